This design comes from an exercise in tuning for small area, a short achievable clock period and few clock cycles on the open sky130 flow, not from production work. RTL that was checked went through simulation tests only; none was proved equivalent to the original. The runs stand in the order in which they began. Some may have run side by side, so a run need not build on the results above it, and the first need not be the original design. The series may have gaps, and a smaller design here may also do less where the tests do not look. For run 6, only the layout was checked, not whether the RTL still works.

--- design.v ---
module lcd_img_ctrl #(
   parameter int unsigned IMG_W = 8,
   parameter int unsigned DW    = 8,
   parameter int unsigned AW    = 6
) (
   input  logic          clk,
   input  logic          reset,
   input  logic [3:0]    cmd,
   input  logic          cmd_valid,
   output logic          IROM_rd,
   output logic [AW-1:0] IROM_A,
   input  logic [DW-1:0] IROM_Q,
   output logic          IRAM_valid,
   output logic [DW-1:0] IRAM_D,
   output logic [AW-1:0] IRAM_A,
   output logic          busy,
   output logic          done
);
   localparam int unsigned   CW   = $clog2(IMG_W);
   localparam int unsigned   NPIX = IMG_W * IMG_W;
   localparam logic [AW-1:0] LAST = AW'(NPIX - 1);
   localparam logic [CW-1:0] CMAX = CW'(IMG_W - 1);
   localparam logic [CW-1:0] CMID = CW'(IMG_W / 2);
   localparam logic [CW-1:0] ONE  = CW'(1);
   typedef enum logic [2:0] {StLoad, StIdle, StExec, StWrite, StDone} state_e;
   state_e        state_q;
   logic [3:0]    cmd_q;
   logic [CW-1:0] x_q, y_q;
   logic          ld_pend_q;
   logic [AW-1:0] ld_addr_q;
   logic [DW-1:0] img [0:NPIX-1];
   logic [CW-1:0] xm1, ym1;
   logic [AW-1:0] i_tl, i_tr, i_bl, i_br;
   logic [DW-1:0] p_tl, p_tr, p_bl, p_br;
   logic [DW-1:0] n_tl, n_tr, n_bl, n_br;
   logic [DW-1:0] mx_t, mx_b, mx, mn_t, mn_b, mn;
   logic [DW+1:0] sum;
   logic          win_we;
   assign xm1  = x_q - ONE;
   assign ym1  = y_q - ONE;
   assign i_tl = {ym1, xm1};
   assign i_tr = {ym1, x_q};
   assign i_bl = {y_q, xm1};
   assign i_br = {y_q, x_q};
   assign p_tl = img[i_tl];
   assign p_tr = img[i_tr];
   assign p_bl = img[i_bl];
   assign p_br = img[i_br];
   assign mx_t = (p_tl > p_tr) ? p_tl : p_tr;
   assign mx_b = (p_bl > p_br) ? p_bl : p_br;
   assign mx   = (mx_t > mx_b) ? mx_t : mx_b;
   assign mn_t = (p_tl < p_tr) ? p_tl : p_tr;
   assign mn_b = (p_bl < p_br) ? p_bl : p_br;
   assign mn   = (mn_t < mn_b) ? mn_t : mn_b;
   assign sum  = {2'b00, p_tl} + {2'b00, p_tr} + {2'b00, p_bl} + {2'b00, p_br};
   always_comb begin
      n_tl   = p_tl;
      n_tr   = p_tr;
      n_bl   = p_bl;
      n_br   = p_br;
      win_we = 1'b0;
      if (state_q == StExec) begin
         case (cmd_q)
            4'h5: begin win_we = 1'b1; n_tl = mx; n_tr = mx; n_bl = mx; n_br = mx; end
            4'h6: begin win_we = 1'b1; n_tl = mn; n_tr = mn; n_bl = mn; n_br = mn; end
            4'h7: begin
               win_we = 1'b1;
               n_tl = sum[DW+1:2]; n_tr = sum[DW+1:2];
               n_bl = sum[DW+1:2]; n_br = sum[DW+1:2];
            end
            4'h8: begin win_we = 1'b1; n_tl = p_tr; n_tr = p_br; n_br = p_bl; n_bl = p_tl; end
            4'h9: begin win_we = 1'b1; n_tl = p_bl; n_bl = p_br; n_br = p_tr; n_tr = p_tl; end
            4'hA: begin win_we = 1'b1; n_tl = p_bl; n_bl = p_tl; n_tr = p_br; n_br = p_tr; end
            4'hB: begin win_we = 1'b1; n_tl = p_tr; n_tr = p_tl; n_bl = p_br; n_br = p_bl; end
            default: ;
         endcase
      end
   end
   always_ff @(posedge clk) begin
      if (ld_pend_q) begin
         img[ld_addr_q] <= IROM_Q;
      end else if (win_we) begin
         img[i_tl] <= n_tl;
         img[i_tr] <= n_tr;
         img[i_bl] <= n_bl;
         img[i_br] <= n_br;
      end
   end
   always_ff @(posedge clk or posedge reset) begin
      if (reset) begin
         state_q        <= StLoad;
         cmd_q          <= 4'h0;
         x_q            <= CMID;
         y_q            <= CMID;
         ld_pend_q      <= 1'b0;
         ld_addr_q      <= '0;
         IROM_rd        <= 1'b0;
         IROM_A         <= '0;
         IRAM_valid     <= 1'b0;
         IRAM_D         <= '0;
         IRAM_A         <= '0;
         busy           <= 1'b1;
         done           <= 1'b0;
      end else begin
         unique case (state_q)
            StLoad: begin
               if (!IROM_rd && !ld_pend_q && IROM_A == '0) IROM_rd <= 1'b1;
               if (IROM_rd) begin
                  ld_pend_q <= 1'b1;
                  ld_addr_q <= IROM_A;
                  if (IROM_A == LAST) IROM_rd <= 1'b0;
                  else                IROM_A  <= IROM_A + AW'(1);
               end else begin
                  ld_pend_q <= 1'b0;
               end
               if (ld_pend_q && ld_addr_q == LAST) begin
                  state_q  <= StIdle;
                  busy     <= 1'b0;
               end
            end
            StIdle: begin
               if (cmd_valid && !busy) begin
                  cmd_q    <= cmd;
                  busy     <= 1'b1;
                  state_q  <= StExec;
               end
            end
            StExec: begin
               case (cmd_q)
                  4'h0: begin
                     state_q    <= StWrite;
                     IRAM_valid <= 1'b1;
                     IRAM_A     <= '0;
                     IRAM_D     <= img[0];
                  end
                  4'h1: if (y_q > ONE)  y_q <= y_q - ONE;
                  4'h2: if (y_q < CMAX) y_q <= y_q + ONE;
                  4'h3: if (x_q > ONE)  x_q <= x_q - ONE;
                  4'h4: if (x_q < CMAX) x_q <= x_q + ONE;
                  default: ;
               endcase
               if (cmd_q != 4'h0) begin
                  busy    <= 1'b0;
                  state_q <= StIdle;
               end
            end
            StWrite: begin
               if (IRAM_A == LAST) begin
                  IRAM_valid <= 1'b0;
                  done       <= 1'b1;
                  state_q    <= StDone;
               end else begin
                  IRAM_A <= IRAM_A + AW'(1);
                  IRAM_D <= img[IRAM_A + AW'(1)];
               end
            end
            StDone: ;
            default: state_q <= StLoad;
         endcase
      end
   end
endmodule
--- run.sh ---
#!/bin/bash
# synth_recipe.tcl (not shown) runs the flow's synth.tcl, then flattens the netlist and writes it again
# the make line also repeats each setting of config.mk as NAME=value (left out here)
make -C /OpenROAD-flow-scripts/flow DESIGN_CONFIG=/design/flow/config.mk WORK_HOME=/design/flow/orfs CLKGATE_MAP_FILE= SYNTH_SCRIPT=/design/flow/synth_recipe.tcl finish
--- config.mk ---
export PLATFORM = sky130hd
export DESIGN_NAME = lcd_img_ctrl
export DESIGN_NICKNAME = lcd_img_ctrl
export VERILOG_FILES = /design/flow/design.v
export SDC_FILE = /design/flow/constraint.sdc
export NUM_CORES = 4
export LEC_CHECK = 0
export CAP_MARGIN = 20
export CELL_PAD_IN_SITES_DETAIL_PLACEMENT = 1
export CELL_PAD_IN_SITES_GLOBAL_PLACEMENT = 2
export CORE_MARGIN = 2
export CORE_UTILIZATION = 25
export PLACE_DENSITY = 0.3
export SLEW_MARGIN = 20
--- constraint.sdc ---
create_clock -name core_clock -period 12.0 [get_ports {clk}]
set_input_delay 2.4000 -clock core_clock [delete_from_list [all_inputs] [get_ports {clk}]]
set_output_delay 2.4000 -clock core_clock [all_outputs]
set_load 0.01 [all_outputs]
==> impl_metrics.yaml, run 1 <==
cts:
  ctsLongestPathBuffers: 3
  cts_root_buf: "clkbuf_16"
  hold_buffers: 0
  insertion_delay_ns: 0.78
  cts_buffers: 83
  cts_setup_buffers: 0
  clkTransAtPathRegs_ns: 0.06
  cts.sinks: 556
  h-tree-depth: 3
  post_cts_resized: 0
  cts_tree: "built"
min_path:
  whs_path_depth: 1
  min_path_type: "register to register"
synth:
  syn_inst: 5402
  synth_top_cells_by_count: "nand2_1 (534), edfxtp_1 (512), a22oi_1 (492)"
  synth_ff_type: "edfxtp_1"
  yosysSeqAreaShare_pct: 32.2
  yosys-top-cells-area: "edfxtp_1 (30%), mux4_2 (10%), a22oi_1 (7.2%), mux2i_1 (4.4%), a21oi_1 (4.2%)"
  ys_ff_latch: 556
  synth_warnings: 1
  synthArstFlopShare_pct: 7.91
  synth_area_per_cell_um2: 9.47
  synth_area_leader_cell: "edfxtp_1"
  yosysMostFrequentCell: "nand2_1"
  synth_edf_count: 512
  synth_nets: 5480
  synth_cell_types: 109
  yosysTopAreaCellShare_pct: 30.0
  syn_area_um2: 51200
routing:
  drtIter0Drc: 8857
  viasPerCell: 6.97
  num_vias: 57000
  drc_errors: 0
  detail-route-antenna-nets: 0
  drt-total-wl_mm: 442
  drt_pre_antenna_iters: 11
  avgRoutedWirePerCell_um: 54.1
placed_design:
  hpwl_mm: 318
  port_buffers: 38
  placedCellCount: 7991
  gp_congestion: 1.02
sta:
  hold_viol: 0
  grt_setup_unrepaired: "false"
  setup_tns_ns: 0
  fmax_mhz: 93.5
  slew-limit-headroom_pct: 11.1
  holdWs_ns: 0.469
  fin_crit_ns: 10.69
  min_period_over_period_pct: 89.1
  worstMarginPinSlew_ns: 1.32
  slew_violations: 0
  finalSetupViolations: 0
  fin_worst_skew_ns: 0.0537
global_route:
  grt_max_degree: 106
  grt_pass1_vias: 53800
  track_usage_pct: 41.0
  grt_overflow: 0
  grt_pass1_wl_mm: 572
  grt_antenna_before_repair: 50
die:
  start_util_pct: 25.1
  dieArea_um2: 208000
  die_w_um: 456
  die_h_um: 456
  fp.coreArea_um2: 204000
  rows: 166
  top_level_ports: 39
cells_and_area:
  final_util_pct: 29.3
  final_nets: 5476
  instances_no_fill: 8174
  fillers: 22900
  area_delta_synth_final_pct: 16.7
  layout-drive-gt1-share_pct: 20.9
status:
  status: "no timing/DRC/antenna violations"
critical_path:
  r2r_cells: 31
  startpoint_type: "register"
  cp.required_ns: 12.46
  crit_type: "register to register"
  crit_path_frequent_cell: "buf_4"
  crit_arrival_ns: 11.16
  cp-end-kind: "register"
  path_max_fanout: 39
  crit_slowest_cell: "dfrtp_4"
  cp_slowest_stage_delay_ns: 0.86
flow_run:
  maxCapViolations: 0
path summary, 6_finish.rpt:
path | slack, ns | start | end
max | 1.31 | x_q[1]$_DFFE_PP0P_ | img[23][3]$_DFFE_PP_
min | 0.47 | done$_DFFE_PP0P_ | done$_DFFE_PP0P_
max reg2reg | 1.31 | x_q[1]$_DFFE_PP0P_ | img[23][3]$_DFFE_PP_
min reg2reg | 0.47 | done$_DFFE_PP0P_ | done$_DFFE_PP0P_
max in group asynchronous | 9.29 | reset | x_q[1]$_DFFE_PP0P_
min in group asynchronous | 2.17 | reset | state_q[0]$_DFFE_PP0P_
critical path, delay by kind of cell, from the launching register on:
kind            cells  cell delay, ns
flops               1            0.86
buf+inv             6            1.92
simple gates        9            3.01
fa+ha+maj           3            1.15
compound gates     13            3.34
state kept, by name (all words and copies together) (netlist names):
signal,count
IRAM_A,6
IRAM_D,8
IRAM_valid,1
IROM_A,6
IROM_rd,1
busy,1
cmd_q,4
done,1
img,512
ld_addr_q,6
ld_pend_q,1
state_q,3
x_q,3
y_q,3
layout make-up:
class | count | area [µm²] | share of cell area (%)
clock inverters | 52 | 592 | 0.991
well taps | 2688 | 3360 | 5.63
clock buffers | 101 | 2160 | 3.62
flip-flops and latches | 556 | 16500 | 27.6
diodes | 20 | 50.0 | 0.0838
multi-input cells | 4211 | 32500 | 54.4
inverters | 84 | 318 | 0.532
repair buffers | 462 | 4270 | 7.15
through the flow:
step,cell area [µm²],worst slack (ns)
2_1_floorplan,51200,3.34
3_3_place_gp,56700,1.35
3_5_place_dp,56800,1.38
4_1_cts,59600,1.40
5_1_grt,59700,1.20
6_report,59700,1.31
cells in the final DEF (no fill, tap or decap), types with 21 or more instances in the layout:
cell	count
o221ai_1	49
and3_1	37
nor3_1	58
mux4_2	233
mux2_2	154
buf_4	362
a22oi_2	49
o21ai_1	59
inv_1	76
mux2i_1	227
a222oi_1	45
o211ai_1	78
a22oi_1	491
o22a_1	40
a221o_1	23
nor2_2	28
clkdlybuf4s50_1	38
nand2b_1	69
dfrtp_1	38
nor3b_1	37
a22o_1	21
a21oi_1	430
nand3b_1	22
nand2_1	521
o22ai_1	149
buf_12	55
nand3_1	92
nand4_1	37
and2_1	25
clkbuf_16	83
ha_1	45
edfxtp_1	512
a221oi_1	81
a2bb2oi_1	67
a31oi_1	46
a211oi_1	21
clkinv_1	25
a32oi_1	64
nor2_1	410
o21ai_0	147
layer usage:
| layer | track usage (%) | routed length (µm) | vias to the layer above |
|---|---|---|---|
| met5 | 0 | 264 | - |
| met4 | 21.7 | 26500 | 38 |
| met3 | 10.1 | 43400 | 867 |
| met2 | 59.6 | 186000 | 3818 |
| met1 | 55.7 | 186000 | 30500 |
| li1 | - | - | 21700 |
cells by family (layout without fill, tap and decap cells):
family / count (synthesis) / count (layout) / synth area share [%]
AO/OA/AOI/OAI: 2033 / 2033 / 28.5
other: 0 / 20 / 0
multiplexers: 616 / 616 / 18.1
buffers and inverters: 635 / 699 / 5.53
flip-flops: 556 / 556 / 32.2
AND/OR/NAND/NOR: 1476 / 1476 / 13.4
XOR/XNOR: 23 / 23 / 0.445
adder cells (fa/ha/maj): 63 / 63 / 1.78
Testbench counts, summed over its fixed seeds: cycles 13,286.
Power of run 1 is not shown: the default activity estimate is doubtful for this run.
==> run 2: changes to the inputs <==
==> design.v (replaced) <==
module lcd_img_ctrl #(
   parameter int unsigned IMG_W = 8,
   parameter int unsigned DW    = 8,
   parameter int unsigned AW    = 6
) (
   input  logic          clk,
   input  logic          reset,
   input  logic [3:0]    cmd,
   input  logic          cmd_valid,
   output logic          IROM_rd,
   output logic [AW-1:0] IROM_A,
   input  logic [DW-1:0] IROM_Q,
   output logic          IRAM_valid,
   output logic [DW-1:0] IRAM_D,
   output logic [AW-1:0] IRAM_A,
   output logic          busy,
   output logic          done
);
   localparam int NPIX = 64;
   function automatic logic [6:0] pe64(input logic [63:0] v);
      logic [7:0]  any8;
      logic [23:0] lo;
      logic [2:0]  g;
      logic        f;
      for (int i = 0; i < 8; i++) begin
         any8[i] = |v[i*8 +: 8];
         lo[i*3 +: 3] = 3'd0;
         for (int j = 7; j >= 0; j--) if (v[i*8 + j]) lo[i*3 +: 3] = 3'(j);
      end
      g = 3'd0;
      for (int i = 7; i >= 0; i--) if (any8[i]) g = 3'(i);
      f = |any8;
      pe64 = {f, g, lo[g*3 +: 3]};
   endfunction
   logic [2:0]    x_q, y_q;              
   logic          fin_q;                 
   logic          s1_v, s1_fwd;
   logic [3:0]    s1_op;
   logic          s2_v;
   logic [3:0]    s2_op;
   logic [2:0]    s2_x, s2_y;
   logic [DW-1:0] w_q [4];               
   logic          rv1;                   
   logic [AW-1:0] ra1;                   
   logic [NPIX-1:0] req_q;               
   logic [NPIX-1:0] dirty_q;             
   logic          wv1;
   logic [AW-1:0] wa1;
   logic [DW-1:0] img [0:NPIX-1];
   logic [2:0] xm1, ym1;
   assign xm1 = x_q - 3'd1;
   assign ym1 = y_q - 3'd1;
   logic [7:0] colW, rowW, colN, rowN;
   always_comb begin
      for (int c = 0; c < 8; c++) begin
         colW[c] = (3'(c) == x_q) || (3'(c) == xm1);
         rowW[c] = (3'(c) == y_q) || (3'(c) == ym1);
         colN[c] = (3'(c) == x_q) || (3'(c) == xm1) || (3'(c) == 3'(x_q + 3'd1) && x_q != 3'd7) ||
                   (3'(c) == 3'(x_q - 3'd2) && x_q != 3'd1);
         rowN[c] = (3'(c) == y_q) || (3'(c) == ym1) || (3'(c) == 3'(y_q + 3'd1) && y_q != 3'd7) ||
                   (3'(c) == 3'(y_q - 3'd2) && y_q != 3'd1);
      end
   end
   logic [NPIX-1:0] winmask, nbmask;
   always_comb begin
      for (int p = 0; p < NPIX; p++) begin
         winmask[p] = rowW[p/8] & colW[p%8];
         nbmask[p]  = rowN[p/8] & colN[p%8];
      end
   end
   logic [AW-1:0] wa_cls [4];
   logic [DW-1:0] rd_cls [4];
   always_comb begin
      for (int k = 0; k < 4; k++) begin
         logic cp, rp;
         logic [1:0] ch, rh;
         cp = k[0];
         rp = k[1];
         ch = cp ? xm1[2:1] : x_q[2:1];
         rh = rp ? ym1[2:1] : y_q[2:1];
         wa_cls[k] = {rh, rp, ch, cp};
         rd_cls[k] = img[wa_cls[k]];
      end
   end
   logic pend0_in_win, ready, s1_adv, take;
   assign pend0_in_win = IROM_rd & winmask[IROM_A];
   assign ready  = ((req_q & winmask) == winmask) & ~pend0_in_win;
   assign s1_adv = s1_v & ready;
   assign busy   = fin_q | (s1_v & ~ready);
   assign take   = cmd_valid & ~busy;
   logic byp_hit;
   assign byp_hit = rv1 & winmask[ra1];
   logic       a2, b2;
   assign a2 = s2_x[0];
   assign b2 = s2_y[0];
   logic [DW-1:0] p_tl, p_tr, p_bl, p_br;
   assign p_tl = w_q[{~b2, ~a2}];
   assign p_tr = w_q[{~b2,  a2}];
   assign p_bl = w_q[{ b2, ~a2}];
   assign p_br = w_q[{ b2,  a2}];
   logic [DW-1:0] mx_t, mx_b, mx, mn_t, mn_b, mn;
   logic [DW+1:0] sum;
   assign mx_t = (p_tl > p_tr) ? p_tl : p_tr;
   assign mx_b = (p_bl > p_br) ? p_bl : p_br;
   assign mx   = (mx_t > mx_b) ? mx_t : mx_b;
   assign mn_t = (p_tl < p_tr) ? p_tl : p_tr;
   assign mn_b = (p_bl < p_br) ? p_bl : p_br;
   assign mn   = (mn_t < mn_b) ? mn_t : mn_b;
   assign sum  = {2'b00, p_tl} + {2'b00, p_tr} + {2'b00, p_bl} + {2'b00, p_br};
   logic [DW-1:0] n_tl, n_tr, n_bl, n_br;
   always_comb begin
      n_tl = p_tl;
      n_tr = p_tr;
      n_bl = p_bl;
      n_br = p_br;
      case (s2_op)
         4'h5: begin n_tl = mx; n_tr = mx; n_bl = mx; n_br = mx; end
         4'h6: begin n_tl = mn; n_tr = mn; n_bl = mn; n_br = mn; end
         4'h7: begin
            n_tl = sum[DW+1:2]; n_tr = sum[DW+1:2];
            n_bl = sum[DW+1:2]; n_br = sum[DW+1:2];
         end
         4'h8: begin n_tl = p_tr; n_tr = p_br; n_br = p_bl; n_bl = p_tl; end
         4'h9: begin n_tl = p_bl; n_bl = p_br; n_br = p_tr; n_tr = p_tl; end
         4'hA: begin n_tl = p_bl; n_bl = p_tl; n_tr = p_br; n_br = p_tr; end
         4'hB: begin n_tl = p_tr; n_tr = p_tl; n_bl = p_br; n_br = p_bl; end
         default: ;
      endcase
   end
   logic [DW-1:0] r_cls [4];
   always_comb begin
      for (int k = 0; k < 4; k++) begin
         logic cp, rp;
         cp = k[0];
         rp = k[1];
         case ({rp == b2, cp == a2})
            2'b00: r_cls[k] = n_tl;
            2'b01: r_cls[k] = n_tr;
            2'b10: r_cls[k] = n_bl;
            default: r_cls[k] = n_br;
         endcase
      end
   end
   logic [2:0] s2_xm1, s2_ym1;
   assign s2_xm1 = s2_x - 3'd1;
   assign s2_ym1 = s2_y - 3'd1;
   logic [7:0] colS2, rowS2;
   always_comb begin
      for (int c = 0; c < 8; c++) begin
         colS2[c] = (3'(c) == s2_x) || (3'(c) == s2_xm1);
         rowS2[c] = (3'(c) == s2_y) || (3'(c) == s2_ym1);
      end
   end
   logic [3:0] colS2m4, rowS2m4;       
   always_comb begin
      for (int c = 0; c < 4; c++) begin
         colS2m4[c] = s2_v & (colS2[c] | colS2[c+4]);
         rowS2m4[c] = rowS2[c] | rowS2[c+4];
      end
   end
   logic ld_conf, ld_ok;
   assign ld_conf = colS2m4[ra1[1:0]] & rowS2m4[ra1[4:3]];
   assign ld_ok   = rv1 & ~ld_conf;
   logic [DW-1:0] lane [16];            
   always_comb begin
      for (int l = 0; l < 16; l++) begin
         if (colS2m4[l%4] & rowS2m4[l/4]) lane[l] = r_cls[{l[2], l[0]}];
         else                             lane[l] = IROM_Q;
      end
   end
   logic [NPIX-1:0] we_s2, we_ld;
   always_comb begin
      for (int p = 0; p < NPIX; p++) begin
         we_s2[p] = s2_v & rowS2[p/8] & colS2[p%8];
         we_ld[p] = ld_ok & (ra1 == AW'(p));
      end
   end
   always_ff @(posedge clk) begin
      for (int p = 0; p < NPIX; p++) begin
         if (we_s2[p] | we_ld[p]) img[p] <= lane[((p/8)%4)*4 + (p%8)%4];
      end
   end
   logic [NPIX-1:0] need, m1, m2, lsel;
   logic [6:0]      lpick;
   assign need = ~req_q;
   assign m1   = need & winmask;
   assign m2   = need & nbmask;
   assign lsel = (|m1) ? m1 : (|m2) ? m2 : need;
   assign lpick = pe64(lsel);
   logic [NPIX-1:0] d1, wsel;
   logic [6:0]      wpick;
   assign d1    = dirty_q & ~nbmask;
   assign wsel  = (|d1) ? d1 : dirty_q;
   assign wpick = pe64(wsel);
   logic [NPIX-1:0] wgrant, lgrant;
   always_comb begin
      for (int p = 0; p < NPIX; p++) begin
         wgrant[p] = wpick[6] & (wpick[5:0] == AW'(p));
         lgrant[p] = lpick[6] & (lpick[5:0] == AW'(p));
      end
   end
   logic all_quiet;
   assign all_quiet = fin_q & ~s1_v & ~s2_v & ~(|dirty_q) & (&req_q) & ~IROM_rd & ~rv1 & ~wv1;
   always_ff @(posedge clk) begin
      if (s1_adv) begin
         for (int k = 0; k < 4; k++) begin
            if (s1_fwd)                                          w_q[k] <= r_cls[k];
            else if (byp_hit && ra1[0] == k[0] && ra1[3] == k[1]) w_q[k] <= IROM_Q;
            else                                                 w_q[k] <= rd_cls[k];
         end
         s2_op <= s1_op;
         s2_x  <= x_q;
         s2_y  <= y_q;
      end
      IRAM_D <= img[wa1];
      IRAM_A <= wa1;
      ra1    <= IROM_A;
      wa1    <= wpick[5:0];
   end
   always_ff @(posedge clk or posedge reset) begin
      if (reset) begin
         x_q        <= 3'd4;
         y_q        <= 3'd4;
         fin_q      <= 1'b0;
         s1_v       <= 1'b0;
         s1_fwd     <= 1'b0;
         s1_op      <= 4'h0;
         s2_v       <= 1'b0;
         rv1        <= 1'b0;
         req_q      <= NPIX'(1) << 27;
         dirty_q    <= '0;
         wv1        <= 1'b0;
         IROM_rd    <= 1'b1;
         IROM_A     <= AW'(27);
         IRAM_valid <= 1'b0;
         done       <= 1'b0;
      end else begin
         if (take) begin
            case (cmd)
               4'h0: fin_q <= 1'b1;
               4'h1: if (y_q > 3'd1) y_q <= y_q - 3'd1;
               4'h2: if (y_q < 3'd7) y_q <= y_q + 3'd1;
               4'h3: if (x_q > 3'd1) x_q <= x_q - 3'd1;
               4'h4: if (x_q < 3'd7) x_q <= x_q + 3'd1;
               default: ;
            endcase
         end
         if (take && cmd >= 4'h5 && cmd <= 4'hB) begin
            s1_v   <= 1'b1;
            s1_op  <= cmd;
            s1_fwd <= s1_adv;
         end else if (s1_adv) begin
            s1_v   <= 1'b0;
         end
         s2_v <= s1_adv;
         rv1     <= IROM_rd;
         IROM_rd <= lpick[6];
         IROM_A  <= lpick[5:0];
         req_q   <= (req_q | lgrant) & ~({NPIX{rv1 & ld_conf}} & (NPIX'(1) << ra1));
         dirty_q    <= (dirty_q & ~wgrant) | we_s2 | we_ld;
         wv1        <= wpick[6];
         IRAM_valid <= wv1;
         if (all_quiet) done <= 1'b1;
      end
   end
endmodule
==> impl_metrics.yaml, run 2 <==
status:
  status: "no timing/DRC/antenna violations"
sta:
  min_period_over_period_pct: 77.6
  fmax_mhz: 107
  slew-limit-headroom_pct: 12.0
  grt_setup_unrepaired: "false"
  hold_viol: 0
  setup_tns_ns: 0
  fin_crit_ns: 9.31
  slew_violations: 0
  worstMarginPinSlew_ns: 1.32
  finalSetupViolations: 0
  fin_worst_skew_ns: 0.0519
synth:
  syn_area_um2: 47000
  ys_ff_latch: 733
  synth_warnings: 7
  synth_area_per_cell_um2: 9.77
  synth_ff_type: "edfxtp_1"
  synth_top_cells_by_count: "edfxtp_1 (554), nand2_1 (451), nor2_1 (334)"
  synth_nets: 4907
  syn_inst: 4808
  synth_area_leader_cell: "edfxtp_1"
  synth_edf_count: 554
  yosysTopAreaCellShare_pct: 35.4
  yosysMostFrequentCell: "edfxtp_1"
  yosys-top-cells-area: "edfxtp_1 (35%), dfrtp_1 (7.7%), nand2_1 (3.6%), o21ai_0 (3.2%), a21oi_1 (3.1%)"
  synthArstFlopShare_pct: 20.9
  yosysSeqAreaShare_pct: 44.7
  synth_cell_types: 114
global_route:
  grt_overflow: 0
  grt_max_degree: 64
  track_usage_pct: 38.5
  grt_pass1_vias: 47700
  grt_antenna_before_repair: 26
  grt_pass1_wl_mm: 489
cells_and_area:
  area_delta_synth_final_pct: 19.2
  final_cell_mix: "edfxtp_1 (554), nand2_1 (449), o21ai_0 (294), buf_4 (292), a21oi_1 (291)"
  regMostFlops: "img"
  layout-drive-gt1-share_pct: 17.5
  fillers: 21000
  layout_commonest_cell: "edfxtp_1"
  final_nets: 5017
  reg_top3: "img x512, dirty_q x64, req_q x64"
  largest_reg_flops: 512
  finalInstanceArea_um2: 56000
  instances_no_fill: 7506
critical_path:
  cp.required_ns: 12.62
  path_max_fanout: 49
  rrSetupSlack_ns: 2.69
  cp-end-kind: "register"
  crit_arrival_ns: 9.94
  startpoint_type: "register"
  crit_type: "register to register"
die:
  die_w_um: 438
  top_level_ports: 39
  start_util_pct: 25.1
  fp.coreArea_um2: 187000
  dieArea_um2: 191000
  die_h_um: 438
  rows: 159
routing:
  drc_errors: 0
  drt_pre_antenna_iters: 6
  detail-route-antenna-nets: 0
  viasPerCell: 6.52
  drtIter0Drc: 6471
  num_vias: 48900
  drt-total-wl_mm: 380
  avgRoutedWirePerCell_um: 50.6
cts:
  cts.sinks: 733
  clkTransAtPathRegs_ns: 0.06
  post_cts_resized: 0
  hold_buffers: 0
  cts_root_buf: "clkbuf_16"
  cts_setup_buffers: 0
  h-tree-depth: 3
  cts_tree: "built"
  insertion_delay_ns: 0.77
  cts_buffers: 94
  ctsLongestPathBuffers: 3
min_path:
  min_path_type: "register to register"
placed_design:
  gp_congestion: 1.01
  placedInstanceArea_um2: 52600
  hpwl_mm: 282
  port_buffers: 38
  placedCellCount: 7316
flow_run:
  maxCapViolations: 0
-- run 2: cell types whose count changed after synthesis, sizes merged, moves of 52 or more --
cell / previous run / this run
buf: 200 / 110
mux2i: 228 / 74
a2bb2oi: 67 / 8
nand2: 536 / 451
a21oi: 435 / 315
nor2: 444 / 335
a22o: 21 / 93
mux4: 233 / 38
inv: 82 / 165
dfrtp: 41 / 145
o21ai: 211 / 330
clkbuf: 351 / 213
nand4: 38 / 90
a22oi: 542 / 189
-- run 2: routing by layer --
layer	vias to the layer above	part of all wire, %	track usage [%]
li1	19200	-	-
met1	25700	39	46.8
met3	961	7.5	7.42
met2	2984	45	60.3
met5	-	0.016	0
met4	8	8.8	29.3
-- run 2: area by class of cell --
type / instances / area (µm²) / area share [%]
clock buffers: 116 / 2590 / 4.62
flip-flops and latches: 733 / 21000 / 37.5
inverters: 169 / 642 / 1.15
repair buffers: 337 / 2710 / 4.83
well taps: 2495 / 3120 / 5.57
clock inverters: 60 / 813 / 1.45
multi-input cells: 3583 / 25100 / 44.8
diodes: 13 / 32.5 / 0.0581
-- run 2: kinds of logic after synthesis --
logic type                 Yosys count  share of synthesized area [%]
buffers and inverters              492                           4.28
adders and majority gates           84                           2.49
xor gates and xnor gates            26                          0.533
and+or+nand+nor                   1396                           14.3
muxes                              228                           6.18
AOI/OAI and AO/OA                 1849                           27.5
DFF                                733                           44.7
-- run 2: path summary, 6_finish.rpt --
| kind | startpoint | to | cells past startpoint |
|---|---|---|---|
| max in group asynchronous | reset | done$_DFFE_PP0P_ | 4 |
| min in group asynchronous | reset | IROM_A[2]$_DFF_PP0_ | 2 |
| hold / removal | s1_op[1]$_DFFE_PP0P_ | s2_op[1]$_DFFE_PP_ | 0 |
| setup reg to reg | y_q[1]$_DFFE_PP0P_ | req_q[50]$_DFF_PP0_ | 18 |
| setup / recovery | y_q[1]$_DFFE_PP0P_ | req_q[50]$_DFF_PP0_ | 18 |
| hold reg to reg | s1_op[1]$_DFFE_PP0P_ | s2_op[1]$_DFFE_PP_ | 0 |
-- run 2: through the flow --
step / setup slack, ns / hold WS [ns] / util (%)
global route: 2.60 / 0.457 / 29.9
CTS: 2.98 / 0.449 / 29.9
global placement: 2.85 / 0.436 / 28.0
floorplan: 4.75 / 0.354 / -
finish: 2.69 / 0.450 / 29.9
detailed placement: 3.03 / 0.436 / 28.1
-- run 2: critical path: stages, from the launching register on --
cell,delay (ns)
dfrtp_1,0.50
inv_1,0.32
ha_1,0.56
xor2_4,0.34
a22o_1,1.00
o21ai_0,0.29
o211ai_1,0.23
a211o_1,0.21
or3_2,0.20
buf_4,0.53
a21oi_1,0.28
or4_1,0.59
a211oi_1,0.84
nand4_1,0.81
or4_1,0.90
o21ai_0,0.34
or3_1,0.24
nand3_2,0.57
a21oi_1,0.36
Testbench counts for the RTL of run 2, summed over its fixed seeds: cycles 4,574.
Power of run 2 is not shown: the default activity estimate is doubtful for this run.
==> run 3: changes to the inputs <==
==> design.v (replaced) <==
module lcd_img_ctrl #(
   parameter int unsigned IMG_W = 8,
   parameter int unsigned DW    = 8,
   parameter int unsigned AW    = 6
) (
   input  logic          clk,
   input  logic          reset,
   input  logic [3:0]    cmd,
   input  logic          cmd_valid,
   output logic          IROM_rd,
   output logic [AW-1:0] IROM_A,
   input  logic [DW-1:0] IROM_Q,
   output logic          IRAM_valid,
   output logic [DW-1:0] IRAM_D,
   output logic [AW-1:0] IRAM_A,
   output logic          busy,
   output logic          done
);
   localparam int NPIX = 64;
   function automatic logic [6:0] pe64(input logic [63:0] v);
      logic [7:0]  any8;
      logic [23:0] lo;
      logic [2:0]  g;
      logic        f;
      for (int i = 0; i < 8; i++) begin
         any8[i] = |v[i*8 +: 8];
         lo[i*3 +: 3] = 3'd0;
         for (int j = 7; j >= 0; j--) if (v[i*8 + j]) lo[i*3 +: 3] = 3'(j);
      end
      g = 3'd0;
      for (int i = 7; i >= 0; i--) if (any8[i]) g = 3'(i);
      f = |any8;
      pe64 = {f, g, lo[g*3 +: 3]};
   endfunction
   function automatic logic [63:0] dec64(input logic [5:0] a);
      dec64 = 64'd1 << a;
   endfunction
   function automatic logic [7:0] win_cols(input logic [2:0] c);
      win_cols = 8'b11 << (c - 3'd1);
   endfunction
   function automatic logic [7:0] nb_cols(input logic [2:0] c);
      logic [7:0] r;
      r = win_cols(c);
      if (c != 3'd7) r = r | (8'd1 << (c + 3'd1));
      if (c != 3'd1) r = r | (8'd1 << (c - 3'd2));
      nb_cols = r;
   endfunction
   logic [2:0]    x_q, y_q;              
   logic [7:0]    colW, rowW;            
   logic [7:0]    colN, rowN;            
   logic          fin_q;                 
   logic          s1_v, s1_fwd;
   logic [3:0]    s1_op;
   logic          s2_v;
   logic [7:0]    colS2, rowS2;          
   logic [DW-1:0] w_q [4];               
   logic          s2_mx, s2_mn, s2_avg, s2_perm;
   logic [7:0]    s2_src;
   logic          rv1;                   
   logic [AW-1:0] ra1;                   
   logic [NPIX-1:0] req_q;               
   logic [NPIX-1:0] dirty_q;             
   logic          wv1;
   logic [AW-1:0] wa1;
   logic [DW-1:0] img [0:NPIX-1];
   logic ready, s1_adv, take;
   logic [2:0] x_n, y_n;
   always_comb begin
      x_n = x_q;
      y_n = y_q;
      if (take) begin
         case (cmd)
            4'h1: if (y_q != 3'd1) y_n = y_q - 3'd1;
            4'h2: if (y_q != 3'd7) y_n = y_q + 3'd1;
            4'h3: if (x_q != 3'd1) x_n = x_q - 3'd1;
            4'h4: if (x_q != 3'd7) x_n = x_q + 3'd1;
            default: ;
         endcase
      end
   end
   logic [NPIX-1:0] winmask, nbmask;
   always_comb begin
      for (int p = 0; p < NPIX; p++) begin
         winmask[p] = rowW[p/8] & colW[p%8];
         nbmask[p]  = rowN[p/8] & colN[p%8];
      end
   end
   assign ready  = &(req_q | ~winmask);
   assign s1_adv = s1_v & ready;
   assign busy   = fin_q | (s1_v & ~ready);
   assign take   = cmd_valid & ~busy;
   logic [DW-1:0] rd_cls [4];
   always_comb begin
      for (int k = 0; k < 4; k++) begin
         logic [2:0] col, row;
         col = 3'd0;
         row = 3'd0;
         for (int c = 0; c < 8; c++) begin
            if (colW[c] && (c % 2) == k % 2) col = 3'(c);
            if (rowW[c] && (c % 2) == k / 2) row = 3'(c);
         end
         rd_cls[k] = img[{row, col}];
      end
   end
   logic [3:0] byp;
   always_comb begin
      for (int k = 0; k < 4; k++)
         byp[k] = rv1 & rowW[ra1[5:3]] & colW[ra1[2:0]] & (ra1[0] == k[0]) & (ra1[3] == k[1]);
   end
   function automatic logic [1:0] slot_cls(input logic [1:0] slot, input logic a, input logic b);
      slot_cls = {slot[1] ? b : ~b, slot[0] ? a : ~a};
   endfunction
   function automatic logic [1:0] cls_slot(input logic [1:0] k, input logic a, input logic b);
      cls_slot = {k[1] == b, k[0] == a};
   endfunction
   function automatic logic [1:0] perm_src(input logic [3:0] op, input logic [1:0] dst);
      logic [1:0] r;
      r = dst;
      case (op)
         4'h8: case (dst) 2'd0: r = 2'd1; 2'd1: r = 2'd3; 2'd3: r = 2'd2; default: r = 2'd0; endcase
         4'h9: case (dst) 2'd0: r = 2'd2; 2'd2: r = 2'd3; 2'd3: r = 2'd1; default: r = 2'd0; endcase
         4'hA: case (dst) 2'd0: r = 2'd2; 2'd2: r = 2'd0; 2'd1: r = 2'd3; default: r = 2'd1; endcase
         4'hB: case (dst) 2'd0: r = 2'd1; 2'd1: r = 2'd0; 2'd2: r = 2'd3; default: r = 2'd2; endcase
         default: r = dst;
      endcase
      perm_src = r;
   endfunction
   logic [7:0] s1_src;                   
   always_comb begin
      for (int k = 0; k < 4; k++)
         s1_src[k*2 +: 2] = slot_cls(perm_src(s1_op, cls_slot(2'(k), x_q[0], y_q[0])), x_q[0], y_q[0]);
   end
   logic ge01, ge02, ge03, ge12, ge13, ge23;
   assign ge01 = w_q[0] >= w_q[1];
   assign ge02 = w_q[0] >= w_q[2];
   assign ge03 = w_q[0] >= w_q[3];
   assign ge12 = w_q[1] >= w_q[2];
   assign ge13 = w_q[1] >= w_q[3];
   assign ge23 = w_q[2] >= w_q[3];
   logic [3:0] mxw, mnw;
   assign mxw[0] =  ge01 &  ge02 &  ge03;
   assign mxw[1] = ~ge01 &  ge12 &  ge13;
   assign mxw[2] = ~ge02 & ~ge12 &  ge23;
   assign mxw[3] = ~ge03 & ~ge13 & ~ge23;
   assign mnw[0] = ~ge01 & ~ge02 & ~ge03;
   assign mnw[1] =  ge01 & ~ge12 & ~ge13;
   assign mnw[2] =  ge02 &  ge12 & ~ge23;
   assign mnw[3] =  ge03 &  ge13 &  ge23;
   logic [DW+1:0] sum;
   logic [DW:0]   sum01, sum23;
   assign sum01 = {1'b0, w_q[0]} + {1'b0, w_q[1]};
   assign sum23 = {1'b0, w_q[2]} + {1'b0, w_q[3]};
   assign sum   = {1'b0, sum01} + {1'b0, sum23};
   logic [DW-1:0] r_cls [4];
   always_comb begin
      for (int k = 0; k < 4; k++) begin
         r_cls[k] = s2_avg ? sum[DW+1:2] : '0;
         for (int i = 0; i < 4; i++) begin
            if ((s2_mx & mxw[i]) | (s2_mn & mnw[i]) | (s2_perm & (s2_src[k*2 +: 2] == 2'(i))))
               r_cls[k] = r_cls[k] | w_q[i];
         end
      end
   end
   logic [3:0] colS2m4, rowS2m4;       
   always_comb begin
      for (int c = 0; c < 4; c++) begin
         colS2m4[c] = s2_v & (colS2[c] | colS2[c+4]);
         rowS2m4[c] = rowS2[c] | rowS2[c+4];
      end
   end
   logic ld_conf, ld_ok;
   assign ld_conf = colS2m4[ra1[1:0]] & rowS2m4[ra1[4:3]];
   assign ld_ok   = rv1 & ~ld_conf;
   logic [DW-1:0] lane [16];            
   always_comb begin
      for (int l = 0; l < 16; l++) begin
         if (colS2m4[l%4] & rowS2m4[l/4]) lane[l] = r_cls[{l[2], l[0]}];
         else                             lane[l] = IROM_Q;
      end
   end
   logic [NPIX-1:0] we_s2, we_ld, ra1_dec;
   assign ra1_dec = dec64(ra1);
   always_comb begin
      for (int p = 0; p < NPIX; p++) begin
         we_s2[p] = s2_v & rowS2[p/8] & colS2[p%8];
         we_ld[p] = ld_ok & ra1_dec[p];
      end
   end
   always_ff @(posedge clk) begin
      for (int p = 0; p < NPIX; p++) begin
         if (we_s2[p] | we_ld[p]) img[p] <= lane[((p/8)%4)*4 + (p%8)%4];
      end
   end
   logic [NPIX-1:0] need, m1, m2, lsel;
   logic [6:0]      lpick;
   assign need  = ~req_q & ~({NPIX{IROM_rd}} & dec64(IROM_A));
   assign m1    = need & winmask;
   assign m2    = need & nbmask;
   assign lsel  = (|m1) ? m1 : (|m2) ? m2 : need;
   assign lpick = pe64(lsel);
   logic [NPIX-1:0] dirty_e, d1, wsel;
   logic [6:0]      wpick;
   assign dirty_e = (dirty_q & ~({NPIX{wv1}} & dec64(wa1))) | we_s2 | we_ld;
   assign d1      = dirty_e & ~nbmask;
   assign wsel    = (|d1) ? d1 : dirty_e;
   assign wpick   = pe64(wsel);
   logic all_quiet;
   assign all_quiet = fin_q & ~s1_v & ~s2_v & ~(|dirty_e) & (&req_q) & ~IROM_rd & ~rv1 & ~wv1;
   always_ff @(posedge clk) begin
      if (s1_adv) begin
         for (int k = 0; k < 4; k++) begin
            if (s1_fwd)      w_q[k] <= r_cls[k];
            else if (byp[k]) w_q[k] <= IROM_Q;
            else             w_q[k] <= rd_cls[k];
         end
         s2_mx   <= s1_op == 4'h5;
         s2_mn   <= s1_op == 4'h6;
         s2_avg  <= s1_op == 4'h7;
         s2_perm <= s1_op >= 4'h8;
         s2_src  <= s1_src;
         colS2   <= colW;
         rowS2   <= rowW;
      end
      IRAM_D <= img[wa1];
      IRAM_A <= wa1;
      ra1    <= IROM_A;
      wa1    <= wpick[5:0];
   end
   always_ff @(posedge clk or posedge reset) begin
      if (reset) begin
         x_q        <= 3'd4;
         y_q        <= 3'd4;
         colW       <= win_cols(3'd4);
         rowW       <= win_cols(3'd4);
         colN       <= nb_cols(3'd4);
         rowN       <= nb_cols(3'd4);
         fin_q      <= 1'b0;
         s1_v       <= 1'b0;
         s1_fwd     <= 1'b0;
         s1_op      <= 4'h0;
         s2_v       <= 1'b0;
         rv1        <= 1'b0;
         req_q      <= '0;
         dirty_q    <= '0;
         wv1        <= 1'b0;
         IROM_rd    <= 1'b1;
         IROM_A     <= AW'(27);
         IRAM_valid <= 1'b0;
         done       <= 1'b0;
      end else begin
         x_q  <= x_n;
         y_q  <= y_n;
         colW <= win_cols(x_n);
         rowW <= win_cols(y_n);
         colN <= nb_cols(x_n);
         rowN <= nb_cols(y_n);
         if (take && cmd == 4'h0) fin_q <= 1'b1;
         if (take && cmd >= 4'h5 && cmd <= 4'hB) begin
            s1_v   <= 1'b1;
            s1_op  <= cmd;
            s1_fwd <= s1_adv;
         end else if (s1_adv) begin
            s1_v   <= 1'b0;
         end
         s2_v <= s1_adv;
         rv1     <= IROM_rd;
         IROM_rd <= lpick[6];
         IROM_A  <= lpick[5:0];
         req_q   <= (req_q | ({NPIX{IROM_rd}} & dec64(IROM_A))) & ~({NPIX{rv1 & ld_conf}} & ra1_dec);
         dirty_q    <= dirty_e;
         wv1        <= wpick[6];
         IRAM_valid <= wv1;
         if (all_quiet) done <= 1'b1;
      end
   end
endmodule
==> impl_metrics.yaml, run 3 <==
routing:
  num_vias: 49700
  drt-total-wl_mm: 401
  drtIter0Drc: 8844
  drt_pre_antenna_iters: 12
  detail-route-antenna-nets: 0
  drc_errors: 0
  viasPerCell: 6.78
  avgRoutedWirePerCell_um: 54.7
synth:
  syn_inst: 4638
  synthArstFlopShare_pct: 23.6
  synth_cell_types: 114
  yosysSeqAreaShare_pct: 48.5
  yosysTopAreaCellShare_pct: 37.3
  synth_area_per_cell_um2: 9.93
  ys_ff_latch: 783
  synth_warnings: 6
  syn_area_um2: 46000
  synth_edf_count: 572
  synth_area_leader_cell: "edfxtp_1"
  synth_top_cells_by_count: "nand2_1 (593), edfxtp_1 (572), o21ai_0 (334)"
  yosysMostFrequentCell: "nand2_1"
  yosys-top-cells-area: "edfxtp_1 (37%), dfrtp_1 (9.0%), nand2_1 (4.8%), a22oi_1 (4.3%), o21ai_0 (3.6%)"
  synth_nets: 4746
  synth_ff_type: "edfxtp_1"
critical_path:
  cp-end-kind: "register"
  reg2reg_from: "ra1[3]$_DFF_P_"
  cp_slowest_stage_delay_ns: 0.97
  startpoint_type: "register"
  cp.required_ns: 12.65
  crit_type: "register to register"
  cpLargestDelayFamily: "simple AND/OR/NAND/NOR gates"
  path_buf_inv: 3
  crit_arrival_ns: 8.10
  path_max_fanout: 42
  crit_slowest_cell: "o21ai_2"
  cp_cell_sequence: "nor2b_1, and2_1, nand2_1, o21ai_2, nor2_2, inv_1, a222oi_1, and3_1, nand4_1, buf_4, nor2_2, buf_4, o21ai_0, nand4_1, nor3b_1, a211oi_2, mux4_2, mux2i_1"
  crit_start: "ra1[3]$_DFF_P_"
sta:
  slew_violations: 0
  min_period_over_period_pct: 62.0
  finalSetupViolations: 0
  grt_setup_unrepaired: "false"
  fin_crit_ns: 7.44
  worstMarginPinSlew_ns: 1.34
  setup_tns_ns: 0
  fin_worst_skew_ns: 0.0593
  fmax_mhz: 134
  hold_viol: 0
  slew-limit-headroom_pct: 10.6
cells_and_area:
  multi_input_area_um2: 22400
  largest_reg_flops: 512
  area_delta_synth_final_pct: 17.2
  final_cell_mix: "nand2_1 (592), edfxtp_1 (572), o21ai_0 (305), a21oi_1 (303), nor2_1 (268)"
  layout_commonest_cell: "nand2_1"
  fillers: 20700
  regArea_um2: 22400
  layout-drive-gt1-share_pct: 12.1
  reg_top3: "img x512, dirty_q x64, req_q x64"
  regMostFlops: "img"
  final_nets: 4869
cts:
  insertion_delay_ns: 0.78
  hold_buffers: 0
  cts.sinks: 783
  clkTransAtPathRegs_ns: 0.06
  cts_tree: "built"
  cts_setup_buffers: 0
  cts_buffers: 98
  cts_root_buf: "clkbuf_16"
  post_cts_resized: 0
  h-tree-depth: 3
  ctsLongestPathBuffers: 3
global_route:
  grt_antenna_before_repair: 61
  grt_pass1_vias: 46400
  grt_max_degree: 67
  grt_overflow: 0
  grt_pass1_wl_mm: 511
  track_usage_pct: 41.8
die:
  fp.coreArea_um2: 183000
  top_level_ports: 39
  dieArea_um2: 188000
  die_h_um: 433
  start_util_pct: 25.2
  die_w_um: 433
  rows: 157
status:
  status: "no timing/DRC/antenna violations"
placed_design:
  hpwl_mm: 316
  gp_congestion: 1.05
  port_buffers: 38
min_path:
  min_path_type: "register to register"
  hold_start: "s1_v$_DFFE_PP0P_"
flow_run:
  maxCapViolations: 0
run 3: changes by cell type after synthesis, sizes merged, moves of 32 or more:
cell and change:
o22ai -152, nand2 +142, mux2 -105, a22oi +73
o221ai -61, a222oi +58, mux2i -53, a211oi +45
and3 +45, inv -39, o21ai +36, nand3 -33
nor2 -32
run 3: per-stage QoR:
stage	instances	setup WS [ns]	hold WS [ns]	utilization [%]	area (µm²)
after floorplan	4638	4.60	0.326	-	46000
after global placement	7121	5.06	0.490	27.6	50500
after detailed placement	7122	4.78	0.504	27.6	50600
after CTS	7303	4.79	0.517	29.4	53800
after global routing	7312	4.17	0.546	29.4	53900
final	7335	4.56	0.509	29.5	53900
run 3: cells by family after synthesis:
logic type	count (synthesis)	share of synthesized area [%]
muxes	40	1.12
adders and majority gates	93	2.79
DFF	783	48.5
AOI/OAI and AO/OA	1784	27.3
buffers and inverters	399	3.58
and+or+nand+nor	1526	16.5
xor gates and xnor gates	13	0.247
run 3: per-layer routing:
layer	vias up	global-route usage [%]	wire length [µm]
li1	18600	-	-
met1	26200	58.1	172000
met2	3928	58.1	161000
met3	902	13.8	46700
met4	36	18.8	21300
met5	-	0	233
run 3: path summary, 6_finish.rpt:
path                                         end  slack, ns  cells past startpoint
max                               wa1[2]$_DFF_P_       4.56                     18
min                             s1_v$_DFFE_PP0P_       0.51                      1
max reg2reg                       wa1[2]$_DFF_P_       4.56                     18
min reg2reg                     s1_v$_DFFE_PP0P_       0.51                      1
max in group asynchronous  dirty_q[43]$_DFF_PP0_       8.41                      3
min in group asynchronous    req_q[37]$_DFF_PP0_       2.09                      2
run 3: area by class of cell:
cell class,instances,area share (%)
Antenna cell,29,0.135
Clock buffer,132,4.99
Clock inverter,49,1.08
Inverter,127,0.898
Multi-Input combinational cell,3456,41.4
Sequential cell,783,41.4
Tap cell,2464,5.72
Timing Repair Buffer,295,4.30
Testbench counts for the RTL of run 3, summed over its fixed seeds: cycles 4,539.
Power of run 3 is not shown: the default activity estimate is doubtful for this run.
==> run 4: changes to the inputs <==
--- a/design.v
+++ b/design.v
@@ -37,15 +37,4 @@
    endfunction
-   function automatic logic [7:0] win_cols(input logic [2:0] c);
-      win_cols = 8'b11 << (c - 3'd1);
-   endfunction
-   function automatic logic [7:0] nb_cols(input logic [2:0] c);
-      logic [7:0] r;
-      r = win_cols(c);
-      if (c != 3'd7) r = r | (8'd1 << (c + 3'd1));
-      if (c != 3'd1) r = r | (8'd1 << (c - 3'd2));
-      nb_cols = r;
-   endfunction
    logic [2:0]    x_q, y_q;              
    logic [7:0]    colW, rowW;            
-   logic [7:0]    colN, rowN;            
    logic          fin_q;                 
@@ -62,2 +51,4 @@
    logic [NPIX-1:0] dirty_q;             
+   logic            fresh_q;             
+   logic [NPIX-1:0] req_v, dirty_v;      
    logic          wv1;
@@ -65,4 +56,7 @@
    logic [DW-1:0] img [0:NPIX-1];
+   assign req_v   = req_q;
+   assign dirty_v = dirty_q;
    logic ready, s1_adv, take;
    logic [2:0] x_n, y_n;
+   logic [7:0] colW_n, rowW_n;
    always_comb begin
@@ -70,8 +64,10 @@
       y_n = y_q;
+      colW_n = colW;
+      rowW_n = rowW;
       if (take) begin
          case (cmd)
-            4'h1: if (y_q != 3'd1) y_n = y_q - 3'd1;
-            4'h2: if (y_q != 3'd7) y_n = y_q + 3'd1;
-            4'h3: if (x_q != 3'd1) x_n = x_q - 3'd1;
-            4'h4: if (x_q != 3'd7) x_n = x_q + 3'd1;
+            4'h1: if (!rowW[0]) begin y_n = y_q - 3'd1; rowW_n = rowW >> 1; end
+            4'h2: if (!rowW[7]) begin y_n = y_q + 3'd1; rowW_n = rowW << 1; end
+            4'h3: if (!colW[0]) begin x_n = x_q - 3'd1; colW_n = colW >> 1; end
+            4'h4: if (!colW[7]) begin x_n = x_q + 3'd1; colW_n = colW << 1; end
             default: ;
@@ -80,2 +76,5 @@
    end
+   logic [7:0] colN, rowN;               
+   assign colN = colW | (colW << 1) | (colW >> 1);
+   assign rowN = rowW | (rowW << 1) | (rowW >> 1);
    logic [NPIX-1:0] winmask, nbmask;
@@ -87,7 +86,16 @@
    end
-   assign ready  = &(req_q | ~winmask);
-   assign s1_adv = s1_v & ready;
-   assign busy   = fin_q | (s1_v & ~ready);
-   assign take   = cmd_valid & ~busy;
+   logic ready_q, busy_q, rdy_n, s1_v_n;
+   logic [NPIX-1:0] req_n;
+   assign ready  = ready_q;
+   assign s1_adv = s1_v & ready_q;
+   assign busy   = busy_q;
+   assign take   = cmd_valid & ~busy_q;
+   assign rdy_n  = ~fresh_q & (&(req_n | ~winmask));
+   always_comb begin
+      if (take && cmd >= 4'h5 && cmd <= 4'hB) s1_v_n = 1'b1;
+      else if (s1_adv)                        s1_v_n = 1'b0;
+      else                                    s1_v_n = s1_v;
+   end
    logic [DW-1:0] rd_cls [4];
+   logic [AW-1:0] wa_cls [4];
    always_comb begin
@@ -101,2 +109,3 @@
          end
+         wa_cls[k] = {row, col};
          rd_cls[k] = img[{row, col}];
@@ -182,2 +191,4 @@
    assign ra1_dec = dec64(ra1);
+   assign req_n   = ((req_v & ~{NPIX{fresh_q}}) | ({NPIX{IROM_rd}} & dec64(IROM_A))) &
+                    ~({NPIX{rv1 & ld_conf}} & ra1_dec);
    always_comb begin
@@ -193,32 +204,46 @@
    end
-   logic [NPIX-1:0] need, m1, m2, lsel;
-   logic [6:0]      lpick;
-   assign need  = ~req_q & ~({NPIX{IROM_rd}} & dec64(IROM_A));
-   assign m1    = need & winmask;
-   assign m2    = need & nbmask;
-   assign lsel  = (|m1) ? m1 : (|m2) ? m2 : need;
-   assign lpick = pe64(lsel);
-   logic [NPIX-1:0] dirty_e, d1, wsel;
-   logic [6:0]      wpick;
-   assign dirty_e = (dirty_q & ~({NPIX{wv1}} & dec64(wa1))) | we_s2 | we_ld;
-   assign d1      = dirty_e & ~nbmask;
-   assign wsel    = (|d1) ? d1 : dirty_e;
-   assign wpick   = pe64(wsel);
+   logic [NPIX-1:0] need, m2;
+   logic [6:0]      pick_nb, pick_any;
+   logic [3:0]      wneed;
+   logic [AW-1:0]   pick_win;
+   logic            lfound;
+   logic [AW-1:0]   laddr;
+   assign need     = ~req_v & ~({NPIX{IROM_rd}} & dec64(IROM_A));
+   assign m2       = need & nbmask;
+   assign pick_nb  = pe64(m2);
+   assign pick_any = pe64(need);
+   always_comb begin
+      for (int k = 0; k < 4; k++) begin
+         wneed[k] = 1'b0;
+         for (int p = 0; p < NPIX; p++)
+            if ((p % 2) == k % 2 && ((p / 8) % 2) == k / 2) wneed[k] = wneed[k] | (need[p] & winmask[p]);
+      end
+      pick_win = wa_cls[3];
+      for (int k = 2; k >= 0; k--) if (wneed[k]) pick_win = wa_cls[k];
+      if (|wneed)          begin lfound = 1'b1;        laddr = pick_win;       end
+      else if (pick_nb[6]) begin lfound = 1'b1;        laddr = pick_nb[5:0];   end
+      else                 begin lfound = pick_any[6]; laddr = pick_any[5:0]; end
+   end
+   logic [NPIX-1:0] dirty_c;
+   logic [6:0]      pick_far, pick_dirty;
+   assign dirty_c    = (dirty_v & ~({NPIX{wv1}} & dec64(wa1))) | we_s2;
+   assign pick_far   = pe64(dirty_c & ~nbmask);
+   assign pick_dirty = pe64(dirty_c);
    logic all_quiet;
-   assign all_quiet = fin_q & ~s1_v & ~s2_v & ~(|dirty_e) & (&req_q) & ~IROM_rd & ~rv1 & ~wv1;
+   assign all_quiet = fin_q & ~s1_v & ~s2_v & ~(|dirty_v) & (&req_v) & ~IROM_rd & ~rv1 & ~wv1;
    always_ff @(posedge clk) begin
-      if (s1_adv) begin
-         for (int k = 0; k < 4; k++) begin
-            if (s1_fwd)      w_q[k] <= r_cls[k];
-            else if (byp[k]) w_q[k] <= IROM_Q;
-            else             w_q[k] <= rd_cls[k];
-         end
-         s2_mx   <= s1_op == 4'h5;
-         s2_mn   <= s1_op == 4'h6;
-         s2_avg  <= s1_op == 4'h7;
-         s2_perm <= s1_op >= 4'h8;
-         s2_src  <= s1_src;
-         colS2   <= colW;
-         rowS2   <= rowW;
-      end
+      for (int k = 0; k < 4; k++) begin
+         if (s1_fwd)      w_q[k] <= r_cls[k];
+         else if (byp[k]) w_q[k] <= IROM_Q;
+         else             w_q[k] <= rd_cls[k];
+      end
+      s2_mx   <= s1_op == 4'h5;
+      s2_mn   <= s1_op == 4'h6;
+      s2_avg  <= s1_op == 4'h7;
+      s2_perm <= s1_op >= 4'h8;
+      s2_src  <= s1_src;
+      colS2   <= colW;
+      rowS2   <= rowW;
+      req_q   <= req_n;
+      dirty_q <= (dirty_c | we_ld) & ~{NPIX{fresh_q}};
       IRAM_D <= img[wa1];
@@ -226,3 +251,3 @@
       ra1    <= IROM_A;
-      wa1    <= wpick[5:0];
+      wa1    <= pick_far[6] ? pick_far[5:0] : pick_dirty[5:0];
    end
@@ -232,8 +257,8 @@
          y_q        <= 3'd4;
-         colW       <= win_cols(3'd4);
-         rowW       <= win_cols(3'd4);
-         colN       <= nb_cols(3'd4);
-         rowN       <= nb_cols(3'd4);
+         colW       <= 8'b0001_1000;
+         rowW       <= 8'b0001_1000;
          fin_q      <= 1'b0;
          s1_v       <= 1'b0;
+         ready_q    <= 1'b0;
+         busy_q     <= 1'b0;
          s1_fwd     <= 1'b0;
@@ -242,7 +267,6 @@
          rv1        <= 1'b0;
-         req_q      <= '0;
-         dirty_q    <= '0;
+         fresh_q    <= 1'b1;
          wv1        <= 1'b0;
          IROM_rd    <= 1'b1;
-         IROM_A     <= AW'(27);
+         IROM_A     <= AW'(36);
          IRAM_valid <= 1'b0;
@@ -250,15 +274,14 @@
       end else begin
+         fresh_q <= 1'b0;
          x_q  <= x_n;
          y_q  <= y_n;
-         colW <= win_cols(x_n);
-         rowW <= win_cols(y_n);
-         colN <= nb_cols(x_n);
-         rowN <= nb_cols(y_n);
+         colW <= colW_n;
+         rowW <= rowW_n;
          if (take && cmd == 4'h0) fin_q <= 1'b1;
+         s1_v    <= s1_v_n;
+         ready_q <= rdy_n;
+         busy_q  <= (fin_q | (take && cmd == 4'h0)) | (s1_v_n & ~rdy_n);
          if (take && cmd >= 4'h5 && cmd <= 4'hB) begin
-            s1_v   <= 1'b1;
             s1_op  <= cmd;
             s1_fwd <= s1_adv;
-         end else if (s1_adv) begin
-            s1_v   <= 1'b0;
          end
@@ -266,7 +289,5 @@
          rv1     <= IROM_rd;
-         IROM_rd <= lpick[6];
-         IROM_A  <= lpick[5:0];
-         req_q   <= (req_q | ({NPIX{IROM_rd}} & dec64(IROM_A))) & ~({NPIX{rv1 & ld_conf}} & ra1_dec);
-         dirty_q    <= dirty_e;
-         wv1        <= wpick[6];
+         IROM_rd <= lfound | fresh_q;
+         IROM_A  <= fresh_q ? AW'(35) : laddr;
+         wv1        <= pick_dirty[6] & ~fresh_q;
          IRAM_valid <= wv1;
--- a/config.mk
+++ b/config.mk
@@ -11,4 +11,4 @@
 export CORE_MARGIN = 2
-export CORE_UTILIZATION = 25
-export PLACE_DENSITY = 0.3
+export CORE_UTILIZATION = 60
+export PLACE_DENSITY = 0.7
 export SLEW_MARGIN = 20
==> impl_metrics.yaml, run 4 <==
status:
  status: "did not finish"
  stop_stage: "3_1_place_gp_skip_io"
  error_message: "[ERROR GPL-0301] Utilization 108.911 % exceeds 100%."
synth:
  synth_nets: 4837
  synth_warnings: 7
  synth_ff_type: "edfxtp_1"
  yosys-top-cells-area: "edfxtp_1 (34%), dfxtp_1 (9.6%), a22oi_1 (7.7%), nand2_1 (5.1%), a21oi_1 (4.1%)"
  yosysSeqAreaShare_pct: 46.2
  synth_fa_ha_area_share_pct: 2.25
  synth_compound_area_share_pct: 28.5
  synth_mux_area_share_pct: 1.18
  synth_area_leader_cell: "edfxtp_1"
  synth_top_cells_by_count: "nand2_1 (612), edfxtp_1 (512), a22oi_1 (460)"
  synth-xor-area-share_pct: 0.235
  yosysTopAreaCellShare_pct: 34.4
  synth_edf_count: 512
  synth_area_per_cell_um2: 9.42
  synthArstFlopShare_pct: 5.22
  synth_cell_types: 119
  syn_area_um2: 44700
  yosysMostFrequentCell: "nand2_1"
  synthSimpleGateAreaFrac_pct: 18.2
  synth_comb_area_leader: "compound AO/OA/AOI/OAI gates"
  syn_inst: 4751
  ys_ff_latch: 766
die:
  rows: 100
  die_h_um: 277
  die_w_um: 277
  start_util_pct: 60.4
run 4: cells by family after synthesis:
group / after synthesis
AND/OR/NAND/NOR: 1645
multiplexers: 45
other: 1
AO/OA/AOI/OAI: 1838
flip-flops: 766
XOR/XNOR: 12
buffers and inverters: 373
adder cells (fa/ha/maj): 71
Testbench counts for the RTL of run 4, summed over its fixed seeds: cycles 4,547.
==> run 5: changes to the inputs <==
==> flow/run.sh (new file) <==
#!/bin/bash
# Own flow: the standard layout (standard synthesis, floorplan, placement, CTS, routing)
# at the design's clock period and constraints, with repair_timing asked to leave extra
# setup margin so that it also speeds up paths that already meet the 12 ns clock.
# The make output goes to flow_make.log here; each ORFS step keeps its own log under orfs/logs.
set -euo pipefail
bash standard.sh SETUP_SLACK_MARGIN=7.5 finish > flow_make.log 2>&1
==> standard.sh (new file) <==
#!/bin/bash
# synth_recipe.tcl (not shown) runs the flow's synth.tcl, then flattens the netlist and writes it again
# the make line also repeats each setting of config.mk as NAME=value (left out here)
make -C /OpenROAD-flow-scripts/flow DESIGN_CONFIG=/design/flow/config.mk WORK_HOME=/design/flow/orfs CLKGATE_MAP_FILE= SYNTH_SCRIPT=/design/flow/synth_recipe.tcl "${@:-finish}"
removed: run.sh
==> impl_metrics.yaml, run 5 <==
synth:
  syn_area_um2: 44700
  synth_edf_count: 512
  synth_ff_type: "edfxtp_1"
  synth_cell_types: 119
  synthArstFlopShare_pct: 5.22
  synth_warnings: 7
  synth_area_leader_cell: "edfxtp_1"
  synth_top_cells_by_count: "nand2_1 (612), edfxtp_1 (512), a22oi_1 (460)"
  yosysTopAreaCellShare_pct: 34.4
  yosysSeqAreaShare_pct: 46.2
  synth_area_per_cell_um2: 9.42
  yosysMostFrequentCell: "nand2_1"
  yosys-top-cells-area: "edfxtp_1 (34%), dfxtp_1 (9.6%), a22oi_1 (7.7%), nand2_1 (5.1%), a21oi_1 (4.1%)"
  ys_ff_latch: 766
  syn_inst: 4751
  synth_nets: 4837
die:
  die_h_um: 277
  start_util_pct: 60.4
  die_w_um: 277
  rows: 100
status:
  stop_stage: "3_1_place_gp_skip_io"
  status: "did not finish"
  error_message: "[ERROR GPL-0301] Utilization 108.911 % exceeds 100%."
-- run 5: cell counts after synthesis --
No cell type changed its count.
-- run 5: cell families after synthesis --
logic type / Yosys count / share of synthesized area, %
XOR/XNOR: 12 / 0.235
other: 1 / 0.00838
AO/OA/AOI/OAI: 1838 / 28.5
flip-flops: 766 / 46.2
AND/OR/NAND/NOR: 1645 / 18.2
multiplexers: 45 / 1.18
adder cells (fa/ha/maj): 71 / 2.25
buffers and inverters: 373 / 3.38
==> run 6: changes to the inputs <==
--- a/design.v
+++ b/design.v
@@ -228,3 +228,9 @@
    logic [6:0]      pick_far, pick_dirty;
-   assign dirty_c    = (dirty_v & ~({NPIX{wv1}} & dec64(wa1))) | we_s2;
+   logic [3:0] chg;
+   logic [NPIX-1:0] dset_s2;
+   always_comb begin
+      for (int k = 0; k < 4; k++) chg[k] = r_cls[k] != w_q[k];
+      for (int p = 0; p < NPIX; p++) dset_s2[p] = we_s2[p] & chg[{(p / 8) % 2 == 1, p % 2 == 1}];
+   end
+   assign dirty_c    = (dirty_v & ~({NPIX{wv1}} & dec64(wa1))) | dset_s2;
    assign pick_far   = pe64(dirty_c & ~nbmask);
--- a/config.mk
+++ b/config.mk
@@ -8,7 +8,7 @@
 export CAP_MARGIN = 20
-export CELL_PAD_IN_SITES_DETAIL_PLACEMENT = 1
-export CELL_PAD_IN_SITES_GLOBAL_PLACEMENT = 2
+export CELL_PAD_IN_SITES_DETAIL_PLACEMENT = 0
+export CELL_PAD_IN_SITES_GLOBAL_PLACEMENT = 1
 export CORE_MARGIN = 2
-export CORE_UTILIZATION = 60
-export PLACE_DENSITY = 0.7
+export CORE_UTILIZATION = 50
+export PLACE_DENSITY = 0.75
 export SLEW_MARGIN = 20
==> impl_metrics.yaml, run 6 <==
cts:
  cts_buffers: 85
  h-tree-depth: 3
  cts_root_buf: "clkbuf_16"
  ctsLongestPathBuffers: 3
  hold_buffers: 0
  cts.sinks: 766
synth:
  yosysTopAreaCellShare_pct: 33.8
  synth_area_per_cell_um2: 9.23
  ys_ff_latch: 766
  synth_nets: 5018
  synth_area_leader_cell: "edfxtp_1"
  yosys-top-cells-area: "edfxtp_1 (34%), dfxtp_1 (9.4%), a21oi_1 (5.9%), nand2_1 (5.3%), a22oi_1 (5.3%)"
  synth_ff_type: "edfxtp_1"
  synthArstFlopShare_pct: 5.22
  syn_inst: 4932
  yosysMostFrequentCell: "nand2_1"
  synth_warnings: 7
  synth_cell_types: 124
  yosysSeqAreaShare_pct: 45.4
  synth_top_cells_by_count: "nand2_1 (640), a21oi_1 (537), edfxtp_1 (512)"
  syn_area_um2: 45500
  synth_edf_count: 512
status:
  status: "did not finish"
  error_message: "[ERROR GRT-0232] Routing congestion too high. Check the congestion heatmap in the GUI."
  stop_stage: "5_1_grt"
placed_design:
  hpwl_mm: 218
  port_buffers: 38
  dp_slack_ns: 4.14
  gp_congestion: 1.27
die:
  die_w_um: 306
  top_level_ports: 39
  start_util_pct: 50.5
  die_h_um: 306
  rows: 110
global_route:
  track_usage_pct: 64.1
  grt_max_degree: 83
  grt_overflow: 1
run 6: kinds of logic after synthesis:
kind of cell             count (synthesis)  share of synthesized area (%)
adder cells (fa/ha/maj)                 71                           2.22
AO/OA/AOI/OAI                         1959                           30.0
AND/OR/NAND/NOR                       1693                           17.7
flip-flops                             766                           45.4
XOR/XNOR                                12                          0.231
other                                    1                        0.00824
buffers and inverters                  383                           3.31
multiplexers                            47                           1.20
run 6: how the worst max path moves through the flow:
stage | to | slack (ns) | cells past startpoint
after detailed placement | wa1[1]$_DFF_P_ | 4.14 | 22
after floorplan | wa1[1]$_DFF_P_ | 5.75 | 25
after CTS | wa1[1]$_DFF_P_ | 5.22 | 25
after global placement | wa1[1]$_DFF_P_ | 4.21 | 22
run 6: what timing repair did:
item,4_1_cts
resized for setup,332
gates cloned,5
setup endpoints to repair,471
setup buffers,126
endpoints found under the hold margin,0
pin swaps,96
run 6: routing by layer:
layer	GRT usage, %	GRT overflow
met1	69.1	1
met2	81.7	0
met3	43.1	0
met4	58.2	0
met5	18.8	0
run 6: through the flow:
step           hold WS, ns  instance area (µm²)  util, %  cells
2_1_floorplan        0.329                45800        -   4932
3_3_place_gp         0.441                48100     53.4   6060
3_5_place_dp         0.447                48200     53.4   6062
4_1_cts              0.456                53900     59.8   6352
==> run 7: changes to the inputs <==
--- a/design.v
+++ b/design.v
@@ -110,3 +110,3 @@
          wa_cls[k] = {row, col};
-         rd_cls[k] = img[{row, col}];
+         rd_cls[k] = img[{row[2:1], k[1], col[2:1], k[0]}];
       end
@@ -228,9 +228,22 @@
    logic [6:0]      pick_far, pick_dirty;
-   logic [3:0] chg;
+   logic [15:0] eqm;                    
+   logic [3:0]  chg, unch;
    logic [NPIX-1:0] dset_s2;
    always_comb begin
-      for (int k = 0; k < 4; k++) chg[k] = r_cls[k] != w_q[k];
+      for (int i = 0; i < 4; i++)
+         for (int j = 0; j < 4; j++)
+            eqm[i*4+j] = (i == j) ? 1'b1 : (w_q[i] == w_q[j]);
+      for (int k = 0; k < 4; k++) begin
+         unch[k] = s2_avg & eqm[0*4+1] & eqm[0*4+2] & eqm[0*4+3];
+         for (int i = 0; i < 4; i++) begin
+            if ((s2_mx & mxw[i]) | (s2_mn & mnw[i]) | (s2_perm & (s2_src[k*2 +: 2] == 2'(i))))
+               unch[k] = unch[k] | eqm[i*4+k];
+         end
+         chg[k] = ~unch[k];
+      end
       for (int p = 0; p < NPIX; p++) dset_s2[p] = we_s2[p] & chg[{(p / 8) % 2 == 1, p % 2 == 1}];
    end
-   assign dirty_c    = (dirty_v & ~({NPIX{wv1}} & dec64(wa1))) | dset_s2;
+   logic [NPIX-1:0] dirty_k;             
+   assign dirty_k    = dirty_v & ~({NPIX{wv1}} & dec64(wa1));
+   assign dirty_c    = dirty_k;
    assign pick_far   = pe64(dirty_c & ~nbmask);
@@ -253,3 +266,3 @@
       req_q   <= req_n;
-      dirty_q <= (dirty_c | we_ld) & ~{NPIX{fresh_q}};
+      dirty_q <= (dirty_k | dset_s2 | we_ld) & ~{NPIX{fresh_q}};
       IRAM_D <= img[wa1];
==> run.sh (new file) <==
#!/bin/bash
# synth_recipe.tcl (not shown) runs the flow's synth.tcl, then flattens the netlist and writes it again
# the make line also repeats each setting of config.mk as NAME=value (left out here)
make -C /OpenROAD-flow-scripts/flow DESIGN_CONFIG=/design/flow/config.mk WORK_HOME=/design/flow/orfs CLKGATE_MAP_FILE= SYNTH_SCRIPT=/design/flow/synth_recipe.tcl finish
--- a/config.mk
+++ b/config.mk
@@ -8,7 +8,8 @@
 export CAP_MARGIN = 20
-export CELL_PAD_IN_SITES_DETAIL_PLACEMENT = 0
-export CELL_PAD_IN_SITES_GLOBAL_PLACEMENT = 1
+export CELL_PAD_IN_SITES_DETAIL_PLACEMENT = 1
+export CELL_PAD_IN_SITES_GLOBAL_PLACEMENT = 2
 export CORE_MARGIN = 2
-export CORE_UTILIZATION = 50
-export PLACE_DENSITY = 0.75
+export CORE_UTILIZATION = 35
+export CTS_BUF_LIST = sky130_fd_sc_hd__clkbuf_4 sky130_fd_sc_hd__clkbuf_8
+export PLACE_DENSITY = 0.45
 export SLEW_MARGIN = 20
removed: flow/run.sh
removed: standard.sh
==> impl_metrics.yaml, run 7 <==
global_route:
  grt_antenna_before_repair: 24
  track_usage_pct: 47.6
  grt_pass1_vias: 46100
  grt_max_degree: 63
  grt_overflow: 0
  grt_pass1_wl_mm: 420
cts:
  insertion_delay_ns: 0.96
  cts_buffers: 147
  cts_tree: "built"
  cts.sinks: 766
  cts_setup_buffers: 0
  cts_root_buf: "clkbuf_8"
  h-tree-depth: 4
  clkTransAtPathRegs_ns: 0.07
  post_cts_resized: 0
  ctsLongestPathBuffers: 3
  hold_buffers: 0
synth:
  syn_area_um2: 44400
  synth_cell_types: 109
  synthArstFlopShare_pct: 5.22
  synth-xor-area-share_pct: 0.197
  synth_comb_area_leader: "compound AO/OA/AOI/OAI gates"
  synth_fa_ha_area_share_pct: 2.27
  synth_nets: 4689
  synth_top_cells_by_count: "nor2_1 (545), edfxtp_1 (512), a22oi_1 (466)"
  yosysTopAreaCellShare_pct: 34.6
  synthSimpleGateAreaFrac_pct: 16.7
  synth_warnings: 7
  synth_compound_area_share_pct: 29.5
  syn_inst: 4603
  synth_edf_count: 512
  yosysSeqAreaShare_pct: 46.5
  synth_area_per_cell_um2: 9.65
  synth_mux_area_share_pct: 1.21
  synth_area_leader_cell: "edfxtp_1"
  synth_ff_type: "edfxtp_1"
  yosysMostFrequentCell: "nor2_1"
  ys_ff_latch: 766
  yosys-top-cells-area: "edfxtp_1 (35%), dfxtp_1 (9.6%), a22oi_1 (7.9%), nor2_1 (4.6%), a31oi_1 (2.8%)"
routing:
  wl_met2_mm: 132
  detail-route-antenna-nets: 0
  avgRoutedWirePerCell_um: 48.5
  num_vias: 48800
  viasPerCell: 7.48
  drt_pre_antenna_iters: 9
  wl_met3_mm: 37.4
  drc_errors: 0
  wl_met1_mm: 114
  drt-total-wl_mm: 316
  drtIter0Drc: 8434
  dr.max_layer_used: "met5"
die:
  rows: 130
  start_util_pct: 35.3
  die_h_um: 360
  fp.coreArea_um2: 126000
  die_w_um: 360
  top_level_ports: 39
  dieArea_um2: 130000
critical_path:
  crit_arrival_ns: 5.84
  cp.required_ns: 12.76
  path_max_fanout: 27
  r2r_cells: 10
  r2r_end: "w_q[2][6]$_DFF_P_"
  crit_type: "register to register"
  startpoint_type: "register"
  cp-end-kind: "register"
  rrSetupSlack_ns: 6.92
  reg2reg_from: "colW[6]$_DFFE_PP0P_"
sta:
  worstMarginPinSlew_ns: 1.38
  min_period_over_period_pct: 42.3
  slew-limit-headroom_pct: 7.88
  fmax_mhz: 197
  fin_worst_skew_ns: 0.0515
  setup_tns_ns: 0
  slew_violations: 0
  grt_setup_unrepaired: "false"
  hold_viol: 0
  finalSetupViolations: 0
  fin_crit_ns: 5.08
cells_and_area:
  layout-drive-gt1-share_pct: 14.3
  final_nets: 4827
  final_cell_mix: "nor2_1 (522), edfxtp_1 (512), a22oi_1 (463), nand2_1 (274), buf_4 (256)"
  area_delta_synth_final_pct: 15.3
  regMostFlops: "img"
  largest_reg_flops: 512
  layout_commonest_cell: "nor2_1"
  finalInstanceArea_um2: 51200
  reg_top3: "img x512, dirty_q x64, req_q x64"
min_path:
  whs_path_depth: 1
  hold_start: "fin_q$_DFFE_PP0P_"
  holdPathEnd: "fin_q$_DFFE_PP0P_"
  min_path_type: "register to register"
placed_design:
  hpwl_mm: 236
  gp_congestion: 1.18
  placedInstanceArea_um2: 47800
  port_buffers: 38
flow_run:
  maxCapViolations: 0
status:
  status: "no timing/DRC/antenna violations"
==> run 7: cell types whose count changed after synthesis, sizes merged, moves of 64 or more <==
| cell | previous run | this run |
|---|---|---|
| nand2 | 640 | 274 |
| a22oi | 319 | 466 |
| o21ai | 289 | 191 |
| nor2 | 387 | 546 |
| a21oi | 538 | 250 |
| a22o | 100 | 36 |
| a31oi | 46 | 201 |
==> run 7: final cells by class <==
cell class | count | area [µm²]
Clock inverter | 62 | 554
Sequential cell | 766 | 20700
Inverter | 81 | 304
Tap cell | 1650 | 2060
Multi-Input combinational cell | 3439 | 22600
Antenna cell | 15 | 37.5
Clock buffer | 205 | 2560
Fill cell | 14100 | 74500
Timing Repair Buffer | 306 | 2430
==> run 7: cells by family after synthesis <==
| group | Yosys count |
|---|---|
| AOI/OAI and AO/OA | 1825 |
| and+or+nand+nor | 1488 |
| DFF | 766 |
| buffers and inverters | 398 |
| adders and majority gates | 71 |
| muxes | 44 |
| xor gates and xnor gates | 10 |
| other | 1 |
==> run 7: worst max-delay path: stages, from the launching register on <==
cell and delay (ns):
dfrtp_2 0.51, buf_4 0.50, buf_4 0.55, nand2b_1 0.68, nor2_1 0.40, a22oi_1 0.23
nand3_1 0.10, a2111oi_0 0.72, a211oi_1 0.44, a211oi_1 0.56, a21oi_1 0.11
==> run 7: per-layer routing <==
| metal | global-route usage [%] | vias up |
|---|---|---|
| li1 | - | 18900 |
| met1 | 56.2 | 24600 |
| met2 | 69.2 | 4075 |
| met3 | 17.0 | 1206 |
| met4 | 39.4 | 16 |
| met5 | 0.555 | - |
==> run 7: worst max-delay path by stage <==
| stage | from | endpoint | slack [ns] | cells past startpoint |
|---|---|---|---|---|
| finish | colW[6]$_DFFE_PP0P_ | w_q[2][6]$_DFF_P_ | 6.92 | 10 |
| global placement | w_q[1][0]$_DFF_P_ | img[39][5]$_DFFE_PP_ | 6.95 | 14 |
| CTS | IROM_A[4]$_DFF_PP0_ | IROM_A[4] | 7.02 | 1 |
| floorplan | cmd[2] | rowW[1]$_DFFE_PP0P_ | 7.78 | 6 |
| detailed placement | wa1[3]$_DFF_P_ | wa1[0]$_DFF_P_ | 7.12 | 9 |
| global route | w_q[0][0]$_DFF_P_ | img[19][7]$_DFFE_PP_ | 6.74 | 15 |
==> run 7: per-stage QoR <==
step | setup WS (ns) | instances | util, % | hold slack (ns)
floorplan | 7.78 | 4603 | - | 0.326
global placement | 6.95 | 6223 | 38.0 | 0.471
detailed placement | 7.12 | 6229 | 38.1 | 0.467
CTS | 7.02 | 6496 | 40.5 | 0.493
global route | 6.74 | 6512 | 40.7 | 0.513
finish | 6.92 | 6524 | 40.7 | 0.493
Testbench counts for the RTL of run 7, summed over its fixed seeds: cycles 4,436.
Power of run 7 is not shown: the default activity estimate is doubtful for this run.
==> run 8: changes to the inputs <==
==> flow/run.sh (new file) <==
#!/bin/bash
# Own flow: the standard layout (standard synthesis, floorplan, placement, CTS, routing)
# at the design's clock period and constraints, with repair_timing asked to leave extra
# setup margin so that it also speeds up paths that already meet the 12 ns clock.
# The make output goes to flow_make.log here; each ORFS step keeps its own log under orfs/logs.
set -euo pipefail
bash standard.sh SETUP_SLACK_MARGIN=8 finish > flow_make.log 2>&1
==> standard.sh (new file) <==
#!/bin/bash
# synth_recipe.tcl (not shown) runs the flow's synth.tcl, then flattens the netlist and writes it again
# the make line also repeats each setting of config.mk as NAME=value (left out here)
make -C /OpenROAD-flow-scripts/flow DESIGN_CONFIG=/design/flow/config.mk WORK_HOME=/design/flow/orfs CLKGATE_MAP_FILE= SYNTH_SCRIPT=/design/flow/synth_recipe.tcl "${@:-finish}"
--- a/config.mk
+++ b/config.mk
@@ -11,5 +11,5 @@
 export CORE_MARGIN = 2
-export CORE_UTILIZATION = 35
+export CORE_UTILIZATION = 33
 export CTS_BUF_LIST = sky130_fd_sc_hd__clkbuf_4 sky130_fd_sc_hd__clkbuf_8
-export PLACE_DENSITY = 0.45
+export PLACE_DENSITY = 0.38
 export SLEW_MARGIN = 20
removed: run.sh
==> impl_metrics.yaml, run 8 <==
global_route:
  grt_overflow: 0
  grt_pass1_wl_mm: 442
  grt_pass1_vias: 47000
  track_usage_pct: 47.9
  grtUsageMet3_pct: 15.1
  grt_antenna_before_repair: 23
  met2_usage_pct: 70.6
  busiest_layer: "met2"
  gr-usage-met1_pct: 56.6
  grt_max_degree: 62
critical_path:
  crit_arrival_ns: 4.92
  cp.required_ns: 12.79
  cp_slowest_stage_delay_ns: 0.76
  crit_path_frequent_cell: "buf_4"
  endpoint: "w_q[1][4]$_DFF_P_"
  r2r_end: "w_q[1][4]$_DFF_P_"
  cp-end-kind: "register"
  rrSetupSlack_ns: 7.87
  path_max_fanout: 27
  reg2reg_from: "colW[7]$_DFFE_PP0P_"
  cpLargestDelayFamily: "compound AO/OA/AOI/OAI gates"
  critical_path_depth: 10
  crit_type: "register to register"
  r2r_cells: 10
  cp_cell_sequence: "buf_4, buf_6, nand2b_1, buf_4, nor2_1, a221o_1, a2111oi_0, a311oi_2, a211oi_1, a31oi_1"
  startpoint_type: "register"
  crit_start: "colW[7]$_DFFE_PP0P_"
  crit_slowest_cell: "a2111oi_0"
  path_buf_inv: 3
sta:
  holdWs_ns: 0.492
  hold_viol: 0
  fin_worst_skew_ns: 0.0660
  grt_setup_unrepaired: "true"
  min_period_over_period_pct: 34.4
  finalSetupViolations: 0
  worstMarginPinSlew_ns: 1.29
  slew_violations: 0
  fin_crit_ns: 4.13
  setup_tns_ns: 0
  slew-limit-headroom_pct: 13.8
  fmax_mhz: 242
routing:
  detail-route-antenna-nets: 0
  drc_errors: 0
  num_vias: 49700
  viasPerCell: 7.39
  avgRoutedWirePerCell_um: 50.2
  drt_pre_antenna_iters: 9
  drt-total-wl_mm: 338
  drtIter0Drc: 7921
synth:
  synth_ff_type: "edfxtp_1"
  yosysTopAreaCellShare_pct: 34.6
  synthArstFlopShare_pct: 5.22
  synth_area_leader_cell: "edfxtp_1"
  synth_cell_types: 109
  synth_area_per_cell_um2: 9.65
  yosysMostFrequentCell: "nor2_1"
  synth_top_cells_by_count: "nor2_1 (545), edfxtp_1 (512), a22oi_1 (466)"
  ys_ff_latch: 766
  syn_area_um2: 44400
  synth_warnings: 7
  synth_nets: 4689
  syn_inst: 4603
  yosysSeqAreaShare_pct: 46.5
  yosys-top-cells-area: "edfxtp_1 (35%), dfxtp_1 (9.6%), a22oi_1 (7.9%), nor2_1 (4.6%), a31oi_1 (2.8%)"
  synth_edf_count: 512
die:
  die_h_um: 371
  rows: 134
  fp.coreArea_um2: 134000
  die_w_um: 371
  dieArea_um2: 138000
  top_level_ports: 39
  start_util_pct: 33.3
cts:
  clkTransAtPathRegs_ns: 0.07
  ctsLongestPathBuffers: 3
  cts_buffers: 148
  insertion_delay_ns: 0.98
  cts_tree: "built"
  h-tree-depth: 4
  hold_buffers: 0
  cts.sinks: 766
  cts_root_buf: "clkbuf_8"
cells_and_area:
  layout-drive-gt1-share_pct: 22.7
  final_nets: 4915
  largest_reg_flops: 512
  layout_commonest_cell: "edfxtp_1"
  area_delta_synth_final_pct: 22.6
  final_cell_mix: "edfxtp_1 (512), nor2_1 (490), a22oi_1 (447), buf_4 (311), nand2_1 (269)"
  regMostFlops: "img"
  reg_top3: "img x512, dirty_q x64, req_q x64"
  fillers: 14700
min_path:
  min_path_type: "register to register"
placed_design:
  port_buffers: 38
  gp_congestion: 1.11
  hpwl_mm: 252
flow_run:
  maxCapViolations: 0
status:
  status: "no timing/DRC/antenna violations"
==> run 8: cell counts after synthesis <==
No cell type changed its count.
==> run 8: timing repair <==
item,4_1_cts,5_1_grt
setup buffers,58,41
cloned,1,4
setup endpoints to repair,662,772
pin swaps,27,37
gates resized for setup,342,251
==> run 8: cell type report <==
| type | instances | area [µm²] | area share [%] |
|---|---|---|---|
| multi-input combinational | 3442 | 24800 | 45.4 |
| sequential | 766 | 20800 | 38.1 |
| timing repair buffer | 390 | 3260 | 5.99 |
| clock buffer | 196 | 2470 | 4.53 |
| tap | 1768 | 2210 | 4.06 |
| clock inverter | 75 | 671 | 1.23 |
| inverter | 81 | 313 | 0.574 |
| antenna | 12 | 30.0 | 0.0551 |
==> run 8: through the flow <==
stage | setup WS (ns) | area [µm²] | cells | utilization, %
after floorplan | 8.03 | 44500 | 4603 | -
after global placement | 6.79 | 48000 | 6336 | 35.9
after detailed placement | 6.95 | 48000 | 6339 | 35.9
after CTS | 7.80 | 52800 | 6669 | 39.5
after global routing | 7.86 | 54400 | 6720 | 40.7
final | 7.87 | 54500 | 6730 | 40.8
==> run 8: logic make-up after synthesis <==
| group | count (synthesis) | share of synthesized area [%] |
|---|---|---|
| DFF | 766 | 46.5 |
| and+or+nand+nor | 1488 | 16.7 |
| muxes | 44 | 1.21 |
| AOI/OAI and AO/OA | 1825 | 29.5 |
| xor gates and xnor gates | 10 | 0.197 |
| adders and majority gates | 71 | 2.27 |
| buffers and inverters | 398 | 3.61 |
| other | 1 | 0.00844 |
==> run 8: how the worst min path moves through the flow <==
| stage | from | slack [ns] | cells past startpoint | to |
|---|---|---|---|---|
| 6_report | x_q[0]$_DFFE_PP0P_ | 0.49 | 1 | x_q[0]$_DFFE_PP0P_ |
| 2_1_floorplan | wa1[0]$_DFF_P_ | 0.33 | 0 | IRAM_A[0]$_DFF_P_ |
| 3_5_place_dp | s1_op[3]$_DFFE_PP0P_ | 0.48 | 0 | s2_perm$_DFF_P_ |
| 5_1_grt | y_q[0]$_DFFE_PP0P_ | 0.53 | 1 | y_q[0]$_DFFE_PP0P_ |
| 4_1_cts | ready_q$_DFF_PP0_ | 0.50 | 1 | s1_v$_DFF_PP0_ |
| 3_3_place_gp | ready_q$_DFF_PP0_ | 0.47 | 1 | s1_v$_DFF_PP0_ |
==> run 8: worst register-to-register path: cells and delay by family, from the launching register on <==
family | cells | cell delay, ns
and+or+nand+nor | 2 | 0.74
AOI/OAI and AO/OA | 5 | 1.88
DFF | 1 | 0.33
buffers and inverters | 3 | 1.02
==> run 8: routing by layer <==
| metal | part of all wire (%) | vias up | wire length [µm] |
|---|---|---|---|
| met5 | 0.042 | - | 141 |
| met4 | 11 | 16 | 36600 |
| met3 | 11 | 1296 | 38200 |
| met2 | 42 | 4121 | 141000 |
| met1 | 36 | 25200 | 122000 |
| li1 | - | 19100 | - |
Power of run 8 is not shown: the default activity estimate is doubtful for this run.
==> run 9: changes to the inputs <==
==> flow/run.sh (replaced) <==
#!/bin/bash
# Own flow: the standard layout (standard synthesis, floorplan, placement, CTS, routing)
# at the design's clock period and constraints, with repair_timing asked to leave extra
# setup margin so that it also speeds up paths that already meet the 12 ns clock. Buffer
# removal is skipped in repair_timing so that no net is left close to its slew limit.
# The make output goes to flow_make.log here; each ORFS step keeps its own log under orfs/logs.
set -euo pipefail
bash standard.sh SETUP_SLACK_MARGIN=8 SKIP_BUFFER_REMOVAL=1 finish > flow_make.log 2>&1
==> config.mk (replaced) <==
export PLATFORM = sky130hd
export DESIGN_NAME = lcd_img_ctrl
export DESIGN_NICKNAME = lcd_img_ctrl
export VERILOG_FILES = /design/flow/design.v
export SDC_FILE = /design/flow/constraint.sdc
export NUM_CORES = 4
export LEC_CHECK = 0
export CAP_MARGIN = 25
export CELL_PAD_IN_SITES_DETAIL_PLACEMENT = 1
export CELL_PAD_IN_SITES_GLOBAL_PLACEMENT = 2
export CORE_MARGIN = 2
export CORE_UTILIZATION = 35
export CTS_BUF_LIST = sky130_fd_sc_hd__clkbuf_8
export CTS_CLUSTER_DIAMETER = 50
export CTS_CLUSTER_SIZE = 14
export PLACE_DENSITY = 0.42
export SLEW_MARGIN = 25
==> impl_metrics.yaml, run 9 <==
synth:
  synth_nets: 4689
  yosysTopAreaCellShare_pct: 34.6
  yosysSeqAreaShare_pct: 46.5
  synth_cell_types: 109
  syn_area_um2: 44400
  synthArstFlopShare_pct: 5.22
  syn_inst: 4603
  synth_warnings: 7
  synth_area_per_cell_um2: 9.65
  yosys-top-cells-area: "edfxtp_1 (35%), dfxtp_1 (9.6%), a22oi_1 (7.9%), nor2_1 (4.6%), a31oi_1 (2.8%)"
  synth_edf_count: 512
  ys_ff_latch: 766
  synth_top_cells_by_count: "nor2_1 (545), edfxtp_1 (512), a22oi_1 (466)"
  synth_area_leader_cell: "edfxtp_1"
  yosysMostFrequentCell: "nor2_1"
  synth_ff_type: "edfxtp_1"
sta:
  finalSetupViolations: 0
  fin_worst_skew_ns: 0.0658
  worstMarginPinSlew_ns: 1.33
  setup_tns_ns: 0
  hold_viol: 0
  fin_crit_ns: 4.22
  fmax_mhz: 237
  slew-limit-headroom_pct: 10.7
  min_period_over_period_pct: 35.2
  slew_violations: 0
  grt_setup_unrepaired: "true"
critical_path:
  startpoint_type: "register"
  crit_type: "register to register"
  path_max_fanout: 33
  crit_arrival_ns: 5.02
  cp.required_ns: 12.80
  crit_start: "colW[6]$_DFFE_PP0P_"
  reg2reg_from: "colW[6]$_DFFE_PP0P_"
  rrSetupSlack_ns: 7.78
  cp-end-kind: "register"
die:
  die_h_um: 360
  fp.coreArea_um2: 126000
  start_util_pct: 35.3
  dieArea_um2: 130000
  top_level_ports: 39
  rows: 130
  die_w_um: 360
min_path:
  hold_start: "s1_op[3]$_DFFE_PP0P_"
  min_path_type: "register to register"
routing:
  wl_met2_mm: 131
  wl_met1_mm: 114
  viasPerCell: 7.52
  drc_errors: 0
  drtIter0Drc: 7698
  detail-route-antenna-nets: 0
  dr.max_layer_used: "met5"
  avgRoutedWirePerCell_um: 48.5
  drt_pre_antenna_iters: 9
  num_vias: 49100
  wl_met3_mm: 36.5
  drt-total-wl_mm: 317
cells_and_area:
  layout_commonest_cell: "edfxtp_1"
  reg_top3: "img x512, dirty_q x64, req_q x64"
  regMostFlops: "img"
  final_util_pct: 42.2
  instances_no_fill: 6527
  finalInstanceArea_um2: 53100
  fillers: 13900
  final_cell_mix: "edfxtp_1 (512), nor2_1 (487), a22oi_1 (452), buf_4 (297), nand2_1 (267)"
  area_delta_synth_final_pct: 19.5
  layout-drive-gt1-share_pct: 20.7
  largest_reg_flops: 512
  final_nets: 4848
global_route:
  track_usage_pct: 47.3
  grt_pass1_vias: 46400
  grt_max_degree: 63
  grt_antenna_before_repair: 24
  grt_pass1_wl_mm: 420
  grt_overflow: 0
cts:
  insertion_delay_ns: 0.93
  cts_tree: "built"
  ctsLongestPathBuffers: 3
  hold_buffers: 0
  cts_root_buf: "clkbuf_8"
  cts_buffers: 108
  cts.sinks: 766
  h-tree-depth: 3
  clkTransAtPathRegs_ns: 0.08
flow_run:
  maxCapViolations: 0
placed_design:
  port_buffers: 38
  placedCellCount: 6231
  hpwl_mm: 234
  gp_congestion: 1.10
  placedInstanceArea_um2: 48000
status:
  status: "no timing/DRC/antenna violations"
-- run 9: routing by layer --
metal  up-vias  track usage, %
li1      19000               -
met1     24700            56.4
met2      4164            68.9
met3      1286            14.5
met4        16            41.3
met5         -           0.185
-- run 9: layout make-up --
cell class / count / area (µm²) / area share [%]
clock inverters: 92 / 942 / 1.77
multi-input cells: 3440 / 24400 / 46.0
repair buffers: 365 / 3020 / 5.68
clock buffers: 111 / 1530 / 2.88
well taps: 1650 / 2060 / 3.89
inverters: 81 / 309 / 0.582
diodes: 22 / 55.1 / 0.104
flip-flops and latches: 766 / 20800 / 39.1
-- run 9: kinds of logic after synthesis --
family / after synthesis / synth area share [%]
buf+inv: 398 / 3.61
xor+xnor: 10 / 0.197
flops: 766 / 46.5
compound gates: 1825 / 29.5
fa+ha+maj: 71 / 2.27
mux: 44 / 1.21
simple gates: 1488 / 16.7
other cells: 1 / 0.00844
-- run 9: timing repair --
action	CTS	global route
setup buffers	46	23
gates resized for setup	299	183
cloned	0	1
pin swaps	17	12
endpoints found under the setup margin	811	619
-- run 9: worst paths after layout --
kind / cells past startpoint / end
max: 10 / w_q[2][5]$_DFF_P_
min: 0 / s2_perm$_DFF_P_
max reg2reg: 10 / w_q[2][5]$_DFF_P_
min reg2reg: 0 / s2_perm$_DFF_P_
max in group asynchronous: 2 / wv1$_DFF_PP0_
min in group asynchronous: 2 / IROM_A[0]$_DFF_PP0_
-- run 9: worst max-delay path: stages (launching register included) --
cell and delay, ns:
dfrtp_2 0.45, buf_4 0.29, buf_6 0.29, or3b_2 0.68, nor2_1 0.62, a22oi_1 0.23
nand4_1 0.14, nor2_1 0.06, a211oi_1 0.98, a211oi_1 0.11, a31oi_1 0.20
-- run 9: per-stage QoR --
step	worst slack, ns	hold WS (ns)
2_1_floorplan	8.03	0.326
3_3_place_gp	7.02	0.451
3_5_place_dp	7.04	0.464
4_1_cts	7.80	0.480
5_1_grt	7.86	0.505
6_report	7.78	0.483
Power of run 9 is not shown: the default activity estimate is doubtful for this run.
==> run 10: changes to the inputs <==
--- a/design.v
+++ b/design.v
@@ -179,4 +179,4 @@
    end
-   logic ld_conf, ld_ok;
-   assign ld_conf = colS2m4[ra1[1:0]] & rowS2m4[ra1[4:3]];
+   logic ld_conf, ld_ok, ld_conf_q;
+   assign ld_conf = ld_conf_q;
    assign ld_ok   = rv1 & ~ld_conf;
@@ -267,2 +267,4 @@
       dirty_q <= (dirty_k | dset_s2 | we_ld) & ~{NPIX{fresh_q}};
+      ld_conf_q <= s1_adv & (colW[IROM_A[1:0]] | colW[{1'b1, IROM_A[1:0]}]) &
+                            (rowW[IROM_A[4:3]] | rowW[{1'b1, IROM_A[4:3]}]);
       IRAM_D <= img[wa1];
--- a/config.mk
+++ b/config.mk
@@ -11,3 +11,3 @@
 export CORE_MARGIN = 2
-export CORE_UTILIZATION = 35
+export CORE_UTILIZATION = 33
 export CTS_BUF_LIST = sky130_fd_sc_hd__clkbuf_8
@@ -15,3 +15,3 @@
 export CTS_CLUSTER_SIZE = 14
-export PLACE_DENSITY = 0.42
+export PLACE_DENSITY = 0.38
 export SLEW_MARGIN = 25
==> impl_metrics.yaml, run 10 <==
status:
  status: "no timing/DRC/antenna violations"
cells_and_area:
  largest_reg_flops: 512
  final_cell_mix: "nand2_1 (538), edfxtp_1 (512), a22oi_1 (441), buf_4 (342), nor2_1 (328)"
  finalInstanceArea_um2: 53300
  instances_no_fill: 6778
  layout_commonest_cell: "nand2_1"
  layout-drive-gt1-share_pct: 19.1
  final_nets: 4993
  regMostFlops: "img"
  area_delta_synth_final_pct: 20.4
  reg_top3: "img x512, dirty_q x64, req_q x64"
min_path:
  min_path_type: "register to register"
  whs_path_depth: 0
  hold_start: "wa1[0]$_DFF_P_"
  holdPathEnd: "IRAM_A[0]$_DFF_P_"
synth:
  synth_top_cells_by_count: "nand2_1 (544), edfxtp_1 (512), a22oi_1 (443)"
  synth_ff_type: "edfxtp_1"
  yosysTopAreaCellShare_pct: 34.8
  synthArstFlopShare_pct: 5.22
  yosysMostFrequentCell: "nand2_1"
  synth_area_leader_cell: "edfxtp_1"
  yosysSeqAreaShare_pct: 46.8
  syn_area_um2: 44200
  synth_cell_types: 102
  syn_inst: 4676
  synth_edf_count: 512
  synth_nets: 4762
  ys_ff_latch: 767
  yosys-top-cells-area: "edfxtp_1 (35%), dfxtp_1 (9.7%), a22oi_1 (7.5%), nand2_1 (4.6%), a21oi_1 (3.4%)"
  synth_area_per_cell_um2: 9.46
  synth_warnings: 7
sta:
  min_period_over_period_pct: 35.0
  worstMarginPinSlew_ns: 1.20
  grt_setup_unrepaired: "true"
  hold_viol: 0
  slew-limit-headroom_pct: 19.7
  finalSetupViolations: 0
  fmax_mhz: 238
  fin_crit_ns: 4.20
  fin_worst_skew_ns: 0.0898
  slew_violations: 0
  holdWs_ns: 0.490
  setup_tns_ns: 0
routing:
  drt_pre_antenna_iters: 7
  avgRoutedWirePerCell_um: 47.2
  num_vias: 48200
  drt-total-wl_mm: 320
  drc_errors: 0
  detail-route-antenna-nets: 0
  viasPerCell: 7.12
  drtIter0Drc: 7644
cts:
  hold_buffers: 0
  h-tree-depth: 3
  ctsLongestPathBuffers: 3
  cts_tree: "built"
  insertion_delay_ns: 0.94
  cts.sinks: 767
  cts_root_buf: "clkbuf_8"
  cts_buffers: 107
  clkTransAtPathRegs_ns: 0.07
global_route:
  grt_antenna_before_repair: 18
  grt_max_degree: 67
  track_usage_pct: 45.5
  grt_pass1_vias: 45700
  grt_pass1_wl_mm: 423
  grt_overflow: 0
critical_path:
  r2r_cells: 12
  rrSetupSlack_ns: 7.80
  path_max_fanout: 23
  reg2reg_from: "wv1$_DFF_PP0_"
  startpoint_type: "register"
  r2r_end: "wa1[0]$_DFF_P_"
  crit_type: "register to register"
  crit_arrival_ns: 4.98
  cp.required_ns: 12.78
  cp-end-kind: "register"
die:
  dieArea_um2: 137000
  die_w_um: 370
  rows: 134
  top_level_ports: 39
  die_h_um: 370
  start_util_pct: 33.2
  fp.coreArea_um2: 133000
placed_design:
  gp_congestion: 1.08
  port_buffers: 38
  placedInstanceArea_um2: 48000
  placedCellCount: 6458
  hpwl_mm: 239
flow_run:
  maxCapViolations: 0
-- run 10: cell types whose count changed in the layout (fill, tap and decap cells not counted), sizes merged, moves of 26 or more --
cell	change
a31oi	-116
o22ai	+49
nand2	+270
a2111oi	-51
nor2	-181
buf	+47
o21ai	+121
a21oi	+54
a41o	-32
nand3	-26
-- run 10: cell families (layout without fill, tap and decap cells) --
family,count (synthesis),after routing,share of synthesized area (%)
flops,767,767,46.8
compound gates,1833,1833,28.7
xor+xnor,11,11,0.218
other cells,1,10,0.00848
fa+ha+maj,71,71,2.28
mux,57,57,1.50
buf+inv,384,706,3.35
simple gates,1552,1555,17.2
-- run 10: per-layer routing --
metal	part of all wire, %	vias up	track usage [%]	wire length, µm
met5	0.013	-	0	42
li1	-	19100	-	-
met4	11	6	36.6	33700
met3	10	1127	10.7	32400
met1	37	24400	56.4	119000
met2	42	3632	67.6	135000
-- run 10: how the worst max path moves through the flow --
| stage | depth (start not counted) | endpoint | start |
|---|---|---|---|
| final | 12 | wa1[0]$_DFF_P_ | wv1$_DFF_PP0_ |
| after global routing | 12 | wa1[0]$_DFF_P_ | wv1$_DFF_PP0_ |
| after CTS | 12 | wa1[0]$_DFF_P_ | wv1$_DFF_PP0_ |
| after detailed placement | 11 | wa1[0]$_DFF_P_ | wv1$_DFF_PP0_ |
| after global placement | 10 | wa1[1]$_DFF_P_ | wa1[4]$_DFF_P_ |
| after floorplan | 16 | img[17][7]$_DFFE_PP_ | w_q[0][0]$_DFF_P_ |
-- run 10: critical path: stages, from the launching register on --
cell and delay [ns]:
dfrtp_1 0.43, buf_12 0.21, or3b_4 0.51, buf_4 0.24
o21ai_2 0.19, nand2_1 0.15, or4b_1 0.58, or4_1 0.59
and2_4 0.23, a22oi_2 0.31, o211a_1 0.23, o22ai_1 0.10
a211o_1 0.27
-- run 10: timing repair --
action                     in CTS  in global routing
gates resized for setup       351                204
setup buffers                  63                 36
gates cloned                    5                  4
pin swaps                      26                 37
setup endpoints to repair     618                565
-- run 10: layout make-up --
class,count,area (µm²)
clock inverter,88,950
timing repair buffer,415,3520
tap,1768,2210
inverter,88,334
multi-input combinational,3528,23800
fill,15000,80000
sequential,767,20800
antenna,9,22.5
clock buffer,115,1580
-- run 10: metrics by stage --
stage | util [%] | setup slack, ns
floorplan | - | 7.98
global placement | 36.0 | 6.50
detailed placement | 36.0 | 6.91
CTS | 39.2 | 7.78
global route | 39.9 | 7.70
finish | 40.0 | 7.80
Testbench counts for the RTL of run 10, summed over its fixed seeds: cycles 4,436.
Power of run 10 is not shown: the default activity estimate is doubtful for this run.
==> run 11: changes to the inputs <==
--- a/config.mk
+++ b/config.mk
@@ -11,3 +11,3 @@
 export CORE_MARGIN = 2
-export CORE_UTILIZATION = 33
+export CORE_UTILIZATION = 35
 export CTS_BUF_LIST = sky130_fd_sc_hd__clkbuf_8
@@ -15,3 +15,4 @@
 export CTS_CLUSTER_SIZE = 14
-export PLACE_DENSITY = 0.38
+export PLACE_DENSITY = 0.42
 export SLEW_MARGIN = 25
+export TNS_END_PERCENT = 60
==> impl_metrics.yaml, run 11 <==
die:
  fp.coreArea_um2: 126000
  die_w_um: 359
  rows: 130
  dieArea_um2: 129000
  die_h_um: 359
  top_level_ports: 39
  start_util_pct: 35.2
synth:
  syn_area_um2: 44200
  synth_fa_ha_area_share_pct: 2.28
  syn_inst: 4676
  synth_ff_type: "edfxtp_1"
  yosysSeqAreaShare_pct: 46.8
  synth_area_per_cell_um2: 9.46
  synth_mux_area_share_pct: 1.50
  synth_warnings: 7
  synth_comb_area_leader: "compound AO/OA/AOI/OAI gates"
  yosysTopAreaCellShare_pct: 34.8
  synth_cell_types: 102
  synth_edf_count: 512
  yosysMostFrequentCell: "nand2_1"
  synth_compound_area_share_pct: 28.7
  yosys-top-cells-area: "edfxtp_1 (35%), dfxtp_1 (9.7%), a22oi_1 (7.5%), nand2_1 (4.6%), a21oi_1 (3.4%)"
  synth_area_leader_cell: "edfxtp_1"
  synth_nets: 4762
  ys_ff_latch: 767
  synth_top_cells_by_count: "nand2_1 (544), edfxtp_1 (512), a22oi_1 (443)"
  synth-xor-area-share_pct: 0.218
  synthSimpleGateAreaFrac_pct: 17.2
  synthArstFlopShare_pct: 5.22
critical_path:
  crit_start: "w_q[2][1]$_DFF_P_"
  crit_type: "register to register"
  rrSetupSlack_ns: 7.84
  startpoint_type: "register"
  cp-end-kind: "register"
  crit_arrival_ns: 4.79
  cp.required_ns: 12.63
  path_max_fanout: 5
  cp_slowest_stage_delay_ns: 0.58
  endpoint: "img[34][7]$_DFFE_PP_"
  cp_cell_sequence: "fa_1, fa_1, and3b_2, fa_2, a21o_1, a21oi_2, o21bai_1, a21oi_2, nor2b_1, o21a_1, o21a_2, a221o_1, a221oi_2, buf_6, o21ai_4"
  crit_slowest_cell: "fa_1"
  r2r_cells: 15
  reg2reg_from: "w_q[2][1]$_DFF_P_"
  r2r_end: "img[34][7]$_DFFE_PP_"
cells_and_area:
  area_delta_synth_final_pct: 20.2
  reg_top3: "img x512, dirty_q x64, req_q x64"
  regMostFlops: "img"
  layout-drive-gt1-share_pct: 19.2
  final_cell_mix: "nand2_1 (538), edfxtp_1 (512), a22oi_1 (441), nor2_1 (319), buf_4 (318)"
  layout_commonest_cell: "nand2_1"
  largest_reg_flops: 512
  final_nets: 4978
routing:
  drt-total-wl_mm: 315
  drc_errors: 0
  avgRoutedWirePerCell_um: 47.4
  detail-route-antenna-nets: 0
  viasPerCell: 7.34
  drtIter0Drc: 8022
  drt_pre_antenna_iters: 10
  num_vias: 48800
sta:
  slew-limit-headroom_pct: 16.3
  slew_violations: 0
  grt_setup_unrepaired: "true"
  fmax_mhz: 241
  finalSetupViolations: 0
  setup_tns_ns: 0
  hold_viol: 0
  min_period_over_period_pct: 34.6
  worstMarginPinSlew_ns: 1.25
  fin_crit_ns: 4.16
  fin_worst_skew_ns: 0.0673
global_route:
  grt_antenna_before_repair: 20
  grt_pass1_wl_mm: 418
  grt_overflow: 0
  track_usage_pct: 47.1
  grt_pass1_vias: 46100
  grt_max_degree: 65
cts:
  cts.sinks: 767
  cts_root_buf: "clkbuf_8"
  ctsLongestPathBuffers: 3
  insertion_delay_ns: 0.94
  h-tree-depth: 3
  hold_buffers: 0
  clkTransAtPathRegs_ns: 0.08
  cts_buffers: 108
  cts_tree: "built"
status:
  status: "no timing/DRC/antenna violations"
flow_run:
  maxCapViolations: 0
min_path:
  min_path_type: "register to register"
  hold_start: "ready_q$_DFF_PP0_"
placed_design:
  port_buffers: 38
  gp_congestion: 1.07
  hpwl_mm: 235
## run 11: what timing repair did
action / in CTS / in global routing
endpoints found under the setup margin: 627 / 615
gates resized for setup: 309 / 217
setup buffers: 69 / 43
pin swaps: 24 / 37
cloned: 6 / 3
## run 11: per-layer routing
| metal | up-vias | track usage (%) | part of all wire [%] | routed length (µm) |
|---|---|---|---|---|
| met5 | - | 0 | 0.057 | 181 |
| met4 | 10 | 38.2 | 11 | 33100 |
| met3 | 1284 | 13.1 | 11 | 34200 |
| met2 | 3984 | 69.6 | 42 | 131000 |
| met1 | 24500 | 57.5 | 37 | 116000 |
| li1 | 19000 | - | - | - |
## run 11: through the flow
step	cells	util, %	hold slack (ns)	cell area (µm²)	setup WS [ns]
2_1_floorplan	4676	-	0.326	44200	7.98
3_3_place_gp	6305	37.9	0.479	47500	6.99
3_5_place_dp	6310	37.9	0.484	47600	6.87
4_1_cts	6588	41.4	0.476	51900	7.76
5_1_grt	6640	42.3	0.495	53100	7.69
6_report	6651	42.3	0.475	53200	7.84
## run 11: cells by family (layout without fill, tap and decap cells)
group,Yosys count,in the layout
xor gates and xnor gates,11,11
muxes,57,57
adders and majority gates,71,71
DFF,767,767
other,1,17
buffers and inverters,384,690
AOI/OAI and AO/OA,1833,1833
and+or+nand+nor,1552,1555
## run 11: cell type report
type / instances / area [µm²]
inverter: 88 / 332
sequential: 767 / 20800
clock buffer: 114 / 1570
tap: 1650 / 2060
clock inverter: 89 / 1060
fill: 14000 / 72400
multi-input combinational: 3528 / 23900
timing repair buffer: 399 / 3450
antenna: 16 / 40.0
## run 11: worst min-delay path by stage
stage / endpoint / cells after the start
4_1_cts: s2_perm$_DFF_P_ / 0
5_1_grt: IRAM_A[5]$_DFF_P_ / 0
2_1_floorplan: IRAM_A[0]$_DFF_P_ / 0
6_report: s1_v$_DFF_PP0_ / 1
3_3_place_gp: y_q[0]$_DFFE_PP0P_ / 1
3_5_place_dp: s1_v$_DFF_PP0_ / 1
## run 11: critical path: cells and delay by family (launching register included)
family | cells | cell delay, ns
flops | 1 | 0.37
simple gates | 2 | 0.29
fa+ha+maj | 3 | 1.36
compound gates | 9 | 1.55
buf+inv | 1 | 0.26
Power of run 11 is not shown: the default activity estimate is doubtful for this run.
==> run 12: changes to the inputs <==
--- a/config.mk
+++ b/config.mk
@@ -13,6 +13,5 @@
 export CTS_BUF_LIST = sky130_fd_sc_hd__clkbuf_8
-export CTS_CLUSTER_DIAMETER = 50
-export CTS_CLUSTER_SIZE = 14
+export CTS_CLUSTER_DIAMETER = 60
+export CTS_CLUSTER_SIZE = 18
 export PLACE_DENSITY = 0.42
 export SLEW_MARGIN = 25
-export TNS_END_PERCENT = 60
==> impl_metrics.yaml, run 12 <==
placed_design:
  hpwl_mm: 235
  gp_congestion: 1.07
  placedCellCount: 6310
  port_buffers: 38
sta:
  min_period_over_period_pct: 35.2
  holdWs_ns: 0.494
  setup_tns_ns: 0
  fin_crit_ns: 4.22
  grt_setup_unrepaired: "true"
  fin_worst_skew_ns: 0.0517
  fmax_mhz: 237
  slew-limit-headroom_pct: 14.6
  hold_viol: 0
  finalSetupViolations: 0
  slew_violations: 0
  worstMarginPinSlew_ns: 1.28
min_path:
  min_path_type: "register to register"
  whs_path_depth: 0
  hold_start: "s1_op[3]$_DFFE_PP0P_"
  holdPathEnd: "s2_perm$_DFF_P_"
synth:
  synth_edf_count: 512
  yosysSeqAreaShare_pct: 46.8
  synthSimpleGateAreaFrac_pct: 17.2
  synth_cell_types: 102
  synth_area_leader_cell: "edfxtp_1"
  synthArstFlopShare_pct: 5.22
  yosys-top-cells-area: "edfxtp_1 (35%), dfxtp_1 (9.7%), a22oi_1 (7.5%), nand2_1 (4.6%), a21oi_1 (3.4%)"
  synth_warnings: 7
  synth_nets: 4762
  synth_ff_type: "edfxtp_1"
  synth_mux_area_share_pct: 1.50
  synth_fa_ha_area_share_pct: 2.28
  synth_top_cells_by_count: "nand2_1 (544), edfxtp_1 (512), a22oi_1 (443)"
  synth_comb_area_leader: "compound AO/OA/AOI/OAI gates"
  syn_inst: 4676
  ys_ff_latch: 767
  synth_area_per_cell_um2: 9.46
  yosysMostFrequentCell: "nand2_1"
  yosysTopAreaCellShare_pct: 34.8
  syn_area_um2: 44200
  synth-xor-area-share_pct: 0.218
  synth_compound_area_share_pct: 28.7
critical_path:
  path_buf_inv: 2
  cp_cell_sequence: "fa_1, fa_1, and3b_2, fa_2, a21o_1, a21oi_2, o21bai_1, a21oi_2, nor2b_1, o21a_1, o21a_2, a221o_1, a221oi_4, buf_6, buf_12, o21ai_4"
  critical_path_depth: 16
  crit_type: "register to register"
  rrSetupSlack_ns: 7.78
  path_max_fanout: 6
  cp.required_ns: 12.61
  r2r_end: "img[12][7]$_DFFE_PP_"
  crit_arrival_ns: 4.83
  reg2reg_from: "w_q[2][1]$_DFF_P_"
  crit_slowest_cell: "fa_1"
  cpLargestDelayFamily: "compound AO/OA/AOI/OAI gates"
  cp-end-kind: "register"
  startpoint_type: "register"
  r2r_cells: 16
  cp_slowest_stage_delay_ns: 0.49
flow_run:
  maxCapViolations: 0
die:
  die_w_um: 359
  fp.coreArea_um2: 126000
  dieArea_um2: 129000
  die_h_um: 359
  rows: 130
  top_level_ports: 39
  start_util_pct: 35.2
cells_and_area:
  area_delta_synth_final_pct: 19.1
  regMostFlops: "img"
  final_util_pct: 41.9
  multi_input_area_um2: 24000
  fillers: 14000
  regArea_um2: 20800
  instances_no_fill: 6599
  final_nets: 4947
  layout-drive-gt1-share_pct: 18.8
  final_cell_mix: "nand2_1 (537), edfxtp_1 (512), a22oi_1 (441), nor2_1 (316), buf_4 (303)"
  largest_reg_flops: 512
  reg_top3: "img x512, dirty_q x64, req_q x64"
  layout_commonest_cell: "nand2_1"
global_route:
  grt_max_degree: 65
  grt_overflow: 0
  grt_pass1_wl_mm: 417
  grt_antenna_before_repair: 23
  track_usage_pct: 47.0
  grt_pass1_vias: 45700
cts:
  ctsLongestPathBuffers: 3
  insertion_delay_ns: 0.90
  cts_tree: "built"
  h-tree-depth: 3
  cts_root_buf: "clkbuf_8"
  hold_buffers: 0
  cts_buffers: 88
  clkTransAtPathRegs_ns: 0.10
  cts.sinks: 767
routing:
  detail-route-antenna-nets: 0
  drt-total-wl_mm: 315
  drtIter0Drc: 8174
  drt_pre_antenna_iters: 6
  num_vias: 48600
  drc_errors: 0
  avgRoutedWirePerCell_um: 47.8
  viasPerCell: 7.36
status:
  status: "no timing/DRC/antenna violations"
run 12: changes by cell type in the layout (fill, tap and decap cells not counted), sizes merged, moves of 2 or more:
cell,previous run,this run
clkinvlp,9,5
dlygate4sd2,4,15
clkbuf,116,94
bufinv,12,6
diode,16,12
buf,364,354
dlymetal6s2s,13,0
clkdlybuf4s15,0,2
inv,125,117
run 12: cell type report:
cell class | instances | area share [%]
multi-input cells | 3529 | 45.5
clock buffers | 94 | 2.46
clock inverters | 72 | 1.63
flip-flops and latches | 767 | 39.5
repair buffers | 387 | 6.34
well taps | 1650 | 3.92
diodes | 12 | 0.0570
inverters | 88 | 0.630
run 12: logic make-up (layout without fill, tap and decap cells):
logic type                 Yosys count  in the layout
AOI/OAI and AO/OA                 1833           1833
and+or+nand+nor                   1552           1556
DFF                                767            767
buffers and inverters              384            641
adders and majority gates           71             71
muxes                               57             57
xor gates and xnor gates            11             11
other                                1             13
run 12: repair_timing:
action / 4_1_cts / 5_1_grt
pin swaps: 22 / 45
setup buffers: 66 / 34
cloned: 5 / 5
gates resized for setup: 357 / 216
endpoints found under the setup margin: 628 / 563
run 12: how the worst max path moves through the flow:
stage	from	end	slack (ns)
after CTS	w_q[0][1]$_DFF_P_	img[44][7]$_DFFE_PP_	7.83
after floorplan	w_q[0][0]$_DFF_P_	img[17][7]$_DFFE_PP_	7.98
final	w_q[2][1]$_DFF_P_	img[12][7]$_DFFE_PP_	7.78
after global routing	w_q[1][1]$_DFF_P_	img[12][7]$_DFFE_PP_	7.60
after global placement	IROM_A[0]$_DFF_PP0_	IROM_A[2]$_DFF_PP1_	6.99
after detailed placement	w_q[1][3]$_DFF_P_	img[23][1]$_DFFE_PP_	6.87
run 12: metal layers:
layer	track usage, %	routed length [µm]
met1	57.3	116000
met5	0	79
met3	13.4	34500
met2	69.2	131000
met4	38.4	34400
run 12: through the flow:
stage	worst slack, ns	instance area (µm²)
2_1_floorplan	7.98	44200
3_3_place_gp	6.99	47500
3_5_place_dp	6.87	47600
4_1_cts	7.83	51500
5_1_grt	7.60	52600
6_report	7.78	52700
Power of run 12 is not shown: the default activity estimate is doubtful for this run.
==> run 13: changes to the inputs <==
--- a/config.mk
+++ b/config.mk
@@ -11,7 +11,7 @@
 export CORE_MARGIN = 2
-export CORE_UTILIZATION = 35
+export CORE_UTILIZATION = 40
 export CTS_BUF_LIST = sky130_fd_sc_hd__clkbuf_8
-export CTS_CLUSTER_DIAMETER = 60
-export CTS_CLUSTER_SIZE = 18
-export PLACE_DENSITY = 0.42
+export CTS_CLUSTER_DIAMETER = 50
+export CTS_CLUSTER_SIZE = 14
+export PLACE_DENSITY = 0.48
 export SLEW_MARGIN = 25
==> impl_metrics.yaml, run 13 <==
cts:
  cts.sinks: 767
  insertion_delay_ns: 0.86
  h-tree-depth: 3
  cts_buffers: 95
  clkTransAtPathRegs_ns: 0.09
  ctsLongestPathBuffers: 3
  hold_buffers: 0
  cts_tree: "built"
  cts_root_buf: "clkbuf_8"
flow_run:
  maxCapViolations: 0
sta:
  hold_viol: 0
  fin_crit_ns: 4.17
  fin_worst_skew_ns: 0.0620
  worstMarginPinSlew_ns: 1.34
  fmax_mhz: 240
  min_period_over_period_pct: 34.8
  slew-limit-headroom_pct: 10.2
  grt_setup_unrepaired: "true"
  setup_tns_ns: 0
  finalSetupViolations: 0
  slew_violations: 0
routing:
  drt_pre_antenna_iters: 9
  drtIter0Drc: 8893
  detail-route-antenna-nets: 0
  viasPerCell: 7.71
  drc_errors: 0
  num_vias: 49500
  drt-total-wl_mm: 301
  avgRoutedWirePerCell_um: 46.8
synth:
  synth_ff_type: "edfxtp_1"
  syn_inst: 4676
  yosys-top-cells-area: "edfxtp_1 (35%), dfxtp_1 (9.7%), a22oi_1 (7.5%), nand2_1 (4.6%), a21oi_1 (3.4%)"
  synth_edf_count: 512
  synth_area_per_cell_um2: 9.46
  yosysTopAreaCellShare_pct: 34.8
  synth_area_leader_cell: "edfxtp_1"
  synth_top_cells_by_count: "nand2_1 (544), edfxtp_1 (512), a22oi_1 (443)"
  yosysSeqAreaShare_pct: 46.8
  syn_area_um2: 44200
  ys_ff_latch: 767
  yosysMostFrequentCell: "nand2_1"
  synth_cell_types: 102
  synthArstFlopShare_pct: 5.22
  synth_nets: 4762
  synth_warnings: 7
status:
  status: "no timing/DRC/antenna violations"
min_path:
  min_path_type: "register to register"
critical_path:
  cp-end-kind: "register"
  crit_slowest_cell: "dfxtp_1"
  cp.required_ns: 12.53
  startpoint_type: "register"
  cp_cell_sequence: "fa_1, fa_1, ha_1, a21o_1, a21oi_2, o21bai_1, a21oi_2, nor2b_1, o21a_1, o21a_1, buf_4, a221o_1, a221oi_4, buf_6, o21ai_4"
  path_max_fanout: 6
  crit_arrival_ns: 4.70
  cp_slowest_stage_delay_ns: 0.53
  crit_type: "register to register"
cells_and_area:
  final_cell_mix: "nand2_1 (534), edfxtp_1 (512), a22oi_1 (442), nor2_1 (323), buf_4 (293)"
  layout-drive-gt1-share_pct: 18.0
  reg_top3: "img x512, dirty_q x64, req_q x64"
  regArea_um2: 20800
  fillers: 12200
  layout_commonest_cell: "nand2_1"
  area_delta_synth_final_pct: 18.3
  multi_input_area_um2: 23800
  regMostFlops: "img"
  final_nets: 4942
  largest_reg_flops: 512
global_route:
  track_usage_pct: 51.8
  grt_pass1_vias: 46300
  grt_overflow: 0
  grt_antenna_before_repair: 23
  grt_pass1_wl_mm: 401
  grtUsageMet3_pct: 19.0
  gr-usage-met1_pct: 61.4
  met2_usage_pct: 73.3
  busiest_layer: "met2"
  grt_max_degree: 76
die:
  dieArea_um2: 113000
  start_util_pct: 40.5
  fp.coreArea_um2: 109000
  top_level_ports: 39
  die_h_um: 337
  rows: 121
  die_w_um: 337
placed_design:
  hpwl_mm: 221
  gp_congestion: 1.14
  port_buffers: 38
run 13: metrics by stage:
stage	std cells	hold WS, ns	setup slack (ns)	area, µm²	util, %
finish	6428	0.453	7.83	52300	47.9
global route	6414	0.450	7.68	52300	47.8
CTS	6371	0.401	7.80	51200	46.8
detailed placement	6123	0.365	6.91	47300	43.3
global placement	6119	0.360	6.86	47200	43.2
floorplan	4676	0.326	7.98	44200	-
run 13: area by class of cell:
cell class              instances  area share, %
diodes                         18         0.0861
clock buffers                  98           2.58
clock inverters                77           1.70
inverters                      88          0.634
multi-input cells            3528           45.5
flip-flops and latches        767           39.7
well taps                    1476           3.53
repair buffers                376           6.28
run 13: logic make-up (layout without fill, tap and decap cells):
logic type	after synthesis	in the layout	synth area share [%]
AO/OA/AOI/OAI	1833	1833	28.7
XOR/XNOR	11	11	0.218
adder cells (fa/ha/maj)	71	71	2.28
buffers and inverters	384	639	3.35
flip-flops	767	767	46.8
multiplexers	57	57	1.50
other	1	19	0.00848
AND/OR/NAND/NOR	1552	1555	17.2
run 13: repair_timing:
item                                   in CTS  in global routing
gates cloned                                5                  4
setup endpoints to repair                 619                583
setup buffers                              68                 31
pin swaps                                  18                 28
endpoints found under the hold margin       0                  0
resized for setup                         328                213
run 13: final timing paths:
path | to | startpoint | depth (start not counted) | slack [ns]
max | img[44][7]$_DFFE_PP_ | w_q[2][3]$_DFF_P_ | 15 | 7.83
min | IRAM_valid$_DFF_PP0_ | wv1$_DFF_PP0_ | 0 | 0.45
max reg2reg | img[44][7]$_DFFE_PP_ | w_q[2][3]$_DFF_P_ | 15 | 7.83
min reg2reg | IRAM_valid$_DFF_PP0_ | wv1$_DFF_PP0_ | 0 | 0.45
max in group asynchronous | IROM_A[1]$_DFF_PP0_ | reset | 3 | 9.35
min in group asynchronous | busy_q$_DFF_PP0_ | reset | 3 | 2.08
run 13: metal layers:
| layer | share of wire (%) | up-vias | wire length [µm] |
|---|---|---|---|
| li1 | - | 19000 | - |
| met1 | 34 | 24500 | 103000 |
| met2 | 40 | 4531 | 121000 |
| met3 | 14 | 1514 | 40800 |
| met4 | 12 | 14 | 35500 |
| met5 | 0.052 | - | 157 |
run 13: critical path: cells and delay by family (launching register included):
kind            cells  cell delay [ns]
fa+ha+maj           3             1.34
simple gates        1             0.07
compound gates      9             1.59
flops               1             0.53
buf+inv             2             0.34
Power of run 13 is not shown: the default activity estimate is doubtful for this run.
==> run 14: changes to the inputs <==
--- a/config.mk
+++ b/config.mk
@@ -17 +17,2 @@
 export SLEW_MARGIN = 25
+export TNS_END_PERCENT = 60
==> impl_metrics.yaml, run 14 <==
global_route:
  grt_pass1_wl_mm: 401
  grt_overflow: 0
  grt_max_degree: 76
  grt_antenna_before_repair: 17
  track_usage_pct: 51.8
  grt_pass1_vias: 46300
sta:
  worstMarginPinSlew_ns: 1.30
  slew-limit-headroom_pct: 13.2
  grt_setup_unrepaired: "true"
  min_period_over_period_pct: 35.1
  hold_viol: 0
  setup_tns_ns: 0
  holdWs_ns: 0.443
  fin_worst_skew_ns: 0.0528
  finalSetupViolations: 0
  fmax_mhz: 237
  fin_crit_ns: 4.21
  slew_violations: 0
die:
  die_w_um: 337
  fp.coreArea_um2: 109000
  top_level_ports: 39
  die_h_um: 337
  rows: 121
  dieArea_um2: 113000
  start_util_pct: 40.5
critical_path:
  cp-end-kind: "register"
  path_max_fanout: 22
  crit_slowest_cell: "nor2_1"
  cp_slowest_stage_delay_ns: 0.92
  cp.required_ns: 12.67
  path_buf_inv: 1
  cpLargestDelayFamily: "simple AND/OR/NAND/NOR gates"
  crit_arrival_ns: 4.89
  cp_cell_sequence: "buf_4, nor2b_1, nand2_1, nor2_1, a22oi_1, nand4_1, o22ai_1, nor2_1, a211oi_1, a21oi_1"
  startpoint_type: "register"
  crit_type: "register to register"
  crit_path_frequent_cell: "nor2_1"
cts:
  h-tree-depth: 3
  ctsLongestPathBuffers: 3
  cts.sinks: 767
  clkTransAtPathRegs_ns: 0.09
  insertion_delay_ns: 0.88
  cts_tree: "built"
  cts_buffers: 95
  cts_root_buf: "clkbuf_8"
synth:
  synth_warnings: 7
  ys_ff_latch: 767
  synthArstFlopShare_pct: 5.22
  synth_area_per_cell_um2: 9.46
  synth_cell_types: 102
  yosysTopAreaCellShare_pct: 34.8
  yosysMostFrequentCell: "nand2_1"
  synth_top_cells_by_count: "nand2_1 (544), edfxtp_1 (512), a22oi_1 (443)"
  synth_area_leader_cell: "edfxtp_1"
  yosys-top-cells-area: "edfxtp_1 (35%), dfxtp_1 (9.7%), a22oi_1 (7.5%), nand2_1 (4.6%), a21oi_1 (3.4%)"
  syn_inst: 4676
  synth_edf_count: 512
  synth_nets: 4762
  synth_ff_type: "edfxtp_1"
  syn_area_um2: 44200
  yosysSeqAreaShare_pct: 46.8
cells_and_area:
  layout-drive-gt1-share_pct: 17.9
  largest_reg_flops: 512
  reg_top3: "img x512, dirty_q x64, req_q x64"
  multi_input_area_um2: 23700
  final_cell_mix: "nand2_1 (536), edfxtp_1 (512), a22oi_1 (442), nor2_1 (325), buf_4 (301)"
  fillers: 12200
  regMostFlops: "img"
  final_nets: 4948
  finalInstanceArea_um2: 52300
  layout_commonest_cell: "nand2_1"
  regArea_um2: 20800
  area_delta_synth_final_pct: 18.3
placed_design:
  port_buffers: 38
  gp_congestion: 1.14
  hpwl_mm: 221
  placedInstanceArea_um2: 47300
routing:
  drt_pre_antenna_iters: 9
  drc_errors: 0
  avgRoutedWirePerCell_um: 46.8
  num_vias: 49200
  drt-total-wl_mm: 300
  viasPerCell: 7.66
  detail-route-antenna-nets: 0
  drtIter0Drc: 9134
min_path:
  min_path_type: "register to register"
status:
  status: "no timing/DRC/antenna violations"
flow_run:
  maxCapViolations: 0
[run 14: cell counts after synthesis]
No cell type changed its count.
[run 14: timing repair]
action	CTS	global route
resized for setup	291	214
setup buffers	64	43
hold buffers	0	0
endpoints found under the hold margin	0	0
pin swaps	18	29
gates cloned	5	5
setup endpoints to repair	619	635
[run 14: logic make-up after synthesis]
kind of cell	synth area share, %
DFF	46.8
adders and majority gates	2.28
xor gates and xnor gates	0.218
other	0.00848
and+or+nand+nor	17.2
AOI/OAI and AO/OA	28.7
muxes	1.50
buffers and inverters	3.35
[run 14: path summary, 6_finish.rpt]
kind | from | cells after the start | slack [ns] | to
min in group asynchronous | reset | 3 | 2.06 | busy_q$_DFF_PP0_
max in group asynchronous | reset | 3 | 9.38 | wv1$_DFF_PP0_
max reg2reg | rowW[3]$_DFFE_PP1P_ | 10 | 7.79 | w_q[2][0]$_DFF_P_
max | rowW[3]$_DFFE_PP1P_ | 10 | 7.79 | w_q[2][0]$_DFF_P_
min reg2reg | wv1$_DFF_PP0_ | 0 | 0.44 | IRAM_valid$_DFF_PP0_
min | wv1$_DFF_PP0_ | 0 | 0.44 | IRAM_valid$_DFF_PP0_
[run 14: layout make-up]
class                      count  share of cell area, %
multi-input combinational   3527                   45.4
sequential                   767                   39.7
timing repair buffer         383                   6.42
tap                         1476                   3.53
clock buffer                  98                   2.58
clock inverter                77                   1.70
inverter                      88                  0.641
antenna                       11                 0.0526
[run 14: per-layer routing]
metal	vias to the layer above	wire length [µm]	track usage (%)
met2	4516	121000	73.3
met1	24300	104000	61.0
met3	1466	40300	19.2
met4	14	35700	46.4
met5	-	245	1.70
li1	19000	-	-
[run 14: per-stage QoR]
| stage | util [%] | std cells | worst slack, ns |
|---|---|---|---|
| after floorplan | - | 4676 | 7.98 |
| after global placement | 43.2 | 6119 | 6.86 |
| after detailed placement | 43.3 | 6123 | 6.91 |
| after CTS | 46.8 | 6367 | 7.80 |
| after global routing | 47.9 | 6420 | 7.69 |
| final | 47.9 | 6427 | 7.79 |
Power of run 14 is not shown: the default activity estimate is doubtful for this run.

what the ideal ports hide:
The results above use ideal ports. As a check the final layouts listed here were re-extracted and re-timed, cells and wires unchanged. Step 1, drivers: a clkbuf_16 drives clk and a buf_2 each remaining input, both assumed. Step 2 times the ports against the registers' clock, not the clock port: input delays grow and output delays shrink by t, the midpoint of the rising clock arrivals with the driver on. Three values: ideal, step 1, step 2; two values: the first two.
run	shift t [ns]	setup WS [ns]	hold WS [ns]	slew at the worst register clock pin (ns)
run 1	0.847	1.305 / 1.305 / 1.305	0.469 / 0.469 / 0.469	0.07 / 0.07
run 2	0.829	2.688 / 2.688 / 2.688	0.450 / 0.450 / 0.450	0.07 / 0.07
run 3	0.830	4.558 / 4.558 / 4.558	0.509 / 0.509 / 0.509	0.07 / 0.07
run 7	1.018	6.922 / 6.921 / 6.922	0.493 / 0.493 / 0.493	0.07 / 0.07
run 8	1.020	7.868 / 7.830 / 7.275	0.492 / 0.492 / 0.492	0.07 / 0.07
run 9	0.976	7.781 / 7.781 / 7.319	0.483 / 0.483 / 0.483	0.09 / 0.09
run 10	0.974	7.801 / 7.801 / 7.300	0.490 / 0.490 / 0.490	0.10 / 0.10
run 11	0.989	7.844 / 7.844 / 7.392	0.475 / 0.475 / 0.475	0.10 / 0.10
run 12	0.952	7.780 / 7.780 / 7.394	0.494 / 0.494 / 0.494	0.12 / 0.12
run 13	0.914	7.826 / 7.826 / 7.392	0.453 / 0.453 / 0.453	0.10 / 0.10
run 14	0.930	7.789 / 7.741 / 7.272	0.443 / 0.443 / 0.443	0.10 / 0.10
After both steps setup and hold are still met in every run listed. The setup slack of run 8, which loses most, moves by -0.038 ns with the drivers and by -0.593 ns with both steps.
